This is an optimization exercise on Yosys and OpenROAD, whose aim is small area, not a production implementation. Where RTL was checked, it was by simulation tests only, not by an equivalence proof against the original. The runs stand in the order in which they began. Some may have run side by side, so a run need not build on the results above it, and the first need not be the original design. Some runs may be left out. An edit can pass the tests and still lose a function that they never use. The RTL of runs 4 and 13 was laid out without a check of its function. No activity file was given, so power comes from the tool's default toggle rates.

File: run.sh
#!/bin/bash
# synth_recipe.tcl (not shown) runs the flow's synth.tcl, then flattens the netlist and writes it again
# the make line also repeats each setting of config.mk as NAME=value (left out here)
make -C /OpenROAD-flow-scripts/flow DESIGN_CONFIG=/design/flow/config.mk WORK_HOME=/design/flow/orfs CLKGATE_MAP_FILE= SYNTH_SCRIPT=/design/flow/synth_recipe.tcl finish
File: config.mk
export PLATFORM = sky130hd
export DESIGN_NAME = c3po_packer
export DESIGN_NICKNAME = c3po_packer
export VERILOG_FILES = /design/flow/design.v
export SDC_FILE = /design/flow/constraint.sdc
export NUM_CORES = 4
export LEC_CHECK = 0
export CAP_MARGIN = 20
export CORE_AREA = 10 10 490 490
export DIE_AREA = 0 0 500 500
export SLEW_MARGIN = 20
File: constraint.sdc
create_clock -name core_clock -period 5.0 [get_ports {i_clk}]
set_input_delay 1.0000 -clock core_clock [delete_from_list [all_inputs] [get_ports {i_clk}]]
set_output_delay 1.0000 -clock core_clock [all_outputs]
set_load 0.01 [all_outputs]
File: design.v
module c3po_packer #(
    parameter int unsigned IN_BYTES_P = 32,
    parameter int unsigned BEATS_P    = 5
) (
    input  logic                            i_clk,
    input  logic                            i_reset,
    input  logic                            i_in_val,
    input  logic                            i_in_sop,
    input  logic                            i_in_eop,
    input  logic [7:0]                      i_in_vbc,
    input  logic [IN_BYTES_P*8-1:0]         i_in_data,
    output logic                            o_in_ready,
    output logic                            o_out_val,
    output logic                            o_out_sop,
    output logic                            o_out_eop,
    output logic [7:0]                      o_out_vbc,
    output logic [IN_BYTES_P*BEATS_P*8-1:0] o_out_data,
    input  logic                            i_out_ready,
    output logic                            o_idle,
    output logic                            o_err
);
    localparam int unsigned InW  = IN_BYTES_P * 8;
    localparam int unsigned OutW = IN_BYTES_P * BEATS_P * 8;
    localparam int unsigned CntW = (BEATS_P > 1) ? $clog2(BEATS_P) : 1;
    typedef enum logic [0:0] {StIdle, StAcc} state_e;
    state_e              r_state, w_state_nxt;
    logic [CntW-1:0]     r_cnt, w_cnt_nxt;
    logic                r_first, w_first_nxt;
    logic [OutW-1:0]     r_acc, w_acc_nxt;
    logic                r_out_val, r_out_sop, r_out_eop, r_err;
    logic [7:0]          r_out_vbc;
    logic [OutW-1:0]     r_out_data;
    logic                w_take, w_vbc_legal, w_vbc_err, w_load, w_err_nxt, w_word_sop;
    logic [7:0]          w_vbc_eff, w_word_vbc;
    logic [CntW-1:0]     w_slot;
    logic [InW-1:0]      w_beat;
    assign o_in_ready  = !r_out_val || i_out_ready;
    assign w_take      = i_in_val && o_in_ready;
    assign w_vbc_legal = (i_in_vbc != 8'd0) && (i_in_vbc <= 8'(IN_BYTES_P));
    assign w_vbc_eff   = (i_in_eop && w_vbc_legal) ? i_in_vbc : 8'(IN_BYTES_P);
    assign w_vbc_err   = !w_vbc_legal || (!i_in_eop && (i_in_vbc != 8'(IN_BYTES_P)));
    assign w_word_vbc  = 8'(IN_BYTES_P * 32'(w_slot)) + w_vbc_eff;
    always_comb begin
        w_beat = '0;
        for (int j = 0; j < IN_BYTES_P; j++) begin
            if (8'(j) < w_vbc_eff) begin
                w_beat[8*j +: 8] = i_in_data[8*j +: 8];
            end
        end
    end
    always_comb begin
        w_state_nxt = r_state;
        w_cnt_nxt   = r_cnt;
        w_first_nxt = r_first;
        w_acc_nxt   = r_acc;
        w_load      = 1'b0;
        w_err_nxt   = 1'b0;
        w_word_sop  = r_first;
        w_slot      = r_cnt;
        if (w_take) begin
            w_err_nxt = w_vbc_err;
            if (r_state == StIdle && !i_in_sop) begin
                w_err_nxt = 1'b1;
            end else begin
                if (i_in_sop) begin
                    w_slot     = '0;
                    w_word_sop = 1'b1;
                    if (r_state == StAcc) begin
                        w_err_nxt = 1'b1;
                    end
                end
                if (w_slot == '0) begin
                    w_acc_nxt = '0;
                end
                for (int s = 0; s < BEATS_P; s++) begin
                    if (CntW'(s) == w_slot) begin
                        w_acc_nxt[s*InW +: InW] = w_beat;
                    end
                end
                if (i_in_eop || w_slot == CntW'(BEATS_P - 1)) begin
                    w_load      = 1'b1;
                    w_cnt_nxt   = '0;
                    w_first_nxt = 1'b0;
                    w_state_nxt = i_in_eop ? StIdle : StAcc;
                end else begin
                    w_cnt_nxt   = w_slot + CntW'(1);
                    w_first_nxt = w_word_sop;
                    w_state_nxt = StAcc;
                end
            end
        end
    end
    always_ff @(posedge i_clk) begin
        if (i_reset) begin
            r_state    <= StIdle;
            r_cnt      <= '0;
            r_first    <= 1'b0;
            r_acc      <= '0;
            r_err      <= 1'b0;
            r_out_val  <= 1'b0;
            r_out_sop  <= 1'b0;
            r_out_eop  <= 1'b0;
            r_out_vbc  <= '0;
            r_out_data <= '0;
        end else begin
            r_state <= w_state_nxt;
            r_cnt   <= w_cnt_nxt;
            r_first <= w_first_nxt;
            r_acc   <= w_acc_nxt;
            r_err   <= w_err_nxt;
            if (w_load) begin
                r_out_val  <= 1'b1;
                r_out_sop  <= w_word_sop;
                r_out_eop  <= i_in_eop;
                r_out_vbc  <= w_word_vbc;
                r_out_data <= w_acc_nxt;
            end else if (i_out_ready) begin
                r_out_val <= 1'b0;
            end
        end
    end
    assign o_out_val  = r_out_val;
    assign o_out_sop  = r_out_sop;
    assign o_out_eop  = r_out_eop;
    assign o_out_vbc  = r_out_vbc;
    assign o_out_data = r_out_data;
    assign o_err      = r_err;
    assign o_idle     = (r_state == StIdle) && !r_out_val;
endmodule
==> impl_metrics.ini, run 1 <==
[outcome]
status = complete, no violations

[logic_synthesis]
synth_cells = 9815
seq_area_frac_synth_pct = 56.4
yosysTopAreaCell = dfxtp_1
ys_async_sr_fraction_pct = 0
synth-seq-cells = 2577
yosys.cell_types.count = 86
syn-cell-area_um2 = 91400
synthMuxAreaShare_pct = 0.0985
ys_warn_count = 1
syn_nets = 10100
synth_compound_area_share_pct = 24.1
synth_xor_area_share_pct = 0.0383
synth_top_area_share_pct = 56.4
dominantRegCellSynth = dfxtp_1
synth_comb_area_leader = compound AO/OA/AOI/OAI gates
synthSimpleGateAreaFrac_pct = 14.7
syn_area_per_cell_um2 = 9.32
synth_area_leaders = dfxtp_1, nor2_1, a22oi_1
synthAdderAreaFrac_pct = 0.104
synth_edf_count = 0

[timing]
fin_tns_setup_ns = 0
timing.slew.headroom_pct = 17.2
slew_viol_final = 0
skew_ns = 0.0826
period_needed_ns = 4.19
min_period_over_period_pct = 83.8
timing.fmax_mhz = 239
grt_setup_unrepaired = false
setup_viol = 0
hold_viol_final = 0
worst_pin_slew_ns = 1.24

[drt]
vias_per_cell = 6.11
ant_nets = 0
drt_first_pass_iters = 8
drc = 0
routed_wl_mm = 461
drtIter0Drc = 9892
wl_per_cell_um = 32.6
vias = 86400

[floorplan]
coreArea_um2 = 230000
placementRows = 176
initial_utilization_pct = 39.8
dieWidth_um = 500
dieHeight_um = 500
ioPinCount = 1564
die-area_um2 = 250000

[worst_setup_path]
required_ns = 5.82
critPathKind = input port to register
max_stage_delay_ns = 0.65
cp-start-kind = input port
arrival_ns = 5.01
worst-path-buf-inv = 6
crit_path_top_delay_cell = nor2_4
crit_path_max_fanout = 25
path_delay_family = buffers and inverters
cp_cell_sequence = clkdlybuf4s50_1 > inv_1 > nand2_1 > ha_1 > buf_4 > inv_4 > buf_4 > a21oi_1 > nor2_4 > buf_4 > a221oi_1 > nor3_1
worstSetupEndpointType = register
rr_worst_depth = 6
r2r-start = r_state$_SDFFE_PP0P_
crit_top_cell = buf_4
r2r_slack_ns = 1.50
r2r-end = r_out_data[606]$_SDFFE_PP0P_

[clocking]
cts_made_buffers = 291
htree_levels = 5
insertion_delay_ns = 0.95
cts_sinks = 2577
cts_max_path_buffers = 4
cts_tree = built
ctsHoldBuffers = 0
cts-root-buf = clkbuf_16
clk_pin_slew_ns = 0.06
postCtsSetupBuffers = 0
post_cts_resized = 0

[place]
dp_cells = 13600
dp_hpwl_mm = 329
gp_congestion = 0.910
port-buffer-count = 1563

[global_routing]
track_usage_pct = 34.7
grt_max_degree = 202
first_global_vias = 81000
antenna_found_initial = 35
grt-ovfl-total = 0
grt_pass1_wl_mm = 636

[finish]
drive_gt1_share_pct = 7.01
final_nets = 11200
fin_cells = 14100
synthToLayoutAreaGrowth_pct = 30.4

[worst_hold_path]
hold_depth = 2
min_path_type = register to register
hold_path_end = r_out_data[804]$_SDFFE_PP0P_
min-delay-start = r_acc[804]$_SDFF_PP0_

[power]
p_per_area_nw_per_um2 = 395
leakage_nw = 44.6
irDropWorstVdd_mv = 0.289

[flow_run]
maxCapViolations = 0
[per-layer routing]
layer	global-route usage (%)	wire length, um	vias to the layer above	part of all wire [%]
met5	0	46	-	0.010
met4	21.4	31800	8	6.9
met3	10.2	45300	931	9.8
met2	54.4	207000	4659	45
met1	42.0	177000	43100	38
li1	-	-	37700	-
[cells in the final DEF, fill, tap and decap left out, drive strengths merged, types with 27 or more instances in the layout]
master         Yosys  layout
a211oi           449     449
a21o              72      72
a21oi            478     478
a221oi           301     301
a222oi            27      27
a22o             238     238
a22oi            574     574
a311oi            46      46
a31oi             54      54
a32oi            138     138
and2              61      61
and3             151     151
buf              165     261
clkbuf           860     421
clkdlybuf4s50      0    1557
clkinv             2      48
dfxtp           2577    2577
inv               41      51
nand2            635     635
nand3            283     283
nor2            1621    1621
nor3             322     322
o21ai            270     270
o22a             179     179
o2bb2ai           57      57
[cell families after synthesis]
kind of cell    after synthesis
compound gates             2989
xor+xnor                      4
fa+ha+maj                     7
buf+inv                    1068
flops                      2577
mux                           9
other cells                   1
simple gates               3160
[state kept, by name, indices dropped and copies added, names as in the netlist, 3 cells and up]
signal      count
r_acc        1280
r_cnt           3
r_out_data   1280
r_out_vbc       8
[per-stage QoR]
stage / hold slack [ns] / area [um^2] / power, mW / setup WS [ns] / utilization (%)
3_3_place_gp: 0.424 / 110000 / 26.5 / -0.203 / 47.9
4_1_cts: 0.422 / 119000 / 47.3 / 0.957 / 51.9
6_report: 0.427 / 119000 / 47.2 / 0.812 / 51.9
5_1_grt: 0.442 / 119000 / 48.4 / 0.732 / 51.9
2_1_floorplan: 0.416 / 91400 / 23.9 / 1.81 / -
3_5_place_dp: 0.429 / 110000 / 26.6 / -0.0588 / 47.9
[synthesized netlist by cell type, drive strengths merged, types with 165 or more instances]
| master | n |
|---|---|
| dfxtp | 2577 |
| nor2 | 1621 |
| clkbuf | 860 |
| nand2 | 635 |
| a22oi | 574 |
| a21oi | 478 |
| a211oi | 449 |
| nor3 | 322 |
| a221oi | 301 |
| nand3 | 283 |
| o21ai | 270 |
| a22o | 238 |
| o22a | 179 |
| buf | 165 |
[where the power goes]
| part | switching (mW) | internal (mW) | leakage, nW |
|---|---|---|---|
| clock network | 8.65 | 12.3 | 4.53 |
| registers | 0.423 | 21.1 | 20.9 |
| logic | 3.00 | 1.65 | 19.2 |
| total | 12.1 | 35.1 | 44.6 |
[how the worst max path moves through the flow]
stage / startpoint / endpoint / slack (ns) / depth (start not counted)
6_report: i_in_sop / r_out_data[556]$_SDFFE_PP0P_ / 0.81 / 12
5_1_grt: i_in_sop / r_out_data[556]$_SDFFE_PP0P_ / 0.73 / 12
4_1_cts: i_in_sop / r_out_data[877]$_SDFFE_PP0P_ / 0.96 / 12
3_5_place_dp: i_in_sop / r_out_data[556]$_SDFFE_PP0P_ / -0.06 / 12
3_3_place_gp: i_in_sop / r_out_data[1052]$_SDFFE_PP0P_ / -0.20 / 13
2_1_floorplan: i_in_sop / r_out_data[818]$_SDFFE_PP0P_ / 1.81 / 11
[worst register-to-register path, cell delays in order (launching register included)]
cell	delay [ns]
dfxtp_1	0.30
buf_4	0.22
nor2b_1	0.83
o2111ai_4	0.55
nor2_1	1.06
a221oi_1	0.30
nor3_1	0.22
[layout make-up]
class	instances	area (um^2)
tap	3026	3790
inverter	43	164
timing repair buffer	1818	18400
clock buffer	421	8430
antenna	21	52.6
multi-input combinational	6170	36100
fill	21000	110000
sequential	2577	51600
clock inverter	71	719
==> inputs of run 2 (changes only) <==
==> design.v (replaced) <==
module c3po_packer #(
    parameter int unsigned IN_BYTES_P = 32,
    parameter int unsigned BEATS_P    = 5
) (
    input  logic                            i_clk,
    input  logic                            i_reset,
    input  logic                            i_in_val,
    input  logic                            i_in_sop,
    input  logic                            i_in_eop,
    input  logic [7:0]                      i_in_vbc,
    input  logic [IN_BYTES_P*8-1:0]         i_in_data,
    output logic                            o_in_ready,
    output logic                            o_out_val,
    output logic                            o_out_sop,
    output logic                            o_out_eop,
    output logic [7:0]                      o_out_vbc,
    output logic [IN_BYTES_P*BEATS_P*8-1:0] o_out_data,
    input  logic                            i_out_ready,
    output logic                            o_idle,
    output logic                            o_err
);
    localparam int unsigned InW  = IN_BYTES_P * 8;
    localparam int unsigned OutW = IN_BYTES_P * BEATS_P * 8;
    localparam int unsigned CntW = (BEATS_P > 1) ? $clog2(BEATS_P) : 1;
    logic                r_busy;
    logic [CntW-1:0]     r_cnt;
    logic                r_first;
    logic                r_out_val, r_out_sop, r_out_eop, r_err;
    logic [7:0]          r_out_vbc;
    logic [OutW-1:0]     r_data;
    logic                w_take, w_acc, w_vbc_legal, w_vbc_err, w_fin, w_word_sop;
    logic [7:0]          w_vbc_eff;
    logic [CntW-1:0]     w_slot;
    logic [BEATS_P-1:0]  w_we, w_hold;
    logic [IN_BYTES_P-1:0] w_bmask;
    assign o_in_ready  = !r_out_val || i_out_ready;
    assign w_take      = i_in_val && o_in_ready;
    assign w_vbc_legal = (i_in_vbc != 8'd0) && (i_in_vbc <= 8'(IN_BYTES_P));
    assign w_vbc_eff   = (i_in_eop && w_vbc_legal) ? i_in_vbc : 8'(IN_BYTES_P);
    assign w_vbc_err   = !w_vbc_legal || (!i_in_eop && (i_in_vbc != 8'(IN_BYTES_P)));
    assign w_acc      = w_take && (r_busy || i_in_sop);
    assign w_slot     = i_in_sop ? '0 : r_cnt;
    assign w_word_sop = i_in_sop || r_first;
    assign w_fin      = i_in_eop || (w_slot == CntW'(BEATS_P - 1));
    always_comb begin
        for (int j = 0; j < IN_BYTES_P; j++) begin
            w_bmask[j] = 8'(j) < w_vbc_eff;
        end
        for (int s = 0; s < BEATS_P; s++) begin
            w_we[s]   = w_acc && (w_slot == CntW'(s));
            w_hold[s] = !(w_acc && (w_slot == CntW'(s) || w_slot == '0));
        end
    end
    for (genvar s = 0; s < BEATS_P; s++) begin : g_slot
        for (genvar j = 0; j < IN_BYTES_P; j++) begin : g_byte
            logic w_wb;
            assign w_wb = w_we[s] && w_bmask[j];
            always_ff @(posedge i_clk) begin
                r_data[s*InW + 8*j +: 8] <= ({8{w_wb}} & i_in_data[8*j +: 8]) |
                                            ({8{w_hold[s]}} & r_data[s*InW + 8*j +: 8]);
            end
        end
    end
    always_ff @(posedge i_clk) begin
        if (i_reset) begin
            r_busy    <= 1'b0;
            r_cnt     <= '0;
            r_first   <= 1'b0;
            r_err     <= 1'b0;
            r_out_val <= 1'b0;
        end else begin
            r_err <= w_take && (w_vbc_err || !(r_busy || i_in_sop) || (i_in_sop && r_busy));
            if (w_acc) begin
                if (w_fin) begin
                    r_cnt   <= '0;
                    r_first <= 1'b0;
                    r_busy  <= !i_in_eop;
                end else begin
                    r_cnt   <= w_slot + CntW'(1);
                    r_first <= w_word_sop;
                    r_busy  <= 1'b1;
                end
            end
            if (w_acc && w_fin) begin
                r_out_val <= 1'b1;
            end else if (i_out_ready) begin
                r_out_val <= 1'b0;
            end
        end
    end
    always_ff @(posedge i_clk) begin
        if (w_acc && w_fin) begin
            r_out_sop <= w_word_sop;
            r_out_eop <= i_in_eop;
            r_out_vbc <= 8'(IN_BYTES_P * 32'(w_slot)) + w_vbc_eff;
        end
    end
    assign o_out_val  = r_out_val;
    assign o_out_sop  = r_out_sop;
    assign o_out_eop  = r_out_eop;
    assign o_out_vbc  = r_out_vbc;
    assign o_out_data = r_data;
    assign o_err      = r_err;
    assign o_idle     = !r_busy && !r_out_val;
endmodule
==> run 2 against run 1 <==
Still clean on timing, DRC and antenna. Non-clock buffer count fell by 153. First-iteration DRC count fell by 64%. Clock power fell by 49%. Sequential cell count fell by 1280. Die area did not move. Wire length fell by 43%. Fmax rose by 9.3%. Via count fell by 57%. Combinational power fell by 37%. Clock-buffer cell count fell by 213. Register-to-register slack improved by 0.29 ns.
==> impl_metrics.ini, run 2 <==
[global_routing]
antenna_found_initial = 28
first_global_vias = 37200
track_usage_pct = 19.8
grt-ovfl-total = 0
grt_pass1_wl_mm = 346
grt_max_degree = 123

[timing]
setup_viol = 0
timing.fmax_mhz = 261
grt_setup_unrepaired = false
skew_ns = 0.0528
fin_tns_setup_ns = 0
hold_viol_final = 0
slew_viol_final = 0
timing.slew.headroom_pct = 25.4
period_needed_ns = 3.83
min_period_over_period_pct = 76.6
worst_pin_slew_ns = 1.12

[worst_setup_path]
critPathKind = input port to output port
cp-start-kind = input port
required_ns = 4.00
arrival_ns = 2.83
crit_path_max_fanout = 14
worstSetupEndpointType = output port

[logic_synthesis]
synth_xor_area_share_pct = 0.0658
dominantRegCellSynth = dfxtp_1
ys_async_sr_fraction_pct = 0
yosys.cell_types.count = 56
syn-cell-area_um2 = 39900
synth_edf_count = 10
synth_common_cells = dfxtp_1, a22o_1, nand2_1, clkbuf_1, nor2_1
synth_area_leaders = dfxtp_1, a22o_1, o2bb2ai_1
syn_nets = 3465
synth_most_common_cell = dfxtp_1
yosysTopAreaCell = dfxtp_1
seq_area_frac_synth_pct = 65.3
synthMuxAreaShare_pct = 0
synth_cells = 3187
synthAdderAreaFrac_pct = 0.270
synth_compound_area_share_pct = 28.6
synthSimpleGateAreaFrac_pct = 3.70
synth_top_area_share_pct = 64.5
syn_area_per_cell_um2 = 12.5
ys_warn_count = 1
synth_comb_area_leader = compound AO/OA/AOI/OAI gates
synth-seq-cells = 1297

[drt]
drc = 0
drt_first_pass_iters = 8
routed_wl_mm = 264
ant_nets = 0
vias_per_cell = 4.72
wl_per_cell_um = 33.2
vias = 37500
drtIter0Drc = 3605

[place]
gp_congestion = 0.910
port-buffer-count = 1563
dp_hpwl_mm = 210

[finish]
largest_reg_flops = 1280
registers.top_by_ff_count = r_data
final_nets = 5074
layout_commonest_cell = clkdlybuf4s50_1
top_regs = r_data (1280), r_out_vbc (8), r_cnt (3)
final_cell_mix = clkdlybuf4s50_1, dfxtp_1, a22o_1, nand2_1, clkbuf_16
synthToLayoutAreaGrowth_pct = 61.6
drive_gt1_share_pct = 7.68

[power]
leakage_nw = 24.0
irDropWorstVdd_mv = 0.244
finalPower_mw = 24.8
p_per_area_nw_per_um2 = 384

[flow_run]
maxCapViolations = 0

[clocking]
ctsHoldBuffers = 0
postCtsSetupBuffers = 0
cts_made_buffers = 143
cts_tree = built
cts_sinks = 1297
cts_max_path_buffers = 3
cts-root-buf = clkbuf_16
clk_pin_slew_ns = 0.06
insertion_delay_ns = 0.78
htree_levels = 4
post_cts_resized = 0

[floorplan]
initial_utilization_pct = 17.4
ioPinCount = 1564
dieWidth_um = 500
coreArea_um2 = 230000
placementRows = 176
dieHeight_um = 500
die-area_um2 = 250000

[worst_hold_path]
min_path_type = register to register

[outcome]
status = complete, no violations
## run 2: cell count changes after synthesis, moves of 179 or more
cell	before	now
dfxtp_1	2577	1287
a221oi_1	295	0
a22o_1	238	1000
a211oi_1	449	0
nand2_1	635	175
a21oi_1	476	5
o21ai_0	269	86
a22oi_1	574	3
clkbuf_1	859	151
nor3_1	319	4
nor2_1	1621	129
nand3_1	283	3
o22a_1	179	0
## run 2: layout make-up
class | count | area (um^2)
antenna | 8 | 20.0
clock buffer | 208 | 4120
clock inverter | 52 | 666
fill | 23600 | 165000
inverter | 9 | 33.8
multi-input combinational | 1680 | 13200
sequential | 1297 | 26100
tap | 3026 | 3790
timing repair buffer | 1665 | 16600
## run 2: metal layers
metal / global-route usage, % / vias to the layer above / share of wire [%]
li1: - / 15600 / -
met1: 22.8 / 19100 / 37
met2: 33.0 / 2414 / 47
met3: 6.93 / 428 / 11
met4: 9.06 / 2 / 5.0
met5: 0 / - / 0.0049
## run 2: cell families after synthesis
kind of cell	Yosys count
buffers and inverters	210
flip-flops	1297
AO/OA/AOI/OAI	1324
adder cells (fa/ha/maj)	8
XOR/XNOR	3
AND/OR/NAND/NOR	344
other	1
## run 2: path summary, 6_finish.rpt
kind         cells after the start                   end  slack (ns)           startpoint
min reg2reg                      2     r_data[7]$_DFF_P_        0.44    r_data[7]$_DFF_P_
max reg2reg                      6  r_data[1022]$_DFF_P_        1.79  r_busy$_SDFFE_PP0P_
min                              2     r_data[7]$_DFF_P_        0.44    r_data[7]$_DFF_P_
max                              4            o_in_ready        1.17          i_out_ready
## run 2: where the power goes
part	switching, mW	total [mW]	internal, mW	leakage, nW
registers	0.275	11.1	10.8	10.6
clock network	4.74	10.7	6.01	2.33
logic	1.68	2.94	1.26	11.1
## run 2: worst max-delay path: stages
cell and delay (ns):
clkdlybuf4s50_1 0.50, nor2b_1 0.11, inv_1 0.49, clkdlybuf4s50_1 0.73
## run 2: per-stage QoR
stage	std cells	util [%]	hold WS, ns	instance area (um^2)	setup WS [ns]
after CTS	7937	28.1	0.443	64500	1.17
after global placement	7676	26.0	0.430	59700	0.434
after floorplan	3187	-	0.467	39900	1.87
after detailed placement	7677	26.0	0.433	59700	0.624
final	7945	28.1	0.443	64500	1.17
after global routing	7940	28.1	0.456	64500	1.06
==> inputs of run 3 (changes only) <==
==> flow/run.sh (new file) <==
#!/bin/bash
# Own layout flow: the standard ORFS flow (standard synthesis unchanged),
# with the smallest buffer cell on the ports and a clock tree built from
# small clock buffers without dummy loads.
set -euo pipefail
export BUFFER_PORTS_ARGS="-buffer_cell sky130_fd_sc_hd__buf_1"
export CTS_ARGS="-sink_clustering_enable -repair_clock_nets -buf_list sky130_fd_sc_hd__clkbuf_4 -dont_use_dummy_load"
bash standard.sh > flow_orfs.log 2>&1
==> standard.sh (new file) <==
#!/bin/bash
# synth_recipe.tcl (not shown) runs the flow's synth.tcl, then flattens the netlist and writes it again
# the make line also repeats each setting of config.mk as NAME=value (left out here)
make -C /OpenROAD-flow-scripts/flow DESIGN_CONFIG=/design/flow/config.mk WORK_HOME=/design/flow/orfs CLKGATE_MAP_FILE= SYNTH_SCRIPT=/design/flow/synth_recipe.tcl "${@:-finish}"
removed: run.sh
==> run 3 against run 2 <==
Cell area decreased by 17%. Wire length decreased by 1.9%. Sequential share of layout area rose by 8.5 points. First-iteration DRC count up 7.6%. Synthesized area unchanged. Worst setup slack better by 0.11 ns. Utilization shrank 4.9 points. Die area stayed put. Non-clock buffer count up 76. Critical path depth is 1 lower. Fmax is 3.0% higher. Critical path type is now register to output port. Critical endpoint unchanged. Largest cell class unchanged. Highest routed layer unchanged.
==> impl_metrics.ini, run 3 <==
[timing]
hold_viol_final = 0
slew_viol_final = 0
timing.slew.headroom_pct = 10.3
timing.fmax_mhz = 269
skew_ns = 0.161
grt_setup_unrepaired = false
final.setup.worst_slack_ns = 1.28
min_period_over_period_pct = 74.4
period_needed_ns = 3.72
fin_tns_setup_ns = 0
setup_viol = 0
worst_pin_slew_ns = 1.35

[floorplan]
dieHeight_um = 500
initial_utilization_pct = 17.4
coreArea_um2 = 230000
die-area_um2 = 250000
ioPinCount = 1564
placementRows = 176
dieWidth_um = 500

[worst_setup_path]
arrival_ns = 2.72
r2r-end = r_data[92]$_DFF_P_
crit_start = r_out_val$_SDFFE_PP0P_
crit_path_max_fanout = 14
r2r_slack_ns = 1.61
cp-endpoint = o_in_ready
cp-start-kind = register
critPathKind = register to output port
required_ns = 4.00
rr_worst_depth = 5
r2r-start = r_busy$_SDFFE_PP0P_
worstSetupEndpointType = output port

[place]
pre_cts_ws_ns = 0.868
dpl_cell_area_um2 = 50100
dp_hpwl_mm = 205
gp_congestion = 0.932
dp_cells = 7697
port-buffer-count = 1563

[flow_run]
maxCapViolations = 0

[logic_synthesis]
syn-cell-area_um2 = 39900
syn_nets = 3465
synth_cells = 3187
yosys.cell_types.count = 56
ys_async_sr_fraction_pct = 0
synth_common_cells = dfxtp_1, a22o_1, nand2_1, clkbuf_1, nor2_1
synth_area_leaders = dfxtp_1, a22o_1, o2bb2ai_1
ys_warn_count = 1
synth_top_area_share_pct = 64.5
syn_area_per_cell_um2 = 12.5
yosysTopAreaCell = dfxtp_1
synth_edf_count = 10
seq_area_frac_synth_pct = 65.3
dominantRegCellSynth = dfxtp_1
synth-seq-cells = 1297
synth_most_common_cell = dfxtp_1

[global_routing]
grt_max_degree = 159
track_usage_pct = 19.3
grt-ovfl-total = 0
grt_pass1_wl_mm = 338
antenna_found_initial = 25
first_global_vias = 38800

[worst_hold_path]
min_path_type = input port to register
hold_depth = 3
min-delay-start = i_in_data[150]

[drt]
drc = 0
met2_length_mm = 120
drtIter0Drc = 3880
wl_per_cell_um = 31.9
wl_met1_mm = 94.5
vias_per_cell = 4.83
top_layer = met5
dr_wl_met3_mm = 29.7
ant_nets = 0
vias = 39200
drt_first_pass_iters = 5
routed_wl_mm = 259

[clocking]
htree_levels = 5
post_cts_resized = 0
clk_pin_slew_ns = 0.06
cts-root-buf = clkbuf_4
insertion_delay_ns = 1.35
cts_sinks = 1297
cts_tree = built
ctsHoldBuffers = 55
postCtsSetupBuffers = 0
cts_made_buffers = 352
cts_max_path_buffers = 4

[finish]
synthToLayoutAreaGrowth_pct = 33.5
fillerInstances = 25000
drive_gt1_share_pct = 10.4
final_nets = 5359
layout_commonest_cell = buf_1
final_area_um2 = 53300
registers.top_by_ff_count = r_data
largest_reg_flops = 1280
top_regs = r_data (1280), r_out_vbc (8), r_cnt (3)
final_cell_mix = buf_1, dfxtp_1, a22o_1, clkbuf_4, nand2_1
fin_cells = 8116

[power]
leakage_nw = 20.0
p_per_area_nw_per_um2 = 387
irDropWorstVdd_mv = 0.193

[outcome]
status = complete, no violations
run 3: cells by family (layout without fill, tap and decap cells):
family | after synthesis | count (layout) | synth area share, %
other cells | 1 | 12 | 0.00940
xor+xnor | 3 | 3 | 0.0658
flops | 1297 | 1297 | 65.3
simple gates | 344 | 344 | 3.70
fa+ha+maj | 8 | 8 | 0.270
compound gates | 1324 | 1324 | 28.6
buf+inv | 210 | 2102 | 2.04
run 3: area by class of cell:
cell class              instances  area (um^2)  area share (%)
well taps                    3026         3790            7.10
clock buffers                 352         2640            4.96
multi-input cells            1680        13200            24.8
inverters                       9         33.8          0.0634
diodes                         11         27.5          0.0517
repair buffers               1741         7530            14.1
flip-flops and latches       1297        26100            48.9
run 3: routing by layer:
metal | GRT usage [%] | up-vias
met5 | 0 | -
met2 | 31.6 | 2859
li1 | - | 16100
met1 | 21.7 | 19600
met4 | 10.1 | 8
met3 | 7.57 | 623
run 3: through the flow:
| stage | total power, mW | utilization [%] | hold slack (ns) |
|---|---|---|---|
| 3_3_place_gp | 13.5 | 21.8 | 0.431 |
| 5_1_grt | 21.4 | 23.2 | 0.0426 |
| 2_1_floorplan | 12.1 | - | 0.467 |
| 6_report | 20.6 | 23.2 | 0.178 |
| 3_5_place_dp | 13.5 | 21.8 | 0.437 |
| 4_1_cts | 20.8 | 23.2 | 0.00104 |
run 3: where the power goes:
group	switching [mW]	leakage (nW)	internal [mW]	total (mW)
combinational	1.66	7.78	0.614	2.28
clock	4.09	1.62	3.19	7.28
sequential	0.272	10.6	10.8	11.1
run 3: critical path: stages, from the launching register on:
cell and delay (ns):
dfxtp_1 0.38, nor2b_1 0.41, inv_1 0.43, buf_1 0.26
run 3: worst min-delay path by stage:
stage,endpoint
6_report,r_data[918]$_DFF_P_
5_1_grt,r_out_val$_SDFFE_PP0P_
4_1_cts,r_data[918]$_DFF_P_
3_5_place_dp,r_data[5]$_DFF_P_
3_3_place_gp,r_data[0]$_DFF_P_
2_1_floorplan,r_data[0]$_DFF_P_
==> inputs of run 4 (changes only) <==
--- a/design.v
+++ b/design.v
@@ -22,13 +22,15 @@
     localparam int unsigned InW  = IN_BYTES_P * 8;
     localparam int unsigned OutW = IN_BYTES_P * BEATS_P * 8;
     localparam int unsigned CntW = (BEATS_P > 1) ? $clog2(BEATS_P) : 1;
-    logic                r_busy;
-    logic [CntW-1:0]     r_cnt;
-    logic                r_first;
-    logic                r_out_val, r_out_sop, r_out_eop, r_err;
-    logic [7:0]          r_out_vbc;
+    localparam int unsigned EffW = $clog2(IN_BYTES_P + 1);
+    logic                r_busy;    
+    logic                r_wdone;   
+    logic [CntW-1:0]     r_cnt;     
+    logic                r_first;   
+    logic [EffW-1:0]     r_eff;     
+    logic                r_out_val, r_err;
     logic [OutW-1:0]     r_data;
-    logic                w_take, w_acc, w_vbc_legal, w_vbc_err, w_fin, w_word_sop;
+    logic                w_take, w_acc, w_vbc_legal, w_vbc_err, w_fin, w_word_sop, w_new;
     logic [7:0]          w_vbc_eff;
     logic [CntW-1:0]     w_slot;
     logic [BEATS_P-1:0]  w_we, w_hold;
@@ -39,8 +41,9 @@
     assign w_vbc_eff   = (i_in_eop && w_vbc_legal) ? i_in_vbc : 8'(IN_BYTES_P);
     assign w_vbc_err   = !w_vbc_legal || (!i_in_eop && (i_in_vbc != 8'(IN_BYTES_P)));
     assign w_acc      = w_take && (r_busy || i_in_sop);
-    assign w_slot     = i_in_sop ? '0 : r_cnt;
-    assign w_word_sop = i_in_sop || r_first;
+    assign w_new      = i_in_sop || r_wdone;
+    assign w_slot     = w_new ? '0 : r_cnt + CntW'(1);
+    assign w_word_sop = i_in_sop || (!r_wdone && r_first);
     assign w_fin      = i_in_eop || (w_slot == CntW'(BEATS_P - 1));
     always_comb begin
         for (int j = 0; j < IN_BYTES_P; j++) begin
@@ -48,7 +51,7 @@
         end
         for (int s = 0; s < BEATS_P; s++) begin
             w_we[s]   = w_acc && (w_slot == CntW'(s));
-            w_hold[s] = !(w_acc && (w_slot == CntW'(s) || w_slot == '0));
+            w_hold[s] = !(w_acc && (w_slot == CntW'(s) || w_new));
         end
     end
     for (genvar s = 0; s < BEATS_P; s++) begin : g_slot
@@ -64,22 +67,14 @@
     always_ff @(posedge i_clk) begin
         if (i_reset) begin
             r_busy    <= 1'b0;
-            r_cnt     <= '0;
-            r_first   <= 1'b0;
+            r_wdone   <= 1'b1;
             r_err     <= 1'b0;
             r_out_val <= 1'b0;
         end else begin
             r_err <= w_take && (w_vbc_err || !(r_busy || i_in_sop) || (i_in_sop && r_busy));
             if (w_acc) begin
-                if (w_fin) begin
-                    r_cnt   <= '0;
-                    r_first <= 1'b0;
-                    r_busy  <= !i_in_eop;
-                end else begin
-                    r_cnt   <= w_slot + CntW'(1);
-                    r_first <= w_word_sop;
-                    r_busy  <= 1'b1;
-                end
+                r_busy  <= !i_in_eop;
+                r_wdone <= w_fin;
             end
             if (w_acc && w_fin) begin
                 r_out_val <= 1'b1;
@@ -89,16 +84,16 @@
         end
     end
     always_ff @(posedge i_clk) begin
-        if (w_acc && w_fin) begin
-            r_out_sop <= w_word_sop;
-            r_out_eop <= i_in_eop;
-            r_out_vbc <= 8'(IN_BYTES_P * 32'(w_slot)) + w_vbc_eff;
+        if (w_acc) begin
+            r_cnt   <= w_slot;
+            r_first <= w_word_sop;
+            r_eff   <= EffW'(w_vbc_eff);
         end
     end
     assign o_out_val  = r_out_val;
-    assign o_out_sop  = r_out_sop;
-    assign o_out_eop  = r_out_eop;
-    assign o_out_vbc  = r_out_vbc;
+    assign o_out_sop  = r_first;
+    assign o_out_eop  = !r_busy;
+    assign o_out_vbc  = 8'(IN_BYTES_P * 32'(r_cnt)) + 8'(r_eff);
     assign o_out_data = r_data;
     assign o_err      = r_err;
     assign o_idle     = !r_busy && !r_out_val;
==> run 4 against run 3 <==
Clock skew shrank 0.017 ns. Utilization grew 1.0 points. Combinational power is essentially flat. First-iteration DRC count grew 16%. Synthesized area grew 6.6%. Critical path depth grew 1. Worst setup slack lost 0.49 ns. Via count grew 8.5%. Clock power grew 2%. Fmax shrank 12%. Die area is the same. Register-to-register slack lost 0.16 ns.
==> impl_metrics.ini, run 4 <==
[power]
finalPower_mw = 20.7
p_per_area_nw_per_um2 = 372
irDropWorstVdd_mv = 0.180
leakage_nw = 20.1

[worst_setup_path]
required_ns = 4.00
worstSetupEndpointType = output port
cp-start-kind = register
critPathKind = register to output port
arrival_ns = 3.21
crit_path_max_fanout = 10

[finish]
layout_commonest_cell = buf_1
drive_gt1_share_pct = 11.4
synthToLayoutAreaGrowth_pct = 30.8
final_cell_mix = buf_1, dfxtp_1, a22o_1, o21ai_0, clkbuf_4
largest_reg_flops = 1280
regArea_um2 = 26000
final_nets = 5730
multi_input_area_um2 = 15300
fin_cells = 8495
registers.top_by_ff_count = r_data
fillerInstances = 24800
top_regs = r_data (1280), r_eff (6), r_cnt (3)

[drt]
wl_per_cell_um = 33.0
ant_nets = 0
routed_wl_mm = 280
drc = 0
drt_first_pass_iters = 6
vias = 42500
drtIter0Drc = 4506
vias_per_cell = 5.01

[place]
dp_cells = 8047
pre_cts_ws_ns = 1.21
gp_congestion = 0.962
port-buffer-count = 1563
dp_hpwl_mm = 221

[logic_synthesis]
yosys.cell_types.count = 70
synth_area_leaders = dfxtp_1, a22o_1, o21ai_0
synth_top_area_share_pct = 60.4
dominantRegCellSynth = dfxtp_1
yosysTopAreaCell = dfxtp_1
synth_edf_count = 10
ys_warn_count = 1
seq_area_frac_synth_pct = 61.1
syn_area_per_cell_um2 = 11.6
syn_nets = 3941
ys_async_sr_fraction_pct = 0
synth_common_cells = dfxtp_1, a22o_1, o21ai_0, clkbuf_1, nand2_1
syn-cell-area_um2 = 42500
synth_cells = 3668
synth_most_common_cell = dfxtp_1
synth-seq-cells = 1294

[global_routing]
track_usage_pct = 20.9
grt_max_degree = 131
first_global_vias = 41100
grt_pass1_wl_mm = 367
grt-ovfl-total = 0
antenna_found_initial = 28

[flow_run]
maxCapViolations = 0

[timing]
hold_viol_final = 0
min_period_over_period_pct = 84.2
slew_viol_final = 0
fin_tns_setup_ns = 0
timing.fmax_mhz = 238
final.setup.worst_slack_ns = 0.790
setup_viol = 0
worst_pin_slew_ns = 1.17
timing.slew.headroom_pct = 21.9
grt_setup_unrepaired = false
skew_ns = 0.143
timing.hold.ws_ns = 0.190
period_needed_ns = 4.21

[floorplan]
placementRows = 176
ioPinCount = 1564
coreArea_um2 = 230000
die-area_um2 = 250000
initial_utilization_pct = 18.5
dieWidth_um = 500
dieHeight_um = 500

[clocking]
cts_made_buffers = 359
cts_tree = built
cts_sinks = 1294
insertion_delay_ns = 1.36
post_cts_resized = 0
cts_max_path_buffers = 4
cts-root-buf = clkbuf_4
postCtsSetupBuffers = 0
htree_levels = 5
clk_pin_slew_ns = 0.06

[outcome]
status = complete, no violations

[worst_hold_path]
min_path_type = input port to register
==> run 4: cell count changes after synthesis, moves of 41 or more <==
cell / previous run / this run
a32o_1: 72 / 136
o21ai_0: 86 / 493
a22o_1: 1000 / 720
nand3_1: 3 / 44
clkbuf_1: 151 / 210
buf_2: 16 / 80
nor3_2: 0 / 54
nor2_1: 129 / 12
==> run 4: power by group <==
group	switching, mW	internal, mW	leakage [nW]
Sequential	0.246	10.7	10.5
Clock	4.16	3.24	1.65
Combinational	1.75	0.553	7.88
Total	6.15	14.5	20.1
==> run 4: cell families after synthesis <==
kind of cell               Yosys count  share of synthesized area (%)
AOI/OAI and AO/OA                 1613                           29.2
DFF                               1294                           61.1
and+or+nand+nor                    423                           6.25
buffers and inverters              329                           3.25
xor gates and xnor gates             6                          0.124
adders and majority gates            3                         0.0882
==> run 4: metal layers <==
metal / global-route usage, % / routed length (um)
met5: 0 / 57
met4: 9.21 / 13600
met3: 7.52 / 31000
met2: 34.9 / 132000
met1: 24.0 / 104000
==> run 4: area by class of cell <==
cell class,count,share of cell area [%]
sequential,1294,46.7
multi-input combinational,2045,27.6
timing repair buffer,1743,13.9
tap,3026,6.80
clock buffer,359,4.84
inverter,14,0.0944
antenna,14,0.0630
==> run 4: timing repair <==
item | 4_1_cts | 5_1_grt
setup endpoints to repair | 0 | 0
hold buffers | 75 | 0
endpoints found under the hold margin | 160 | 0
==> run 4: final timing paths <==
path,start,depth (start not counted),to,slack (ns)
worst max-delay path,r_cnt[0]$_DFFE_PP_,4,o_out_vbc[7],0.79
worst min register to register,r_data[395]$_DFF_P_,1,r_data[395]$_DFF_P_,0.46
worst min-delay path,i_in_data[159],3,r_data[1183]$_DFF_P_,0.19
worst max register to register,r_cnt[0]$_DFFE_PP_,6,r_data[850]$_DFF_P_,1.45
==> run 4: worst max-delay path, stage by stage (launching register included) <==
cell,delay (ns)
edfxtp_1,0.56
ha_1,0.28
ha_1,0.18
xor2_1,0.66
buf_1,0.30
==> run 4: stage by stage <==
step	area [um^2]	utilization, %
after floorplan	42500	-
after global placement	52100	22.7
after detailed placement	52200	22.7
after CTS	55600	24.2
after global routing	55600	24.2
final	55600	24.2
==> inputs of run 5 (changes only) <==
==> design.v: back to that of run 2 <==
==> flow/run.sh (replaced) <==
#!/bin/bash
# Own layout flow: the standard ORFS flow (standard synthesis unchanged),
# with the smallest buffer cell on the ports and a clock tree built from
# small clock buffers in larger sink clusters, without dummy loads.
set -euo pipefail
export BUFFER_PORTS_ARGS="-buffer_cell sky130_fd_sc_hd__buf_1"
export CTS_ARGS="-sink_clustering_enable -repair_clock_nets -buf_list {sky130_fd_sc_hd__clkbuf_4 sky130_fd_sc_hd__clkbuf_8} -sink_clustering_size 12 -sink_clustering_max_diameter 35 -dont_use_dummy_load"
bash standard.sh > flow_orfs.log 2>&1
--- a/config.mk
+++ b/config.mk
@@ -5,7 +5,7 @@
 export SDC_FILE = /design/flow/constraint.sdc
 export NUM_CORES = 4
 export LEC_CHECK = 0
-export CAP_MARGIN = 20
+export CAP_MARGIN = 0
 export CORE_AREA = 10 10 490 490
 export DIE_AREA = 0 0 500 500
-export SLEW_MARGIN = 20
+export SLEW_MARGIN = 0
==> run 5 against run 4 <==
Highest routed layer unchanged. Non-clock buffer count down 58. Fmax rose by 23%. Sequential cell count is 3 higher. Clock skew shrank 0.029 ns. First-iteration DRC count down 19%. Final cell count is 6.7% lower. Synthesized area fell by 6.2%. Register-to-register slack improved by 0.12 ns. Critical path type is now register to register. Worst setup slack gained 0.78 ns.
==> impl_metrics.ini, run 5 <==
[drt]
vias_per_cell = 4.78
routed_wl_mm = 256
ant_nets = 0
drtIter0Drc = 3637
drt_first_pass_iters = 6
wl_per_cell_um = 32.4
drc = 0
vias = 37900

[floorplan]
initial_utilization_pct = 17.4
dieHeight_um = 500
die-area_um2 = 250000
dieWidth_um = 500
ioPinCount = 1564
coreArea_um2 = 230000
placementRows = 176

[power]
seq_power_share_pct = 52.7
p_switching_mw = 5.85
intPower_mw = 15.2
comb_power_share_pct = 10.6
swShare_pct = 27.8
p_clk_share_pct = 36.6
leakage_nw = 19.7
irDropWorstVdd_mv = 0.253
p_per_area_nw_per_um2 = 396

[logic_synthesis]
synth-seq-cells = 1297
ys_warn_count = 1
synth_cells = 3187
synth_common_cells = dfxtp_1, a22o_1, nand2_1, clkbuf_1, nor2_1
yosysTopAreaCell = dfxtp_1
synth_edf_count = 10
yosys.cell_types.count = 56
synth_top_area_share_pct = 64.5
syn_nets = 3465
ys_async_sr_fraction_pct = 0
syn-cell-area_um2 = 39900
syn_area_per_cell_um2 = 12.5
seq_area_frac_synth_pct = 65.3
synth_area_leaders = dfxtp_1, a22o_1, o2bb2ai_1
synth_most_common_cell = dfxtp_1
dominantRegCellSynth = dfxtp_1

[finish]
regArea_um2 = 26100
drive_gt1_share_pct = 7.98
fillerInstances = 25000
multi_input_area_um2 = 13200
top_regs = r_data (1280), r_out_vbc (8), r_cnt (3)
registers.top_by_ff_count = r_data
largest_reg_flops = 1280
final_cell_mix = buf_1, dfxtp_1, a22o_1, clkbuf_8, nand2_1
synthToLayoutAreaGrowth_pct = 32.9
final_area_um2 = 53100
layout_commonest_cell = buf_1
final_nets = 5168
fin_cells = 7924

[worst_hold_path]
min-delay-start = i_in_data[176]
min_path_type = input port to register
hold_path_end = r_data[1200]$_DFF_P_
hold_depth = 2

[worst_setup_path]
crit_start = r_busy$_SDFFE_PP0P_
r2r-end = r_data[288]$_DFF_P_
required_ns = 5.79
rr_worst_depth = 5
r2r_slack_ns = 1.57
crit_path_max_fanout = 22
cp-start-kind = register
arrival_ns = 4.23
r2r-start = r_busy$_SDFFE_PP0P_
critPathKind = register to register
worstSetupEndpointType = register

[clocking]
post_cts_resized = 0
ctsHoldBuffers = 0
cts_max_path_buffers = 3
postCtsSetupBuffers = 0
clk_pin_slew_ns = 0.07
cts_tree = built
insertion_delay_ns = 0.97
cts_made_buffers = 217
cts_sinks = 1297
htree_levels = 4
cts-root-buf = clkbuf_8

[place]
pre_cts_ws_ns = 0.884
dpl_cell_area_um2 = 50000
port-buffer-count = 1563
gp_congestion = 0.932
dp_cells = 7697
dp_hpwl_mm = 205

[timing]
hold_viol_final = 0
fin_tns_setup_ns = 0
final.setup.worst_slack_ns = 1.57
period_needed_ns = 3.43
slew_viol_final = 0
min_period_over_period_pct = 68.7
timing.slew.headroom_pct = 6.76
skew_ns = 0.115
timing.fmax_mhz = 291
setup_viol = 0
worst_pin_slew_ns = 1.40
grt_setup_unrepaired = false

[global_routing]
track_usage_pct = 19.1
grt_pass1_wl_mm = 334
antenna_found_initial = 23
grt_max_degree = 159
first_global_vias = 37300
grt-ovfl-total = 0

[flow_run]
maxCapViolations = 0

[outcome]
status = complete, no violations
## run 5: cell types whose count changed after synthesis, sizes merged, moves of 42 or more
| cell | before | now |
|---|---|---|
| a22o | 720 | 1000 |
| a32o | 136 | 72 |
| buf | 105 | 50 |
| clkbuf | 210 | 151 |
| nand3 | 45 | 3 |
| nor2 | 14 | 129 |
| nor3 | 88 | 5 |
| o21ai | 508 | 86 |
## run 5: metrics by stage
stage          util, %  total power, mW  hold slack [ns]
3_5_place_dp      21.8             13.5            0.436
4_1_cts           23.1             21.2            0.197
2_1_floorplan        -             12.1            0.467
3_3_place_gp      21.8             13.5            0.431
5_1_grt           23.1             21.7            0.286
6_report          23.1             21.0            0.375
## run 5: final cells by class
class	instances	area share, %
multi-input combinational	1680	24.8
tap	3026	7.14
timing repair buffer	1685	13.1
inverter	9	0.0637
sequential	1297	49.1
antenna	10	0.0472
clock buffer	217	5.63
## run 5: worst max path at each step
stage,endpoint,slack [ns],cells after the start
after floorplan,r_data[832]$_DFF_P_,1.87,12
after global placement,r_data[1090]$_DFF_P_,0.07,7
after detailed placement,r_data[856]$_DFF_P_,0.88,5
after CTS,r_data[288]$_DFF_P_,1.50,5
after global routing,r_data[288]$_DFF_P_,1.34,5
final,r_data[288]$_DFF_P_,1.57,5
## run 5: critical path: stages, from the launching register on
cell and delay, ns:
dfxtp_1 0.60, nor2b_1 0.66, o2111ai_4 0.33, buf_12 0.34
a21oi_1 1.08, a22o_1 0.25
## run 5: cells by family after synthesis
logic type / Yosys count / share of synthesized area, %
simple gates: 344 / 3.70
xor+xnor: 3 / 0.0658
compound gates: 1324 / 28.6
flops: 1297 / 65.3
other cells: 1 / 0.00940
buf+inv: 210 / 2.04
fa+ha+maj: 8 / 0.270
## run 5: routing by layer
layer  routed length [um]  vias up  GRT usage, %
met3                29400      489          7.66
met2               121000     2610          31.9
met5                   27        -             0
met4                12500        4          8.63
met1                93600    19100          21.3
li1                     -    15600             -
## run 5: power groups by stage
stage	Sequential [mW]	Clock (mW)	Combinational (mW)
6_report	11.1	7.69	2.23
3_3_place_gp	11.3	0	2.22
4_1_cts	11.1	7.85	2.24
2_1_floorplan	11.4	0	0.671
3_5_place_dp	11.3	0	2.24
5_1_grt	11.1	8.24	2.34
==> inputs of run 6 (changes only) <==
==> design.v (replaced) <==
module c3po_packer #(
    parameter int unsigned IN_BYTES_P = 32,
    parameter int unsigned BEATS_P    = 5
) (
    input  logic                            i_clk,
    input  logic                            i_reset,
    input  logic                            i_in_val,
    input  logic                            i_in_sop,
    input  logic                            i_in_eop,
    input  logic [7:0]                      i_in_vbc,
    input  logic [IN_BYTES_P*8-1:0]         i_in_data,
    output logic                            o_in_ready,
    output logic                            o_out_val,
    output logic                            o_out_sop,
    output logic                            o_out_eop,
    output logic [7:0]                      o_out_vbc,
    output logic [IN_BYTES_P*BEATS_P*8-1:0] o_out_data,
    input  logic                            i_out_ready,
    output logic                            o_idle,
    output logic                            o_err
);
    localparam int unsigned InW  = IN_BYTES_P * 8;
    localparam int unsigned OutW = IN_BYTES_P * BEATS_P * 8;
    localparam int unsigned CntW = (BEATS_P > 1) ? $clog2(BEATS_P) : 1;
    localparam int unsigned EffW = $clog2(IN_BYTES_P + 1);
    logic                r_busy;    
    logic                r_wdone;   
    logic [CntW-1:0]     r_cnt;     
    logic                r_first;   
    logic [EffW-1:0]     r_eff;     
    logic                r_out_val, r_err;
    logic [OutW-1:0]     r_data;
    logic                w_take, w_acc, w_vbc_legal, w_vbc_err, w_fin, w_word_sop, w_new;
    logic [7:0]          w_vbc_eff;
    logic [CntW-1:0]     w_slot;
    logic [BEATS_P-1:0]  w_we, w_hold;
    logic [IN_BYTES_P-1:0] w_bmask;
    assign o_in_ready  = !r_out_val || i_out_ready;
    assign w_take      = i_in_val && o_in_ready;
    assign w_vbc_legal = (i_in_vbc != 8'd0) && (i_in_vbc <= 8'(IN_BYTES_P));
    assign w_vbc_eff   = (i_in_eop && w_vbc_legal) ? i_in_vbc : 8'(IN_BYTES_P);
    assign w_vbc_err   = !w_vbc_legal || (!i_in_eop && (i_in_vbc != 8'(IN_BYTES_P)));
    assign w_acc      = w_take && (r_busy || i_in_sop);
    assign w_new      = i_in_sop || r_wdone;
    assign w_slot     = w_new ? '0 : r_cnt + CntW'(1);
    assign w_word_sop = i_in_sop || (!r_wdone && r_first);
    assign w_fin      = i_in_eop || (w_slot == CntW'(BEATS_P - 1));
    always_comb begin
        for (int j = 0; j < IN_BYTES_P; j++) begin
            w_bmask[j] = 8'(j) < w_vbc_eff;
        end
        for (int s = 0; s < BEATS_P; s++) begin
            w_we[s]   = w_acc && (w_slot == CntW'(s));
            w_hold[s] = !(w_acc && (w_slot == CntW'(s) || w_new));
        end
    end
    for (genvar s = 0; s < BEATS_P; s++) begin : g_slot
        c3po_packer_slot #(.IN_BYTES_P(IN_BYTES_P)) u_slot (
            .i_clk   (i_clk),
            .i_wb    (w_bmask & {IN_BYTES_P{w_we[s]}}),
            .i_hold  (w_hold[s]),
            .i_data  (i_in_data),
            .o_q     (r_data[s*InW +: InW])
        );
    end
    always_ff @(posedge i_clk) begin
        if (i_reset) begin
            r_busy    <= 1'b0;
            r_wdone   <= 1'b1;
            r_err     <= 1'b0;
            r_out_val <= 1'b0;
        end else begin
            r_err <= w_take && (w_vbc_err || !(r_busy || i_in_sop) || (i_in_sop && r_busy));
            if (w_acc) begin
                r_busy  <= !i_in_eop;
                r_wdone <= w_fin;
            end
            if (w_acc && w_fin) begin
                r_out_val <= 1'b1;
            end else if (i_out_ready) begin
                r_out_val <= 1'b0;
            end
        end
    end
    always_ff @(posedge i_clk) begin
        if (w_acc) begin
            r_cnt   <= w_slot;
            r_first <= w_word_sop;
            r_eff   <= EffW'(w_vbc_eff);
        end
    end
    assign o_out_val  = r_out_val;
    assign o_out_sop  = r_first;
    assign o_out_eop  = !r_busy;
    assign o_out_vbc  = 8'(IN_BYTES_P * 32'(r_cnt)) + 8'(r_eff);
    assign o_out_data = r_data;
    assign o_err      = r_err;
    assign o_idle     = !r_busy && !r_out_val;
endmodule
module c3po_packer_slot #(
    parameter int unsigned IN_BYTES_P = 32
) (
    input  logic                    i_clk,
    input  logic [IN_BYTES_P-1:0]   i_wb,
    input  logic                    i_hold,
    input  logic [IN_BYTES_P*8-1:0] i_data,
    output logic [IN_BYTES_P*8-1:0] o_q
);
    for (genvar j = 0; j < IN_BYTES_P; j++) begin : g_byte
        always_ff @(posedge i_clk) begin
            o_q[8*j +: 8] <= ({8{i_wb[j]}} & i_data[8*j +: 8]) | ({8{i_hold}} & o_q[8*j +: 8]);
        end
    end
endmodule
==> flow/run.sh (replaced) <==
#!/bin/bash
# Own layout flow: the standard ORFS flow (standard synthesis unchanged),
# with the smallest buffer cell on the ports and a clock tree of small clock
# buffers, without dummy loads.
set -euo pipefail
export BUFFER_PORTS_ARGS="-buffer_cell sky130_fd_sc_hd__buf_1"
export CTS_ARGS="-sink_clustering_enable -repair_clock_nets -buf_list sky130_fd_sc_hd__clkbuf_4 -dont_use_dummy_load"
bash standard.sh > flow_orfs.log 2>&1
--- a/config.mk
+++ b/config.mk
@@ -9,3 +9,4 @@
 export CORE_AREA = 10 10 490 490
 export DIE_AREA = 0 0 500 500
 export SLEW_MARGIN = 0
+export SYNTH_HIERARCHICAL = 1
==> run 6 against run 5 <==
Now fails the layout checks on capacitance limit, slew limit. Sequential cell count shrank 3. Critical path type unchanged. Global-route usage up 0.36 points. Sequential share of layout area is 0.92 points higher. First-iteration DRC count is 3.9% higher. Highest routed layer unchanged. Worst setup slack worse by 0.57 ns. Largest cell class unchanged. Register-to-register slack worse by 0.57 ns. Final cell count shrank 0.29%. Sequential power hardly changed. Via count barely moved. Clock skew increased by 0.11 ns. Clock power shrank 5.1%.
==> impl_metrics.ini, run 6 <==
[outcome]
status = failed layout checks
violations = capacitance limit, slew limit

[worst_setup_path]
cp-start-kind = register
critPathKind = register to register
rr_worst_depth = 8
arrival_ns = 5.04
max_stage_delay_ns = 0.56
worstSetupEndpointType = register
crit_path_top_delay_cell = edfxtp_1
cp_cell_sequence = ha_1 > xnor2_1 > and4_1 > nand3_4 > inv_1 > nor2_4 > buf_12 > a22o_1
crit_path_max_fanout = 176
required_ns = 6.04

[floorplan]
placementRows = 176
ioPinCount = 1564
die-area_um2 = 250000
dieWidth_um = 500
dieHeight_um = 500
coreArea_um2 = 230000
initial_utilization_pct = 17.5

[finish]
final_area_um2 = 52000
layout_commonest_cell = buf_1
drive_gt1_share_pct = 9.73
final_nets = 5136
registers.top_by_ff_count = g_slot.u_slot.o_q
top_regs = g_slot.u_slot.o_q (1280), r_eff (6), r_cnt (3)
final_cell_mix = buf_1, dfxtp_1, a22o_1, clkbuf_4, nor2_1
largest_reg_flops = 1280
synthToLayoutAreaGrowth_pct = 29.3

[global_routing]
track_usage_pct = 19.5
antenna_found_initial = 28
first_global_vias = 37300
grt_max_degree = 177
grt_pass1_wl_mm = 339
grt-ovfl-total = 0

[power]
leakage_nw = 19.9
irDropWorstVdd_mv = 0.204
p_per_area_nw_per_um2 = 393

[timing]
final.setup.worst_slack_ns = 0.998
timing.fmax_mhz = 250
timing.slew.headroom_pct = -11.1
grt_setup_unrepaired = false
skew_ns = 0.229
fin_tns_setup_ns = 0
period_needed_ns = 4.00
setup_viol = 0
worst_pin_slew_ns = 1.67
hold_viol_final = 0
slew_viol_final = 76
min_period_over_period_pct = 80.0

[logic_synthesis]
syn_area_per_cell_um2 = 12.7
yosys.cell_types.count = 50
synth_comb_area_leader = compound AO/OA/AOI/OAI gates
synthSimpleGateAreaFrac_pct = 2.57
synthAdderAreaFrac_pct = 0.0934
seq_area_frac_synth_pct = 64.7
synthMuxAreaShare_pct = 0.0280
synth_common_cells = dfxtp_1, a22o_1, nor2_1, buf_1, buf_2
syn_nets = 3445
synth_area_leaders = dfxtp_1, a22o_1, nor2_1
synth_most_common_cell = dfxtp_1
synth_edf_count = 10
ys_async_sr_fraction_pct = 0
synth_compound_area_share_pct = 28.3
synth_cells = 3172
ys_warn_count = 8
synth-seq-cells = 1294
syn-cell-area_um2 = 40200
synth_xor_area_share_pct = 0.0872
dominantRegCellSynth = dfxtp_1
yosysTopAreaCell = dfxtp_1
synth_top_area_share_pct = 64.0

[flow_run]
maxCapViolations = 1

[drt]
drc = 0
drt_first_pass_iters = 6
wl_per_cell_um = 33.0
routed_wl_mm = 260
drtIter0Drc = 3780
ant_nets = 0
vias_per_cell = 4.80
vias = 37900

[clocking]
cts_sinks = 1294
post_cts_resized = 0
htree_levels = 5
cts_max_path_buffers = 4
cts-root-buf = clkbuf_4
cts_made_buffers = 354
cts_tree = built
clk_pin_slew_ns = 0.06
insertion_delay_ns = 1.35

[worst_hold_path]
min_path_type = input port to register
hold_depth = 3

[place]
pre_cts_ws_ns = 0.808
port-buffer-count = 1563
dpl_cell_area_um2 = 49100
dp_hpwl_mm = 206
gp_congestion = 0.971
-- run 6: cell type report --
type | instances | area (um^2)
Fill cell | 25000 | 178000
Sequential cell | 1294 | 26000
Multi-Input combinational cell | 1535 | 12600
Timing Repair Buffer | 1663 | 6820
Tap cell | 3026 | 3790
Clock buffer | 354 | 2660
Inverter | 15 | 58.8
Antenna cell | 14 | 35.0
-- run 6: worst paths after layout --
kind,start,to,slack [ns]
worst min-delay path,i_in_data[48],g_slot[1].u_slot.o_q[48]$_DFF_P_,0.22
worst max register to register,r_cnt[0]$_DFFE_PP_,g_slot[2].u_slot.o_q[60]$_DFF_P_,1.0
worst min register to register,g_slot[1].u_slot.o_q[6]$_DFF_P_,g_slot[1].u_slot.o_q[6]$_DFF_P_,0.46
worst max-delay path,r_cnt[0]$_DFFE_PP_,g_slot[2].u_slot.o_q[60]$_DFF_P_,1.0
-- run 6: critical path: cells and delay by family, from the launching register on --
kind / cells / cell delay [ns]
simple gates: 3 / 0.85
buf+inv: 2 / 0.73
flops: 1 / 0.56
compound gates: 1 / 0.55
fa+ha+maj: 1 / 0.32
xor+xnor: 1 / 0.27
-- run 6: where the power goes --
group          switching, mW  internal, mW
sequential             0.273          10.7
clock                   4.10          3.20
combinational           1.54         0.542
-- run 6: through the flow --
stage	std cells	hold WS, ns	util [%]	power (mW)
3_3_place_gp	7514	0.450	21.4	13.3
3_5_place_dp	7514	0.451	21.4	13.3
2_1_floorplan	3172	0.511	-	12.0
5_1_grt	7893	0.0415	22.6	21.2
4_1_cts	7887	0.00115	22.6	20.6
6_report	7901	0.221	22.6	20.4
-- run 6: what timing repair did --
item | 4_1_cts | 5_1_grt
hold buffers | 19 | 0
endpoints found under the hold margin | 31 | 0
setup buffers | 0 | 0
-- run 6: logic make-up after synthesis --
logic type,count (synthesis)
compound gates,1304
buf+inv,343
xor+xnor,4
flops,1294
fa+ha+maj,3
mux,1
simple gates,223
-- run 6: layer usage --
layer | wire, um | up-vias | GRT usage, %
met5 | 89 | - | 0
met4 | 15400 | 12 | 10.2
met3 | 29500 | 639 | 7.21
met2 | 120000 | 2967 | 31.8
met1 | 95100 | 18800 | 22.1
li1 | - | 15400 | -
==> inputs of run 7 (changes only) <==
==> flow/run.sh (replaced) <==
#!/bin/bash
# Own layout flow: the standard ORFS flow (standard synthesis unchanged),
# with the smallest buffer cell on the ports and a clock tree of large sink
# clusters driven by clkbuf_16, without dummy loads.
set -euo pipefail
export BUFFER_PORTS_ARGS="-buffer_cell sky130_fd_sc_hd__buf_1"
export CTS_ARGS="-sink_clustering_enable -repair_clock_nets -buf_list {sky130_fd_sc_hd__clkbuf_8 sky130_fd_sc_hd__clkbuf_16} -sink_clustering_buffer sky130_fd_sc_hd__clkbuf_16 -sink_clustering_size 24 -sink_clustering_max_diameter 50 -dont_use_dummy_load"
bash standard.sh > flow_orfs.log 2>&1
==> run 7 against run 6 <==
Fmax rose by 0.84%. Still fails the layout checks on capacitance limit, slew limit. Clock-buffer cell count fell by 224. Register-to-register slack improved by 0.03 ns. Clock skew fell by 0.15 ns. Die area did not move. Combinational power barely moved. Critical endpoint is now g_slot[2].u_slot.o_q[58]$_DFF_P_. Wire length fell by 1.2%. Utilization rose by 0.17 points.
==> impl_metrics.ini, run 7 <==
[worst_hold_path]
hold_depth = 1
hold_path_end = g_slot[3].u_slot.o_q[73]$_DFF_P_
min-delay-start = g_slot[3].u_slot.o_q[73]$_DFF_P_
min_path_type = register to register

[global_routing]
grt_max_degree = 177
track_usage_pct = 19.2
first_global_vias = 35300
antenna_found_initial = 20
grt-ovfl-total = 0
grt_pass1_wl_mm = 334

[clocking]
cts_sinks = 1294
postCtsSetupBuffers = 0
htree_levels = 4
insertion_delay_ns = 0.74
clk_pin_slew_ns = 0.07
cts_made_buffers = 130
ctsHoldBuffers = 0
cts_max_path_buffers = 3
cts_tree = built
cts-root-buf = clkbuf_16
post_cts_resized = 0

[place]
dp_hpwl_mm = 206
dpl_cell_area_um2 = 49100
gp_congestion = 0.971
port-buffer-count = 1563

[worst_setup_path]
worst-path-buf-inv = 2
rr_worst_depth = 8
r2r_slack_ns = 1.03
crit_path_max_fanout = 176
r2r-end = g_slot[2].u_slot.o_q[58]$_DFF_P_
path_delay_family = simple AND/OR/NAND/NOR gates
required_ns = 5.58
cp-start-kind = register
worstSetupEndpointType = register
max_stage_delay_ns = 0.56
cp_cell_sequence = ha_1 > xnor2_1 > and4_1 > nand3_4 > inv_1 > nor2_4 > buf_12 > a22o_1
arrival_ns = 4.55
r2r-start = r_cnt[0]$_DFFE_PP_
crit_path_top_delay_cell = edfxtp_1
critPathKind = register to register

[logic_synthesis]
synth_cells = 3172
dominantRegCellSynth = dfxtp_1
ys_async_sr_fraction_pct = 0
ys_warn_count = 8
synth_common_cells = dfxtp_1, a22o_1, nor2_1, buf_1, buf_2
yosysTopAreaCell = dfxtp_1
synth_area_leaders = dfxtp_1, a22o_1, nor2_1
synth-seq-cells = 1294
syn-cell-area_um2 = 40200
syn_area_per_cell_um2 = 12.7
synth_edf_count = 10
synth_top_area_share_pct = 64.0
syn_nets = 3445
synth_most_common_cell = dfxtp_1
seq_area_frac_synth_pct = 64.7
yosys.cell_types.count = 50

[floorplan]
coreArea_um2 = 230000
placementRows = 176
dieHeight_um = 500
ioPinCount = 1564
initial_utilization_pct = 17.5
die-area_um2 = 250000
dieWidth_um = 500

[timing]
min_period_over_period_pct = 79.4
timing.slew.headroom_pct = -2.19
hold_viol_final = 0
worst_pin_slew_ns = 1.53
skew_ns = 0.0775
grt_setup_unrepaired = false
setup_viol = 0
slew_viol_final = 30
timing.fmax_mhz = 252
fin_tns_setup_ns = 0
period_needed_ns = 3.97

[drt]
drt_first_pass_iters = 6
drc = 0
wl_per_cell_um = 33.6
routed_wl_mm = 257
vias = 36400
drtIter0Drc = 4010
ant_nets = 0
vias_per_cell = 4.76

[finish]
layout_commonest_cell = buf_1
drive_gt1_share_pct = 5.39
synthToLayoutAreaGrowth_pct = 30.2
largest_reg_flops = 1280
registers.top_by_ff_count = g_slot.u_slot.o_q
final_area_um2 = 52300
top_regs = g_slot.u_slot.o_q (1280), r_eff (6), r_cnt (3)
fillerInstances = 24800
final_cell_mix = buf_1, dfxtp_1, a22o_1, nor2_1, clkbuf_16
final_nets = 4893

[flow_run]
maxCapViolations = 1

[outcome]
violations = capacitance limit, slew limit
status = failed layout checks

[power]
p_per_area_nw_per_um2 = 411
leakage_nw = 19.8
finalPower_mw = 21.5
irDropWorstVdd_mv = 0.248
run 7: worst max-delay path by stage:
| stage | start | end | slack [ns] | cells after the start |
|---|---|---|---|---|
| global placement | i_in_vbc[5] | g_slot[1].u_slot.o_q[150]$_DFF_P_ | 0.74 | 7 |
| CTS | r_cnt[0]$_DFFE_PP_ | g_slot[3].u_slot.o_q[165]$_DFF_P_ | 1.11 | 8 |
| finish | r_cnt[0]$_DFFE_PP_ | g_slot[2].u_slot.o_q[58]$_DFF_P_ | 1.03 | 8 |
| global route | r_cnt[0]$_DFFE_PP_ | g_slot[2].u_slot.o_q[58]$_DFF_P_ | 1.02 | 8 |
| floorplan | i_out_ready | g_slot[0].u_slot.o_q[100]$_DFF_P_ | 2.08 | 9 |
| detailed placement | i_in_sop | g_slot[3].u_slot.o_q[165]$_DFF_P_ | 0.81 | 8 |
run 7: per-stage QoR:
stage	hold slack (ns)	cells	utilization [%]	worst slack, ns
finish	0.463	7649	22.8	1.03
global route	0.475	7645	22.8	1.02
CTS	0.450	7644	22.8	1.11
detailed placement	0.451	7514	21.4	0.808
global placement	0.450	7514	21.4	0.743
floorplan	0.511	3172	-	2.08
run 7: layout make-up:
cell class	instances	area [um^2]	share of cell area, %
clock buffers	130	3250	6.22
inverters	15	58.8	0.112
well taps	3026	3790	7.23
diodes	5	12.5	0.0239
repair buffers	1644	6630	12.7
flip-flops and latches	1294	26000	49.7
multi-input cells	1535	12600	24.1
run 7: metal layers:
metal	up-vias	track usage (%)	share of wire, %
met1	18300	22.4	37
met5	-	0	0.011
met3	506	6.27	11
met2	2672	31.8	47
met4	4	9.02	5.6
li1	14900	-	-
run 7: power breakdown:
part	switching [mW]	internal, mW
Combinational	1.54	0.532
Sequential	0.274	10.7
Clock	3.87	4.54
run 7: logic make-up (layout without fill, tap and decap cells):
family | count (synthesis) | count (layout) | share of synthesized area, %
DFF | 1294 | 1294 | 64.7
and+or+nand+nor | 223 | 223 | 2.57
buffers and inverters | 343 | 1789 | 4.20
AOI/OAI and AO/OA | 1304 | 1304 | 28.3
muxes | 1 | 1 | 0.0280
xor gates and xnor gates | 4 | 4 | 0.0872
other | 0 | 5 | 0
adders and majority gates | 3 | 3 | 0.0934
==> inputs of run 8 (changes only) <==
==> flow/run.sh (replaced) <==
#!/bin/bash
# Own layout flow: the standard ORFS flow (standard synthesis unchanged),
# with the smallest buffer cell on the ports and a clock tree of clkbuf_4
# sink clusters sized for the flip-flop clock-pin slew limit, without dummy loads.
set -euo pipefail
export BUFFER_PORTS_ARGS="-buffer_cell sky130_fd_sc_hd__buf_1"
export CTS_ARGS="-sink_clustering_enable -repair_clock_nets -buf_list sky130_fd_sc_hd__clkbuf_4 -sink_buffer_max_cap_derate 0.1 -sink_clustering_size 9 -sink_clustering_max_diameter 45 -dont_use_dummy_load"
bash standard.sh > flow_orfs.log 2>&1
--- a/config.mk
+++ b/config.mk
@@ -5,8 +5,8 @@
 export SDC_FILE = /design/flow/constraint.sdc
 export NUM_CORES = 4
 export LEC_CHECK = 0
-export CAP_MARGIN = 0
+export CAP_MARGIN = 10
 export CORE_AREA = 10 10 490 490
 export DIE_AREA = 0 0 500 500
-export SLEW_MARGIN = 0
+export SLEW_MARGIN = 10
 export SYNTH_HIERARCHICAL = 1
==> run 8 against run 7 <==
Final cell count is 0.90% higher. Clock skew is 0.090 ns higher. Critical endpoint unchanged. Utilization is 0.77 points lower. Largest cell class unchanged. Synthesized cell count stayed put. Global-route usage is 0.094 points higher. Sequential power hardly changed. Critical path depth is 1 higher. The run now finishes clean. Wire length is 0.54% higher.
==> impl_metrics.ini, run 8 <==
[drt]
routed_wl_mm = 259
wl_per_cell_um = 33.5
drtIter0Drc = 4204
drt_first_pass_iters = 5
drc = 0
ant_nets = 0
vias = 37000
vias_per_cell = 4.79

[logic_synthesis]
synth_top_area_share_pct = 64.0
synth_edf_count = 10
syn-cell-area_um2 = 40200
synth_cells = 3172
synth_area_leaders = dfxtp_1, a22o_1, nor2_1
seq_area_frac_synth_pct = 64.7
synth_common_cells = dfxtp_1, a22o_1, nor2_1, buf_1, buf_2
ys_async_sr_fraction_pct = 0
syn_area_per_cell_um2 = 12.7
yosysTopAreaCell = dfxtp_1
dominantRegCellSynth = dfxtp_1
syn_nets = 3445
ys_warn_count = 8
synth_most_common_cell = dfxtp_1
synth-seq-cells = 1294
yosys.cell_types.count = 50

[finish]
final_area_um2 = 50600
fillerInstances = 25000
layout_commonest_cell = buf_1
final_nets = 4953
registers.top_by_ff_count = g_slot.u_slot.o_q
largest_reg_flops = 1280
top_regs = g_slot.u_slot.o_q (1280), r_eff (6), r_cnt (3)
utilization_pct = 22.0
final_cell_mix = buf_1, dfxtp_1, a22o_1, clkbuf_4, nor2_1
drive_gt1_share_pct = 6.52
synthToLayoutAreaGrowth_pct = 25.8

[outcome]
status = complete, no violations

[clocking]
insertion_delay_ns = 1.25
cts_max_path_buffers = 3
cts-root-buf = clkbuf_4
htree_levels = 4
cts_sinks = 1294
cts_tree = built
clk_pin_slew_ns = 0.11
cts_made_buffers = 182

[timing]
skew_ns = 0.168
timing.hold.ws_ns = 0.283
min_period_over_period_pct = 78.4
timing.fmax_mhz = 255
slew_viol_final = 0
setup_viol = 0
timing.slew.headroom_pct = 5.36
grt_setup_unrepaired = false
final.setup.worst_slack_ns = 1.08
hold_viol_final = 0
fin_tns_setup_ns = 0
period_needed_ns = 3.92
worst_pin_slew_ns = 1.41

[floorplan]
die-area_um2 = 250000
dieWidth_um = 500
ioPinCount = 1564
placementRows = 176
dieHeight_um = 500
coreArea_um2 = 230000
initial_utilization_pct = 17.5

[worst_setup_path]
r2r-start = r_cnt[0]$_DFFE_PP_
r2r-end = g_slot[2].u_slot.o_q[58]$_DFF_P_
required_ns = 5.95
r2r_slack_ns = 1.08
arrival_ns = 4.87
crit_path_max_fanout = 131
critPathKind = register to register
rr_worst_depth = 9
worstSetupEndpointType = register
cp-start-kind = register

[power]
leakage_nw = 19.1
irDropWorstVdd_mv = 0.200
p_per_area_nw_per_um2 = 362

[global_routing]
antenna_found_initial = 22
grt-ovfl-total = 0
first_global_vias = 35600
grt_pass1_wl_mm = 335
track_usage_pct = 19.3
grt_max_degree = 177

[place]
dp_hpwl_mm = 206
dpl_cell_area_um2 = 49100
gp_congestion = 0.971
port-buffer-count = 1563
pre_cts_ws_ns = 0.810

[worst_hold_path]
min_path_type = input port to register
min-delay-start = i_in_data[81]
hold_path_end = g_slot[3].u_slot.o_q[81]$_DFF_P_
hold_depth = 2

[flow_run]
maxCapViolations = 0
[run 8: cell counts after synthesis]
No cell type changed its count.
[run 8: cells by family after synthesis]
| logic type | Yosys count | share of synthesized area [%] |
|---|---|---|
| multiplexers | 1 | 0.0280 |
| adder cells (fa/ha/maj) | 3 | 0.0934 |
| AO/OA/AOI/OAI | 1304 | 28.3 |
| AND/OR/NAND/NOR | 223 | 2.57 |
| XOR/XNOR | 4 | 0.0872 |
| buffers and inverters | 343 | 4.20 |
| flip-flops | 1294 | 64.7 |
[run 8: through the flow]
| stage | total power [mW] | std cells |
|---|---|---|
| global route | 19.0 | 7714 |
| finish | 18.3 | 7718 |
| CTS | 18.5 | 7703 |
| global placement | 13.3 | 7514 |
| detailed placement | 13.3 | 7514 |
| floorplan | 12.0 | 3172 |
[run 8: report_power, final]
| group | switching [mW] | internal [mW] |
|---|---|---|
| Sequential | 0.273 | 10.7 |
| Combinational | 1.54 | 0.539 |
| Clock | 3.59 | 1.65 |
[run 8: worst max path at each step]
stage	start	endpoint	slack [ns]	depth (start not counted)
CTS	r_cnt[0]$_DFFE_PP_	o_out_vbc[7]	1.0	4
finish	r_cnt[0]$_DFFE_PP_	g_slot[2].u_slot.o_q[58]$_DFF_P_	1.08	9
floorplan	i_out_ready	g_slot[0].u_slot.o_q[100]$_DFF_P_	2.08	9
global placement	i_in_vbc[5]	g_slot[1].u_slot.o_q[150]$_DFF_P_	0.74	7
detailed placement	i_in_sop	g_slot[3].u_slot.o_q[159]$_DFF_P_	0.81	8
global route	r_cnt[0]$_DFFE_PP_	g_slot[3].u_slot.o_q[198]$_DFF_P_	1.0	8
[run 8: metal layers]
| layer | part of all wire, % | vias up | routed length [um] | global-route usage [%] |
|---|---|---|---|---|
| li1 | - | 15100 | - | - |
| met1 | 37 | 18600 | 94800 | 22.2 |
| met2 | 47 | 2801 | 122000 | 32.1 |
| met3 | 11 | 506 | 28600 | 6.84 |
| met4 | 5.2 | 14 | 13300 | 8.60 |
| met5 | 0.041 | - | 105 | 0 |
[run 8: critical path, stage by stage, from the launching register on]
cell,delay [ns]
edfxtp_1,0.57
ha_1,0.32
xnor2_1,0.27
and4_1,0.54
nand3_4,0.18
inv_1,0.48
nor2_4,0.11
buf_12,0.19
buf_16,0.25
a22o_1,0.43
[run 8: timing repair]
item	4_1_cts	5_1_grt
hold endpoints to repair	11	0
hold buffers	7	0
setup buffers	0	0
gates resized for setup	0	0
[run 8: area by class of cell]
type / instances / area (um^2) / area share (%)
diodes: 14 / 35.0 / 0.0693
clock buffers: 182 / 1370 / 2.70
inverters: 15 / 58.8 / 0.116
multi-input cells: 1535 / 12600 / 24.9
flip-flops and latches: 1294 / 26000 / 51.4
well taps: 3026 / 3790 / 7.49
repair buffers: 1652 / 6720 / 13.3
==> inputs of run 9 (changes only) <==
--- a/config.mk
+++ b/config.mk
@@ -8,5 +8,6 @@
 export CAP_MARGIN = 10
 export CORE_AREA = 10 10 490 490
 export DIE_AREA = 0 0 500 500
+export PLACE_DENSITY = 0.85
 export SLEW_MARGIN = 10
 export SYNTH_HIERARCHICAL = 1
==> run 9 against run 8 <==
Largest power group unchanged. Worst setup slack improved by 0.26 ns. Global-route usage fell by 0.37 points. Sequential cell count did not move. Final cell count rose by 0.29%. Clock-buffer cell count rose by 6. Non-clock buffer count rose by 15.
==> impl_metrics.ini, run 9 <==
[timing]
setup_viol = 0
timing.slew.headroom_pct = 8.20
final.setup.worst_slack_ns = 1.34
skew_ns = 0.183
period_needed_ns = 3.66
timing.fmax_mhz = 273
min_period_over_period_pct = 73.3
slew_viol_final = 0
grt_setup_unrepaired = false
worst_pin_slew_ns = 1.38
hold_viol_final = 0
fin_tns_setup_ns = 0

[power]
finalPower_mw = 18.4
p_clk_share_pct = 28.7
irDropWorstVdd_mv = 0.207
comb_power_share_pct = 11.4
p_per_area_nw_per_um2 = 362
intPower_mw = 13.0
leakage_nw = 19.2
swShare_pct = 29.3
p_switching_mw = 5.38
seq_power_share_pct = 59.9

[logic_synthesis]
yosys.cell_types.count = 50
ys_warn_count = 8
ys_async_sr_fraction_pct = 0
dominantRegCellSynth = dfxtp_1
synth_common_cells = dfxtp_1, a22o_1, nor2_1, buf_1, buf_2
synth_edf_count = 10
syn-cell-area_um2 = 40200
synth_area_leaders = dfxtp_1, a22o_1, nor2_1
synth-seq-cells = 1294
synth_most_common_cell = dfxtp_1
syn_nets = 3445
seq_area_frac_synth_pct = 64.7
syn_area_per_cell_um2 = 12.7
yosysTopAreaCell = dfxtp_1
synth_top_area_share_pct = 64.0
synth_cells = 3172

[worst_setup_path]
arrival_ns = 2.66
rr_worst_depth = 7
worstSetupEndpointType = output port
max_stage_delay_ns = 0.55
r2r_slack_ns = 1.34
r2r-start = r_cnt[0]$_DFFE_PP_
r2r-end = g_slot[2].u_slot.o_q[108]$_DFF_P_
required_ns = 4.00
crit_path_max_fanout = 8
critPathKind = register to output port
crit_top_cell = ha_1
crit_path_top_delay_cell = edfxtp_1
cp-start-kind = register
cp_cell_sequence = ha_1 > ha_1 > buf_1

[drt]
vias = 37500
drt_first_pass_iters = 6
vias_per_cell = 4.85
drc = 0
routed_wl_mm = 255
wl_per_cell_um = 32.9
ant_nets = 0
drtIter0Drc = 5066

[clocking]
ctsHoldBuffers = 13
cts-root-buf = clkbuf_4
insertion_delay_ns = 1.29
postCtsSetupBuffers = 0
cts_tree = built
cts_sinks = 1294
cts_made_buffers = 188
post_cts_resized = 0
clk_pin_slew_ns = 0.10
htree_levels = 4
cts_max_path_buffers = 3

[global_routing]
grt_pass1_wl_mm = 328
antenna_found_initial = 27
first_global_vias = 35900
grt-ovfl-total = 0
track_usage_pct = 18.9
grt_max_degree = 128

[floorplan]
dieHeight_um = 500
ioPinCount = 1564
dieWidth_um = 500
placementRows = 176
die-area_um2 = 250000
initial_utilization_pct = 17.5
coreArea_um2 = 230000

[flow_run]
maxCapViolations = 0

[finish]
final_area_um2 = 50800
fillerInstances = 24600
synthToLayoutAreaGrowth_pct = 26.3
top_regs = g_slot.u_slot.o_q (1280), r_eff (6), r_cnt (3)
fin_cells = 7740
largest_reg_flops = 1280
final_nets = 4974
registers.top_by_ff_count = g_slot.u_slot.o_q
final_cell_mix = buf_1, dfxtp_1, a22o_1, clkbuf_4, nor2_1
drive_gt1_share_pct = 6.98
regArea_um2 = 26000
multi_input_area_um2 = 12600
layout_commonest_cell = buf_1

[place]
port-buffer-count = 1563
dpl_cell_area_um2 = 49200
pre_cts_ws_ns = 0.907
dp_cells = 7523
dp_hpwl_mm = 206
gp_congestion = 0.955

[worst_hold_path]
min-delay-start = i_in_data[54]
min_path_type = input port to register
hold_depth = 2
hold_path_end = g_slot[2].u_slot.o_q[54]$_DFF_P_

[outcome]
status = complete, no violations
-- run 9: cell counts after synthesis --
Identical to the previous run, type by type.
-- run 9: final cells by class --
| cell class | instances | share of cell area, % |
|---|---|---|
| Clock buffer | 188 | 2.78 |
| Inverter | 15 | 0.116 |
| Tap cell | 3026 | 7.46 |
| Timing Repair Buffer | 1667 | 13.5 |
| Antenna cell | 15 | 0.0740 |
| Sequential cell | 1294 | 51.2 |
| Multi-Input combinational cell | 1535 | 24.9 |
-- run 9: per-stage QoR --
stage / hold slack, ns / utilization, %
after floorplan: 0.511 / -
after global placement: 0.450 / 21.4
after detailed placement: 0.451 / 21.4
after CTS: 0.00619 / 22.1
after global routing: 0.0857 / 22.1
final: 0.270 / 22.1
-- run 9: layer usage --
metal	vias to the layer above	track usage, %	part of all wire [%]
met5	-	0	0.025
met4	8	9.56	6.0
met3	730	8.51	13
met2	3378	30.1	45
met1	18300	21.4	36
li1	15100	-	-
-- run 9: worst max-delay path by stage --
stage,cells after the start,startpoint,to,slack (ns)
after floorplan,9,i_out_ready,g_slot[0].u_slot.o_q[100]$_DFF_P_,2.08
after global placement,8,i_in_vbc[2],g_slot[1].u_slot.o_q[107]$_DFF_P_,0.78
after detailed placement,8,i_in_vbc[2],g_slot[4].u_slot.o_q[214]$_DFF_P_,0.91
after CTS,4,r_cnt[0]$_DFFE_PP_,o_out_vbc[7],1.11
after global routing,4,r_cnt[0]$_DFFE_PP_,o_out_vbc[7],1.03
final,3,r_cnt[0]$_DFFE_PP_,o_out_vbc[6],1.34
-- run 9: worst max-delay path: cells and delay by family (launching register included) --
| family | cells | cell delay [ns] |
|---|---|---|
| buffers and inverters | 1 | 0.42 |
| DFF | 1 | 0.55 |
| adders and majority gates | 2 | 0.57 |
-- run 9: power by group through the flow --
| stage | combinational [mW] | clock [mW] | sequential [mW] |
|---|---|---|---|
| after floorplan | 0.661 | 0 | 11.4 |
| after CTS | 2.07 | 5.41 | 11.0 |
| after detailed placement | 2.06 | 0 | 11.2 |
| after global placement | 2.03 | 0 | 11.2 |
| after global routing | 2.17 | 5.76 | 11.0 |
| final | 2.10 | 5.27 | 11.0 |
-- run 9: cells by family after synthesis --
family                     Yosys count  share of synthesized area, %
AOI/OAI and AO/OA                 1304                          28.3
DFF                               1294                          64.7
buffers and inverters              343                          4.20
and+or+nand+nor                    223                          2.57
xor gates and xnor gates             4                        0.0872
adders and majority gates            3                        0.0934
muxes                                1                        0.0280
==> inputs of run 10 (changes only) <==
--- a/config.mk
+++ b/config.mk
@@ -6,8 +6,7 @@
 export NUM_CORES = 4
 export LEC_CHECK = 0
 export CAP_MARGIN = 10
-export CORE_AREA = 10 10 490 490
-export DIE_AREA = 0 0 500 500
-export PLACE_DENSITY = 0.85
+export CORE_AREA = 5 5 355 355
+export DIE_AREA = 0 0 360 360
 export SLEW_MARGIN = 10
 export SYNTH_HIERARCHICAL = 1
==> run 10 against run 9 <==
The flow now stops in 3_2_place_iop. Synthesized cell count unchanged. Synthesized area is the same.
==> impl_metrics.ini, run 10 <==
[logic_synthesis]
synth_area_leaders = dfxtp_1, a22o_1, nor2_1
synth_common_cells = dfxtp_1, a22o_1, nor2_1, buf_1, buf_2
synth_most_common_cell = dfxtp_1
synth_cells = 3172
yosys.cell_types.count = 50
syn-cell-area_um2 = 40200
yosysTopAreaCell = dfxtp_1
synth_edf_count = 10
syn_nets = 3445
ys_warn_count = 8
synth_top_area_share_pct = 64.0
syn_area_per_cell_um2 = 12.7
seq_area_frac_synth_pct = 64.7
ys_async_sr_fraction_pct = 0
synth-seq-cells = 1294
dominantRegCellSynth = dfxtp_1

[floorplan]
dieHeight_um = 360
initial_utilization_pct = 33.0
dieWidth_um = 360
placementRows = 128

[outcome]
toolErrorMsg = [ERROR PPL-0024] Number of IO pins (1564) exceeds maximum number of available positions (1300). Increase the die perimeter from 1440.00um to 2127.04um.
status = did not finish
stop_stage = 3_2_place_iop
==> run 10: logic make-up after synthesis <==
family | synth area share, %
mux | 0.0280
flops | 64.7
xor+xnor | 0.0872
compound gates | 28.3
simple gates | 2.57
fa+ha+maj | 0.0934
buf+inv | 4.20
==> inputs of run 11 (changes only) <==
--- a/config.mk
+++ b/config.mk
@@ -6,7 +6,9 @@
 export NUM_CORES = 4
 export LEC_CHECK = 0
 export CAP_MARGIN = 10
-export CORE_AREA = 5 5 355 355
-export DIE_AREA = 0 0 360 360
+export CORE_AREA = 10 10 490 490
+export DIE_AREA = 0 0 500 500
+export GPL_ROUTABILITY_DRIVEN = 0
+export GPL_TIMING_DRIVEN = 0
 export SLEW_MARGIN = 10
 export SYNTH_HIERARCHICAL = 1
==> run 11 against run 10 <==
Now clean on timing, DRC and antenna. Synthesized cell count is the same. Synthesized area is the same.
==> impl_metrics.ini, run 11 <==
[outcome]
status = complete, no violations

[logic_synthesis]
seq_area_frac_synth_pct = 64.7
syn-cell-area_um2 = 40200
ys_warn_count = 8
synth_cells = 3172
synth-seq-cells = 1294
syn_area_per_cell_um2 = 12.7
dominantRegCellSynth = dfxtp_1
synth_area_leaders = dfxtp_1, a22o_1, nor2_1
synth_top_area_share_pct = 64.0
synth_most_common_cell = dfxtp_1
synth_common_cells = dfxtp_1, a22o_1, nor2_1, buf_1, buf_2
yosys.cell_types.count = 50
ys_async_sr_fraction_pct = 0
synth_edf_count = 10
syn_nets = 3445
yosysTopAreaCell = dfxtp_1

[finish]
fillerInstances = 25100
drive_gt1_share_pct = 8.39
final_nets = 5223
synthToLayoutAreaGrowth_pct = 29.0
layout_commonest_cell = buf_1
top_regs = g_slot.u_slot.o_q (1280), r_eff (6), r_cnt (3)
largest_reg_flops = 1280
fin_cells = 8001
final_area_um2 = 51800
final_cell_mix = buf_1, dfxtp_1, a22o_1, clkbuf_4, nor2_1
registers.top_by_ff_count = g_slot.u_slot.o_q

[place]
dp_cells = 7779
dp_hpwl_mm = 231
port-buffer-count = 1561
dpl_cell_area_um2 = 50300

[global_routing]
grtUsageMet1_pct = 24.4
grt-ovfl-total = 0
globalRoute.busiestLayer = met2
first_global_vias = 37400
antenna_found_initial = 34
gr-usage-met2_pct = 35.2
grt_pass1_wl_mm = 363
track_usage_pct = 21.2
grt_max_degree = 18
use_met3_pct = 7.09

[flow_run]
maxCapViolations = 0

[clocking]
ctsHoldBuffers = 8
clk_pin_slew_ns = 0.11
cts_max_path_buffers = 3
cts-root-buf = clkbuf_4
cts_sinks = 1294
htree_levels = 4
postCtsSetupBuffers = 0
insertion_delay_ns = 1.29
post_cts_resized = 0
cts_tree = built
cts_made_buffers = 187

[floorplan]
ioPinCount = 1564
dieHeight_um = 500
die-area_um2 = 250000
coreArea_um2 = 230000
dieWidth_um = 500
initial_utilization_pct = 17.5
placementRows = 176

[timing]
min_period_over_period_pct = 91.5
slew_viol_final = 0
grt_setup_unrepaired = false
skew_ns = 0.176
timing.fmax_mhz = 219
period_needed_ns = 4.58
timing.slew.headroom_pct = 16.2
worst_pin_slew_ns = 1.26
hold_viol_final = 0
setup_viol = 0

[worst_setup_path]
worstSetupEndpointType = register
r2r_slack_ns = 0.42
crit_path_max_fanout = 11
arrival_ns = 5.62
required_ns = 6.05
rr_worst_depth = 10
cp-start-kind = register
critPathKind = register to register

[power]
leakage_nw = 19.6
irDropWorstVdd_mv = 0.176
p_per_area_nw_per_um2 = 359

[drt]
wl_per_cell_um = 35.3
drt_first_pass_iters = 6
routed_wl_mm = 283
vias_per_cell = 4.77
drtIter0Drc = 4155
ant_nets = 0
vias = 38200
drc = 0

[worst_hold_path]
hold_depth = 2
min_path_type = input port to register
==> run 11: cell counts after synthesis <==
Identical to the previous run, type by type.
==> run 11: layout make-up <==
cell class	count	area, um^2	share of cell area [%]
Inverter	15	58.8	0.113
Multi-Input combinational cell	1535	12600	24.3
Clock buffer	187	1400	2.71
Tap cell	3026	3790	7.30
Sequential cell	1294	26000	50.2
Timing Repair Buffer	1589	6310	12.2
Buffer	328	1640	3.16
Antenna cell	27	67.6	0.130
==> run 11: kinds of logic after synthesis <==
| family | Yosys count | share of synthesized area, % |
|---|---|---|
| xor gates and xnor gates | 4 | 0.0872 |
| and+or+nand+nor | 223 | 2.57 |
| adders and majority gates | 3 | 0.0934 |
| AOI/OAI and AO/OA | 1304 | 28.3 |
| muxes | 1 | 0.0280 |
| buffers and inverters | 343 | 4.20 |
| DFF | 1294 | 64.7 |
==> run 11: worst paths after layout <==
kind,start,to
setup / recovery,r_cnt[0]$_DFFE_PP_,g_slot[1].u_slot.o_q[119]$_DFF_P_
hold / removal,i_in_data[30],g_slot[3].u_slot.o_q[30]$_DFF_P_
setup reg to reg,r_cnt[0]$_DFFE_PP_,g_slot[1].u_slot.o_q[119]$_DFF_P_
hold reg to reg,g_slot[2].u_slot.o_q[2]$_DFF_P_,g_slot[2].u_slot.o_q[2]$_DFF_P_
==> run 11: through the flow <==
step / TNS (ns) / setup slack, ns / utilization, % / total power, mW / hold slack, ns
2_1_floorplan: 0 / 2.08 / - / 12.0 / 0.511
3_3_place_gp: -383.87 / -1.52 / 21.7 / 13.5 / 0.450
6_report: 0 / 0.425 / 22.6 / 18.6 / 0.261
4_1_cts: 0 / 0.230 / 22.5 / 18.8 / 0.00779
5_1_grt: 0 / 0.172 / 22.6 / 19.2 / 0.0593
3_5_place_dp: -3.17 / -0.179 / 21.9 / 13.5 / 0.451
==> run 11: power breakdown <==
| group | internal (mW) | switching (mW) |
|---|---|---|
| logic | 0.589 | 1.72 |
| registers | 10.7 | 0.268 |
| clock network | 1.70 | 3.62 |
==> run 11: critical path: stages (launching register included) <==
cell	delay [ns]
edfxtp_1	0.54
ha_1	0.30
xnor2_1	0.17
and4_1	0.21
buf_2	0.16
nand2_2	0.59
inv_1	0.32
nor2_1	0.65
buf_2	0.62
buf_2	0.64
a22o_1	0.22
==> run 11: routing by layer <==
layer	wire, um	share of wire [%]
met2	132000	47
met1	104000	37
met4	15800	5.6
met3	30300	11
met5	61	0.022
==> inputs of run 12 (changes only) <==
--- a/config.mk
+++ b/config.mk
@@ -6,9 +6,7 @@
 export NUM_CORES = 4
 export LEC_CHECK = 0
 export CAP_MARGIN = 10
-export CORE_AREA = 10 10 490 490
-export DIE_AREA = 0 0 500 500
-export GPL_ROUTABILITY_DRIVEN = 0
-export GPL_TIMING_DRIVEN = 0
+export CORE_AREA = 10 10 450 450
+export DIE_AREA = 0 0 460 460
 export SLEW_MARGIN = 10
 export SYNTH_HIERARCHICAL = 1
==> run 12 against run 11 <==
Still clean. Utilization rose by 3.4 points. Die area is 15% lower. Fmax rose by 18%. Critical path type unchanged. Largest power group unchanged.
==> impl_metrics.ini, run 12 <==
[global_routing]
gr-usage-met2_pct = 36.5
globalRoute.busiestLayer = met2
first_global_vias = 34800
grtUsageMet1_pct = 25.5
grt_max_degree = 148
grt-ovfl-total = 0
grt_pass1_wl_mm = 327
use_met3_pct = 9.08
track_usage_pct = 22.4
antenna_found_initial = 25

[clocking]
cts_sinks = 1294
cts-root-buf = clkbuf_4
cts_tree = built
cts_made_buffers = 186
cts_max_path_buffers = 3
postCtsSetupBuffers = 0
insertion_delay_ns = 1.16
htree_levels = 4
clk_pin_slew_ns = 0.09

[timing]
period_needed_ns = 3.89
skew_ns = 0.124
setup_viol = 0
worst_pin_slew_ns = 1.38
timing.slew.headroom_pct = 7.86
fin_tns_setup_ns = 0
timing.hold.ws_ns = 0.243
slew_viol_final = 0
timing.fmax_mhz = 257
grt_setup_unrepaired = false
hold_viol_final = 0
min_period_over_period_pct = 77.8

[worst_setup_path]
crit_start = r_cnt[0]$_DFFE_PP_
rr_worst_depth = 7
worst-path-buf-inv = 1
worstSetupEndpointType = register
arrival_ns = 4.97
cp-start-kind = register
crit_path_top_delay_cell = nor2_1
r2r-start = r_cnt[0]$_DFFE_PP_
r2r-end = g_slot[0].u_slot.o_q[252]$_DFF_P_
critPathKind = register to register
path_delay_family = simple AND/OR/NAND/NOR gates
cp-endpoint = g_slot[0].u_slot.o_q[252]$_DFF_P_
r2r_slack_ns = 1.11
max_stage_delay_ns = 1.06
required_ns = 6.08
crit_path_max_fanout = 23
cp_cell_sequence = ha_1 > nand2b_1 > o21ai_0 > nand2_4 > buf_4 > nor2_1 > a22o_1
cp.depth = 7

[power]
p_clk_share_pct = 28.8
swShare_pct = 29.0
p_switching_mw = 5.29
seq_power_share_pct = 60.2
p_per_area_nw_per_um2 = 365
intPower_mw = 13.0
irDropWorstVdd_mv = 0.206
comb_power_share_pct = 11.0
leakage_nw = 19.0

[place]
dp_hpwl_mm = 203
port-buffer-count = 1563
gp_congestion = 0.961

[logic_synthesis]
syn_area_per_cell_um2 = 12.7
synth_cells = 3172
synth_xor_area_share_pct = 0.0872
synth_most_common_cell = dfxtp_1
yosys.cell_types.count = 50
synth_top_area_share_pct = 64.0
yosysTopAreaCell = dfxtp_1
synth_common_cells = dfxtp_1, a22o_1, nor2_1, buf_1, buf_2
ys_async_sr_fraction_pct = 0
dominantRegCellSynth = dfxtp_1
synth_compound_area_share_pct = 28.3
synthMuxAreaShare_pct = 0.0280
synthAdderAreaFrac_pct = 0.0934
synthSimpleGateAreaFrac_pct = 2.57
synth_comb_area_leader = compound AO/OA/AOI/OAI gates
syn-cell-area_um2 = 40200
ys_warn_count = 8
synth_area_leaders = dfxtp_1, a22o_1, nor2_1
syn_nets = 3445
synth_edf_count = 10
seq_area_frac_synth_pct = 64.7
synth-seq-cells = 1294

[floorplan]
dieWidth_um = 460
coreArea_um2 = 193000
initial_utilization_pct = 20.9
ioPinCount = 1564
placementRows = 161
die-area_um2 = 212000
dieHeight_um = 460

[drt]
vias_per_cell = 5.05
routed_wl_mm = 254
ant_nets = 0
vias = 36400
drc = 0
drt_first_pass_iters = 6
wl_per_cell_um = 35.2
drtIter0Drc = 4156

[finish]
fillerInstances = 20500
final_cell_mix = buf_1, dfxtp_1, a22o_1, clkbuf_4, nor2_1
layout_commonest_cell = buf_1
drive_gt1_share_pct = 6.27
utilization_pct = 25.9
registers.top_by_ff_count = g_slot.u_slot.o_q
largest_reg_flops = 1280
synthToLayoutAreaGrowth_pct = 24.3
regArea_um2 = 26000
top_regs = g_slot.u_slot.o_q (1280), r_eff (6), r_cnt (3)
final_nets = 4950
multi_input_area_um2 = 12600

[outcome]
status = complete, no violations

[flow_run]
maxCapViolations = 0

[worst_hold_path]
min_path_type = input port to register
## run 12: cell families (layout without fill, tap and decap cells)
group,after synthesis,count (layout)
xor gates and xnor gates,4,4
AOI/OAI and AO/OA,1304,1304
other,0,18
and+or+nand+nor,223,223
adders and majority gates,3,3
buffers and inverters,343,1846
DFF,1294,1294
muxes,1,1
## run 12: worst min path at each step
| stage | from | endpoint | slack, ns | cells past startpoint |
|---|---|---|---|---|
| final | i_in_data[165] | g_slot[3].u_slot.o_q[165]$_DFF_P_ | 0.24 | 2 |
| after global routing | i_in_data[70] | g_slot[2].u_slot.o_q[70]$_DFF_P_ | 0.05 | 2 |
| after CTS | i_in_data[148] | g_slot[3].u_slot.o_q[148]$_DFF_P_ | 0.0008 | 2 |
| after detailed placement | g_slot[4].u_slot.o_q[251]$_DFF_P_ | g_slot[4].u_slot.o_q[251]$_DFF_P_ | 0.45 | 1 |
| after global placement | g_slot[0].u_slot.o_q[122]$_DFF_P_ | g_slot[0].u_slot.o_q[122]$_DFF_P_ | 0.45 | 1 |
| after floorplan | g_slot[0].u_slot.o_q[0]$_DFF_P_ | g_slot[0].u_slot.o_q[0]$_DFF_P_ | 0.51 | 1 |
## run 12: per-layer routing
metal	vias to the layer above	share of wire [%]
li1	15100	-
met1	18200	36
met5	-	0.0051
met3	439	12
met4	2	5.1
met2	2713	47
## run 12: layout make-up
class                           count  share of cell area (%)
Sequential cell                  1294                    52.1
Multi-Input combinational cell   1535                    25.2
Timing Repair Buffer             1645                    13.4
Tap cell                         2526                    6.33
Clock buffer                      186                    2.80
Inverter                           15                   0.118
Antenna cell                       18                  0.0902
## run 12: power by group through the flow
stage	Combinational, mW	Sequential (mW)	Clock [mW]
detailed placement	1.99	11.2	0
finish	2.00	11.0	5.26
CTS	2.01	11.0	5.42
global placement	1.98	11.2	0
floorplan	0.661	11.4	0
global route	2.09	11.0	5.78
## run 12: timing repair
action,CTS,global route
resized for setup,0,0
hold buffers,17,0
endpoints found under the hold margin,40,0
## run 12: metrics by stage
stage,setup slack (ns),cell area [um^2],total power [mW],std cells
floorplan,2.08,40200,12.0,3172
global placement,0.397,48300,13.2,6997
detailed placement,0.951,48300,13.2,6998
CTS,1.06,49900,18.4,7201
global route,1.01,49900,18.9,7210
finish,1.11,50000,18.3,7219
==> inputs of run 13 (changes only) <==
--- a/design.v
+++ b/design.v
@@ -22,12 +22,13 @@
     localparam int unsigned InW  = IN_BYTES_P * 8;
     localparam int unsigned OutW = IN_BYTES_P * BEATS_P * 8;
     localparam int unsigned CntW = (BEATS_P > 1) ? $clog2(BEATS_P) : 1;
-    localparam int unsigned EffW = $clog2(IN_BYTES_P + 1);
+    localparam int unsigned LoW  = $clog2(IN_BYTES_P);
+    localparam int unsigned HiW  = $clog2(BEATS_P + 1);
     logic                r_busy;    
     logic                r_wdone;   
-    logic [CntW-1:0]     r_cnt;     
+    logic [HiW-1:0]      r_hi;
+    logic [LoW-1:0]      r_lo;
     logic                r_first;   
-    logic [EffW-1:0]     r_eff;     
     logic                r_out_val, r_err;
     logic [OutW-1:0]     r_data;
     logic                w_take, w_acc, w_vbc_legal, w_vbc_err, w_fin, w_word_sop, w_new;
@@ -42,7 +43,7 @@
     assign w_vbc_err   = !w_vbc_legal || (!i_in_eop && (i_in_vbc != 8'(IN_BYTES_P)));
     assign w_acc      = w_take && (r_busy || i_in_sop);
     assign w_new      = i_in_sop || r_wdone;
-    assign w_slot     = w_new ? '0 : r_cnt + CntW'(1);
+    assign w_slot     = w_new ? '0 : CntW'(r_hi);
     assign w_word_sop = i_in_sop || (!r_wdone && r_first);
     assign w_fin      = i_in_eop || (w_slot == CntW'(BEATS_P - 1));
     always_comb begin
@@ -84,15 +85,15 @@
     end
     always_ff @(posedge i_clk) begin
         if (w_acc) begin
-            r_cnt   <= w_slot;
+            r_hi    <= HiW'(w_slot) + HiW'(w_vbc_eff == 8'(IN_BYTES_P));
+            r_lo    <= LoW'(w_vbc_eff);
             r_first <= w_word_sop;
-            r_eff   <= EffW'(w_vbc_eff);
         end
     end
     assign o_out_val  = r_out_val;
     assign o_out_sop  = r_first;
     assign o_out_eop  = !r_busy;
-    assign o_out_vbc  = 8'(IN_BYTES_P * 32'(r_cnt)) + 8'(r_eff);
+    assign o_out_vbc  = 8'(IN_BYTES_P * 32'(r_hi)) + 8'(r_lo);
     assign o_out_data = r_data;
     assign o_err      = r_err;
     assign o_idle     = !r_busy && !r_out_val;
--- a/config.mk
+++ b/config.mk
@@ -6,7 +6,7 @@
 export NUM_CORES = 4
 export LEC_CHECK = 0
 export CAP_MARGIN = 10
-export CORE_AREA = 10 10 450 450
-export DIE_AREA = 0 0 460 460
+export CORE_AREA = 10 10 490 490
+export DIE_AREA = 0 0 500 500
 export SLEW_MARGIN = 10
 export SYNTH_HIERARCHICAL = 1
==> run 13 against run 12 <==
Wire length up 0.32%. Worst hold slack improved by 0.047 ns. Clock power is 1% higher. Clock-buffer cell count up 2. Final cell count up 7.1%. Cell area is 1.5% higher. Highest routed layer unchanged. Largest power group unchanged. Register-to-register slack better by 0.31 ns. Still clean. Fmax is 4.1% higher. Via count grew 0.38%.
==> impl_metrics.ini, run 13 <==
[drt]
ant_nets = 0
drt_first_pass_iters = 8
vias_per_cell = 4.73
drtIter0Drc = 3912
vias = 36600
routed_wl_mm = 255
drc = 0
wl_per_cell_um = 33.0

[timing]
hold_viol_final = 0
timing.slew.headroom_pct = 8.14
worst_pin_slew_ns = 1.37
period_needed_ns = 3.74
final.setup.worst_slack_ns = 1.26
timing.fmax_mhz = 267
slew_viol_final = 0
grt_setup_unrepaired = false
skew_ns = 0.159
min_period_over_period_pct = 74.8
setup_viol = 0
fin_tns_setup_ns = 0

[clocking]
insertion_delay_ns = 1.21
cts-root-buf = clkbuf_4
cts_sinks = 1293
cts_made_buffers = 188
cts_tree = built
htree_levels = 4
cts_max_path_buffers = 3
clk_pin_slew_ns = 0.10
postCtsSetupBuffers = 0

[worst_setup_path]
max_stage_delay_ns = 0.78
worstSetupEndpointType = register
cp-start-kind = input port
path_delay_family = buffers and inverters
cp_cell_sequence = dlygate4sd3_1 > buf_1 > or2_2 > nand3_4 > or4_4 > inv_1 > nor2_4 > buf_4 > a22o_1
required_ns = 6.03
worst-path-buf-inv = 4
arrival_ns = 4.77
critPathKind = input port to register
crit_path_top_delay_cell = nor2_4
crit_path_max_fanout = 72

[logic_synthesis]
syn-cell-area_um2 = 40200
synth_top_area_share_pct = 63.9
ys_async_sr_fraction_pct = 0
syn_area_per_cell_um2 = 12.7
seq_area_frac_synth_pct = 64.6
syn_nets = 3443
dominantRegCellSynth = dfxtp_1
synth-seq-cells = 1293
synth_edf_count = 9
synth_area_leaders = dfxtp_1, a22o_1, buf_1
ys_warn_count = 8
synth_most_common_cell = dfxtp_1
yosys.cell_types.count = 53
synth_common_cells = dfxtp_1, a22o_1, buf_1, nor2_1, buf_2
synth_cells = 3171
yosysTopAreaCell = dfxtp_1

[global_routing]
grt_pass1_wl_mm = 332
track_usage_pct = 19.0
grt-ovfl-total = 0
grt_max_degree = 153
first_global_vias = 36000
antenna_found_initial = 19

[floorplan]
coreArea_um2 = 230000
die-area_um2 = 250000
dieWidth_um = 500
dieHeight_um = 500
initial_utilization_pct = 17.5
placementRows = 176
ioPinCount = 1564

[finish]
synthToLayoutAreaGrowth_pct = 26.1
fillerInstances = 25000
final_nets = 4958
final_cell_mix = buf_1, dfxtp_1, a22o_1, clkbuf_4, nor2_1
registers.top_by_ff_count = g_slot.u_slot.o_q
drive_gt1_share_pct = 6.81
top_regs = g_slot.u_slot.o_q (1280), r_lo (5), r_hi (3)
largest_reg_flops = 1280
layout_commonest_cell = buf_1

[place]
dp_hpwl_mm = 206
port-buffer-count = 1563
gp_congestion = 0.946
pre_cts_ws_ns = 0.768

[worst_hold_path]
min_path_type = input port to register

[flow_run]
maxCapViolations = 0

[outcome]
status = complete, no violations

[power]
p_per_area_nw_per_um2 = 364
irDropWorstVdd_mv = 0.192
leakage_nw = 19.1
run 13: cell families after synthesis:
kind of cell	Yosys count	share of synthesized area, %
compound gates	1307	28.5
xor+xnor	3	0.0654
fa+ha+maj	2	0.0622
buf+inv	344	4.16
flops	1293	64.6
mux	2	0.0529
simple gates	220	2.58
run 13: what timing repair did:
item                                   CTS  global route
hold buffers                            11             0
resized for setup                        0             0
endpoints found under the hold margin   20             0
run 13: metal layers:
metal	share of wire [%]	GRT usage, %	vias to the layer above
met4	5.1	8.66	10
met5	0.11	0.628	-
met1	37	21.4	18400
met3	12	7.88	476
met2	46	31.2	2565
li1	-	-	15100
run 13: where the power goes:
group	switching (mW)	internal, mW
registers	0.276	10.7
clock network	3.62	1.70
logic	1.53	0.560
total	5.42	13.0
run 13: worst paths after layout:
path	start	endpoint	slack (ns)	cells after the start
worst max register to register	r_busy$_SDFFE_PP0P_	g_slot[2].u_slot.o_q[125]$_DFF_P_	1.42	7
worst min-delay path	i_in_data[248]	g_slot[3].u_slot.o_q[248]$_DFF_P_	0.29	2
worst max-delay path	i_in_sop	g_slot[2].u_slot.o_q[125]$_DFF_P_	1.26	9
worst min register to register	g_slot[1].u_slot.o_q[69]$_DFF_P_	g_slot[1].u_slot.o_q[69]$_DFF_P_	0.46	1
run 13: layout make-up:
class | instances | area (um^2) | share of cell area (%)
Clock buffer | 188 | 1410 | 2.78
Timing Repair Buffer | 1657 | 6750 | 13.3
Antenna cell | 23 | 57.6 | 0.114
Inverter | 12 | 45.0 | 0.0889
Tap cell | 3026 | 3790 | 7.47
Multi-Input combinational cell | 1534 | 12700 | 25.0
Sequential cell | 1293 | 26000 | 51.2
run 13: per-stage QoR:
stage	utilization (%)	total power [mW]	area, um^2	hold WS [ns]	instances
after floorplan	-	12.1	40200	0.511	3171
after global placement	21.4	13.3	49100	0.450	7510
after detailed placement	21.4	13.3	49100	0.451	7511
after CTS	22.0	18.6	50600	0.0108	7710
after global routing	22.1	19.1	50700	0.0492	7721
final	22.1	18.4	50700	0.290	7733
run 13: worst register-to-register path, cell delays in order, from the launching register on:
cell and delay, ns:
dfxtp_1 0.38, or2_2 0.38, nand3_4 0.14, or4_4 0.28
inv_1 0.30, nor2_4 0.78, buf_4 0.78, a22o_1 0.41
==> inputs of run 14 (changes only) <==
--- a/design.v
+++ b/design.v
@@ -22,13 +22,12 @@
     localparam int unsigned InW  = IN_BYTES_P * 8;
     localparam int unsigned OutW = IN_BYTES_P * BEATS_P * 8;
     localparam int unsigned CntW = (BEATS_P > 1) ? $clog2(BEATS_P) : 1;
-    localparam int unsigned LoW  = $clog2(IN_BYTES_P);
-    localparam int unsigned HiW  = $clog2(BEATS_P + 1);
+    localparam int unsigned EffW = $clog2(IN_BYTES_P + 1);
     logic                r_busy;    
     logic                r_wdone;   
-    logic [HiW-1:0]      r_hi;
-    logic [LoW-1:0]      r_lo;
+    logic [CntW-1:0]     r_cnt;     
     logic                r_first;   
+    logic [EffW-1:0]     r_eff;     
     logic                r_out_val, r_err;
     logic [OutW-1:0]     r_data;
     logic                w_take, w_acc, w_vbc_legal, w_vbc_err, w_fin, w_word_sop, w_new;
@@ -43,7 +42,7 @@
     assign w_vbc_err   = !w_vbc_legal || (!i_in_eop && (i_in_vbc != 8'(IN_BYTES_P)));
     assign w_acc      = w_take && (r_busy || i_in_sop);
     assign w_new      = i_in_sop || r_wdone;
-    assign w_slot     = w_new ? '0 : CntW'(r_hi);
+    assign w_slot     = w_new ? '0 : r_cnt + CntW'(1);
     assign w_word_sop = i_in_sop || (!r_wdone && r_first);
     assign w_fin      = i_in_eop || (w_slot == CntW'(BEATS_P - 1));
     always_comb begin
@@ -85,15 +84,15 @@
     end
     always_ff @(posedge i_clk) begin
         if (w_acc) begin
-            r_hi    <= HiW'(w_slot) + HiW'(w_vbc_eff == 8'(IN_BYTES_P));
-            r_lo    <= LoW'(w_vbc_eff);
+            r_cnt   <= w_slot;
             r_first <= w_word_sop;
+            r_eff   <= EffW'(w_vbc_eff);
         end
     end
     assign o_out_val  = r_out_val;
     assign o_out_sop  = r_first;
     assign o_out_eop  = !r_busy;
-    assign o_out_vbc  = 8'(IN_BYTES_P * 32'(r_hi)) + 8'(r_lo);
+    assign o_out_vbc  = 8'(IN_BYTES_P * 32'(r_cnt)) + 8'(r_eff);
     assign o_out_data = r_data;
     assign o_err      = r_err;
     assign o_idle     = !r_busy && !r_out_val;
--- a/config.mk
+++ b/config.mk
@@ -8,5 +8,6 @@
 export CAP_MARGIN = 10
 export CORE_AREA = 10 10 490 490
 export DIE_AREA = 0 0 500 500
+export PLACE_DENSITY = 0.7
 export SLEW_MARGIN = 10
 export SYNTH_HIERARCHICAL = 1
==> run 14 against run 13 <==
Highest routed layer unchanged. Power shrank 0.27%. Wire length grew 2.3%. Clock skew grew 0.017 ns. Final cell count is essentially flat. Utilization is essentially flat. Still clean. Fmax shrank 2.1%. Via count grew 1.9%. Critical endpoint is now g_slot[3].u_slot.o_q[210]$_DFF_P_. Clock-buffer cell count grew 1. Non-clock buffer count shrank 3. Cell area is essentially flat.
==> impl_metrics.ini, run 14 <==
[outcome]
status = complete, no violations

[logic_synthesis]
seq_area_frac_synth_pct = 64.7
synth_compound_area_share_pct = 28.3
ys_async_sr_fraction_pct = 0
yosysTopAreaCell = dfxtp_1
synth_area_leaders = dfxtp_1, a22o_1, nor2_1
synth_cells = 3172
synthSimpleGateAreaFrac_pct = 2.57
syn-cell-area_um2 = 40200
synth_xor_area_share_pct = 0.0872
syn_area_per_cell_um2 = 12.7
synthAdderAreaFrac_pct = 0.0934
syn_nets = 3445
dominantRegCellSynth = dfxtp_1
synth-seq-cells = 1294
synth_top_area_share_pct = 64.0
synth_common_cells = dfxtp_1, a22o_1, nor2_1, buf_1, buf_2
yosys.cell_types.count = 50
synthMuxAreaShare_pct = 0.0280
ys_warn_count = 8
synth_comb_area_leader = compound AO/OA/AOI/OAI gates
synth_most_common_cell = dfxtp_1
synth_edf_count = 10

[timing]
timing.fmax_mhz = 262
fin_tns_setup_ns = 0
period_needed_ns = 3.82
hold_viol_final = 0
slew_viol_final = 0
skew_ns = 0.176
setup_viol = 0
grt_setup_unrepaired = false
timing.slew.headroom_pct = 10.2
worst_pin_slew_ns = 1.34
timing.hold.ws_ns = 0.286
min_period_over_period_pct = 76.3
final.setup.worst_slack_ns = 1.18

[clocking]
post_cts_resized = 0
postCtsSetupBuffers = 0
htree_levels = 4
cts_made_buffers = 189
cts_sinks = 1294
insertion_delay_ns = 1.23
clk_pin_slew_ns = 0.10
cts_tree = built
cts_max_path_buffers = 3
cts-root-buf = clkbuf_4

[worst_setup_path]
r2r-end = g_slot[3].u_slot.o_q[210]$_DFF_P_
arrival_ns = 4.87
rr_worst_depth = 7
required_ns = 6.05
crit_path_max_fanout = 10
cp-endpoint = g_slot[3].u_slot.o_q[210]$_DFF_P_
r2r_slack_ns = 1.18
r2r-start = r_cnt[0]$_DFFE_PP_
cp-start-kind = register
worstSetupEndpointType = register
critPathKind = register to register
crit_start = r_cnt[0]$_DFFE_PP_

[place]
dpl_cell_area_um2 = 49200
pre_cts_ws_ns = 0.253
dp_cells = 7523
port-buffer-count = 1563
gp_congestion = 0.981
dp_hpwl_mm = 212

[drt]
ant_nets = 0
vias_per_cell = 4.82
wl_per_cell_um = 33.7
drc = 0
drt_first_pass_iters = 5
drtIter0Drc = 4478
routed_wl_mm = 261
vias = 37300

[finish]
layout_commonest_cell = buf_1
drive_gt1_share_pct = 6.81
final_nets = 4962
utilization_pct = 22.1
fin_cells = 7734
largest_reg_flops = 1280
synthToLayoutAreaGrowth_pct = 26.0
final_cell_mix = buf_1, dfxtp_1, a22o_1, clkbuf_4, nor2_1
top_regs = g_slot.u_slot.o_q (1280), r_eff (6), r_cnt (3)
final_area_um2 = 50700
registers.top_by_ff_count = g_slot.u_slot.o_q

[floorplan]
placementRows = 176
dieWidth_um = 500
initial_utilization_pct = 17.5
dieHeight_um = 500
coreArea_um2 = 230000
die-area_um2 = 250000
ioPinCount = 1564

[global_routing]
grt_max_degree = 93
track_usage_pct = 19.4
first_global_vias = 36700
antenna_found_initial = 34
grt_pass1_wl_mm = 337
grt-ovfl-total = 0

[power]
leakage_nw = 19.1
irDropWorstVdd_mv = 0.219
finalPower_mw = 18.4
p_per_area_nw_per_um2 = 363

[worst_hold_path]
hold_depth = 2
min_path_type = input port to register

[flow_run]
maxCapViolations = 0
-- run 14: layout make-up --
class	count	area, um^2
antenna	21	52.6
fill	25000	179000
tap	3026	3790
sequential	1294	26000
timing repair buffer	1654	6730
inverter	15	58.8
multi-input combinational	1535	12600
clock buffer	189	1420
-- run 14: critical path: stages (launching register included) --
cell and delay [ns]:
edfxtp_1 0.54, ha_1 0.31, xnor2_1 0.26, and4_1 0.50, nand3_2 0.60, buf_4 0.38, nor2_1 0.84, a22o_1 0.27
-- run 14: report_power, final --
| group | switching [mW] | internal [mW] | leakage, nW |
|---|---|---|---|
| logic | 1.52 | 0.553 | 7.72 |
| clock network | 3.58 | 1.71 | 0.870 |
| registers | 0.270 | 10.7 | 10.5 |
| total | 5.38 | 13.0 | 19.1 |
-- run 14: per-layer routing --
metal / GRT usage [%] / vias to the layer above / share of wire [%]
met2: 32.1 / 3043 / 47
met5: 0.114 / - / 0.028
met4: 9.42 / 8 / 5.5
met1: 21.8 / 18500 / 36
li1: - / 15100 / -
met3: 7.60 / 615 / 12
-- run 14: logic make-up after synthesis --
| group | count (synthesis) |
|---|---|
| AOI/OAI and AO/OA | 1304 |
| DFF | 1294 |
| buffers and inverters | 343 |
| and+or+nand+nor | 223 |
| xor gates and xnor gates | 4 |
| adders and majority gates | 3 |
| muxes | 1 |
-- run 14: worst min-delay path by stage --
| stage | startpoint | end |
|---|---|---|
| final | i_in_data[21] | g_slot[2].u_slot.o_q[21]$_DFF_P_ |
| after global placement | g_slot[4].u_slot.o_q[123]$_DFF_P_ | g_slot[4].u_slot.o_q[123]$_DFF_P_ |
| after global routing | i_in_data[212] | g_slot[4].u_slot.o_q[212]$_DFF_P_ |
| after CTS | i_in_data[38] | g_slot[4].u_slot.o_q[38]$_DFF_P_ |
| after detailed placement | g_slot[0].u_slot.o_q[124]$_DFF_P_ | g_slot[0].u_slot.o_q[124]$_DFF_P_ |
| after floorplan | g_slot[0].u_slot.o_q[0]$_DFF_P_ | g_slot[0].u_slot.o_q[0]$_DFF_P_ |
-- run 14: timing repair --
action                                  in CTS  in global routing
endpoints found under the hold margin        4                  0
hold buffers                                 1                  0
endpoints found under the setup margin       0                  0
==> inputs of run 15 (changes only) <==
--- a/config.mk
+++ b/config.mk
@@ -8,6 +8,6 @@
 export CAP_MARGIN = 10
 export CORE_AREA = 10 10 490 490
 export DIE_AREA = 0 0 500 500
-export PLACE_DENSITY = 0.7
+export GPL_ROUTABILITY_DRIVEN = 0
 export SLEW_MARGIN = 10
 export SYNTH_HIERARCHICAL = 1
==> run 15 against run 14 <==
Utilization hardly changed. Non-clock buffer count down 4. Still clean on timing, DRC and antenna. Critical path depth grew 3. Worst hold slack worse by 0.019 ns.
==> impl_metrics.ini, run 15 <==
[power]
irDropWorstVdd_mv = 0.229
leakage_nw = 19.1
p_switching_mw = 5.41
comb_power_share_pct = 11.3
seq_power_share_pct = 59.9
p_per_area_nw_per_um2 = 364
intPower_mw = 13.0
finalPower_mw = 18.4
swShare_pct = 29.4
p_clk_share_pct = 28.8

[floorplan]
dieHeight_um = 500
die-area_um2 = 250000
ioPinCount = 1564
coreArea_um2 = 230000
placementRows = 176
dieWidth_um = 500
initial_utilization_pct = 17.5

[finish]
layout_commonest_cell = buf_1
registers.top_by_ff_count = g_slot.u_slot.o_q
final_area_um2 = 50600
utilization_pct = 22.0
synthToLayoutAreaGrowth_pct = 25.8
top_regs = g_slot.u_slot.o_q (1280), r_eff (6), r_cnt (3)
largest_reg_flops = 1280
final_cell_mix = buf_1, dfxtp_1, a22o_1, clkbuf_4, nor2_1
drive_gt1_share_pct = 6.58
final_nets = 4958

[worst_setup_path]
critPathKind = register to register
worstSetupEndpointType = register
cp-start-kind = register
required_ns = 5.94
crit_path_max_fanout = 133
arrival_ns = 4.76

[global_routing]
grt-ovfl-total = 0
first_global_vias = 35500
grt_pass1_wl_mm = 333
track_usage_pct = 19.1
antenna_found_initial = 20
grt_max_degree = 177

[clocking]
cts-root-buf = clkbuf_4
cts_made_buffers = 189
insertion_delay_ns = 1.25
cts_tree = built
cts_sinks = 1294
post_cts_resized = 0
htree_levels = 4
clk_pin_slew_ns = 0.11
postCtsSetupBuffers = 0
cts_max_path_buffers = 3

[timing]
timing.slew.headroom_pct = 8.74
timing.fmax_mhz = 262
setup_viol = 0
slew_viol_final = 0
fin_tns_setup_ns = 0
grt_setup_unrepaired = false
min_period_over_period_pct = 76.4
period_needed_ns = 3.82
worst_pin_slew_ns = 1.36
skew_ns = 0.186
hold_viol_final = 0

[drt]
vias = 37000
wl_per_cell_um = 33.3
drt_first_pass_iters = 5
ant_nets = 0
vias_per_cell = 4.79
drc = 0
routed_wl_mm = 257
drtIter0Drc = 3976

[place]
dp_hpwl_mm = 207
dpl_cell_area_um2 = 49000
port-buffer-count = 1563

[worst_hold_path]
min_path_type = input port to register

[logic_synthesis]
ys_async_sr_fraction_pct = 0
seq_area_frac_synth_pct = 64.7
syn-cell-area_um2 = 40200
synth_edf_count = 10
syn_area_per_cell_um2 = 12.7
ys_warn_count = 8
yosys.cell_types.count = 50
synth_most_common_cell = dfxtp_1
synth_common_cells = dfxtp_1, a22o_1, nor2_1, buf_1, buf_2
synth-seq-cells = 1294
dominantRegCellSynth = dfxtp_1
syn_nets = 3445
synth_area_leaders = dfxtp_1, a22o_1, nor2_1
yosysTopAreaCell = dfxtp_1
synth_top_area_share_pct = 64.0
synth_cells = 3172

[outcome]
status = complete, no violations

[flow_run]
maxCapViolations = 0
run 15: cell families (layout without fill, tap and decap cells):
kind of cell,Yosys count,count (layout),synth area share (%)
buf+inv,343,1854,4.20
flops,1294,1294,64.7
fa+ha+maj,3,3,0.0934
mux,1,1,0.0280
xor+xnor,4,4,0.0872
simple gates,223,223,2.57
other cells,0,15,0
compound gates,1304,1304,28.3
run 15: layer usage:
layer,vias to the layer above,share of wire (%),global-route usage (%)
met1,18700,37,21.9
met3,514,11,6.84
li1,15100,-,-
met4,8,5.1,8.38
met2,2712,47,32.1
met5,-,0.015,0
run 15: layout make-up:
type,instances,area [um^2]
fill,25000,179000
clock buffer,189,1420
tap,3026,3790
multi-input combinational,1535,12600
antenna,15,37.5
inverter,15,58.8
timing repair buffer,1650,6670
sequential,1294,26000
run 15: stage by stage:
step                worst slack, ns  cells  hold slack, ns
floorplan                      2.08   3172           0.511
global placement              0.855   7512           0.450
detailed placement            0.825   7513           0.451
CTS                           0.973   7708         0.00499
global route                  0.988   7718          0.0645
finish                         1.18   7724           0.267
run 15: worst paths after layout:
path / end / startpoint / slack [ns] / cells after the start
worst min register to register: g_slot[3].u_slot.o_q[112]$_DFF_P_ / g_slot[3].u_slot.o_q[112]$_DFF_P_ / 0.46 / 1
worst max-delay path: g_slot[2].u_slot.o_q[59]$_DFF_P_ / r_cnt[0]$_DFFE_PP_ / 1.18 / 10
worst max register to register: g_slot[2].u_slot.o_q[59]$_DFF_P_ / r_cnt[0]$_DFFE_PP_ / 1.18 / 10
worst min-delay path: g_slot[3].u_slot.o_q[94]$_DFF_P_ / i_in_data[94] / 0.27 / 2
run 15: timing repair:
action / in CTS / in global routing
hold buffers: 6 / 0
setup endpoints to repair: 0 / 0
hold endpoints to repair: 13 / 0
run 15: critical path: stages (launching register included):
cell and delay, ns:
edfxtp_1 0.55, ha_1 0.31, xnor2_1 0.28, and4_1 0.53, nand3_4 0.17, inv_1 0.08
buf_4 0.23, nor2_4 0.08, buf_12 0.18, buf_16 0.24, a22o_1 0.46
run 15: power by group through the flow:
| stage | clock network, mW | logic [mW] | registers, mW |
|---|---|---|---|
| after global placement | 0 | 2.05 | 11.2 |
| after global routing | 5.82 | 2.15 | 11.0 |
| after CTS | 5.48 | 2.08 | 11.0 |
| after detailed placement | 0 | 2.07 | 11.2 |
| after floorplan | 0 | 0.661 | 11.4 |
| final | 5.31 | 2.08 | 11.0 |

==> afterwards: timing with drivers on the ports <==
Ports are ideal in the flow. The routed layouts listed here were re-timed in OpenROAD.
Step 1: set_driving_cell puts a clkbuf_16 on i_clk and a buf_2 on each other input, an assumption about the parent block.
Step 2 moves the port delays by t, midway between the first and last clock arrival at a register: inputs arrive t later, outputs are due t later. That takes back most of the time a late clock gives input paths.
Three values: no drivers, after step 1, after step 2; two values: the first two.
run	t, ns	setup slack, ns	worst hold slack (ns)	worst setup path at the end	worst data-port slew with drivers (ns)
run 1	1.014	0.812 / 0.861 / -0.152	0.427 / 0.427 / 0.427	input to register	0.27
run 2	0.863	1.168 / 1.139 / 0.578	0.443 / 0.443 / 0.443	input to register	0.20
run 3	1.325	1.279 / 1.195 / 0.211	0.178 / 0.122 / 0.450	input to register	0.19
run 4	1.335	0.790 / 0.694 / 0.689	0.190 / 0.128 / 0.460	input to register	0.21
run 5	0.974	1.567 / 1.559 / 0.783	0.375 / 0.312 / 0.447	input to register	0.17
run 6	1.309	0.998 / 0.998 / -0.026	0.221 / 0.169 / 0.463	input to register	0.17
run 7	0.825	1.032 / 1.032 / 0.599	0.463 / 0.463 / 0.463	input to register	0.17
run 8	1.231	1.079 / 1.079 / -0.023	0.283 / 0.217 / 0.461	input to register	0.18
run 9	1.260	1.337 / 1.243 / 0.267	0.270 / 0.204 / 0.466	input to register	0.21
run 11	1.244	0.425 / 0.425 / -0.426	0.261 / 0.192 / 0.469	input to register	0.28
run 12	1.219	1.108 / 1.108 / 0.387	0.243 / 0.186 / 0.465	input to register	0.21
run 13	1.212	1.261 / 1.301 / 0.089	0.290 / 0.245 / 0.462	input to register	0.19
run 14	1.194	1.183 / 1.183 / 0.088	0.286 / 0.242 / 0.470	input to register	0.27
run 15	1.239	1.181 / 1.152 / 0.404	0.267 / 0.192 / 0.464	input to register	0.18
For run 13, which loses most, drivers alone change the setup slack by +0.040 ns; drivers and shift together by -1.172 ns.
